From an optimization exercise on the open Yosys and OpenROAD flow, aimed at small area; shortcuts taken in it are not production practice.
At most, simulation tests tie the RTL to the original design; equivalence was not proved.
Runs are listed by start time; runs that overlapped did not see each other's results, and the first one shown may already differ from the original design.
The series may have gaps, and a smaller design here may also do less where the tests do not look.
For runs 2, 5 and 7, only the layout was checked, not whether the RTL still works.
No activity file was given, so power comes from the tool's default toggle rates.

<file path="flow/constraint.sdc">
create_clock -name core_clock -period 12.0 [get_ports {clk}]
set_input_delay 2.4000 -clock core_clock [delete_from_list [all_inputs] [get_ports {clk}]]
set_output_delay 2.4000 -clock core_clock [all_outputs]
set_load 0.01 [all_outputs]
</file>
<file path="flow/config.mk">
export PLATFORM = sky130hd
export DESIGN_NAME = umi_packet_merge_multi
export DESIGN_NICKNAME = umi_packet_merge_multi
export VERILOG_FILES = /design/flow/design.v
export SDC_FILE = /design/flow/constraint.sdc
export NUM_CORES = 4
export LEC_CHECK = 0
export CAP_MARGIN = 20
export CORE_MARGIN = 2
export CORE_UTILIZATION = 40
export SLEW_MARGIN = 20
</file>
<file path="flow/run.sh">
#!/bin/bash
# synth_recipe.tcl (not shown) runs the flow's synth.tcl, then flattens the netlist and writes it again
# the make line also repeats each setting of config.mk as NAME=value (left out here)
make -C /OpenROAD-flow-scripts/flow DESIGN_CONFIG=/design/flow/config.mk WORK_HOME=/design/flow/orfs CLKGATE_MAP_FILE= SYNTH_SCRIPT=/design/flow/synth_recipe.tcl finish
</file>
<file path="flow/design.v">
module umi_packet_merge_multi #(
  parameter int CW      = 32,
  parameter int AW      = 64,
  parameter int IDW     = 64,
  parameter int ODW     = 256,
  parameter int TIMEOUT = 16
) (
  input  logic           clk,
  input  logic           reset,
  input  logic           flush,
  input  logic           umi_in_valid,
  input  logic [CW-1:0]  umi_in_cmd,
  input  logic [AW-1:0]  umi_in_dstaddr,
  input  logic [AW-1:0]  umi_in_srcaddr,
  input  logic [IDW-1:0] umi_in_data,
  output logic           umi_in_ready,
  output logic           umi_out_valid,
  output logic [CW-1:0]  umi_out_cmd,
  output logic [AW-1:0]  umi_out_dstaddr,
  output logic [AW-1:0]  umi_out_srcaddr,
  output logic [ODW-1:0] umi_out_data,
  input  logic           umi_out_ready,
  output logic           busy
);
  localparam int OB = ODW / 8;    
  localparam int IB = IDW / 8;    
  logic           busy_q, full_q;
  logic [8:0]     hi_q;      
  logic           eom_q;     
  logic [5:0]     mid_q;     
  logic [7:0]     lo_q;      
  logic [4:0]     cm1_q;     
  logic [AW-1:0]  dst_q, src_q;
  logic [ODW-1:0] data_q;
  logic accum;
  assign accum = busy_q & ~full_q;
  logic [2:0] bm1;
  logic       in_eom, in_mergeable;
  always_comb begin
    case (umi_in_cmd[6:5])
      2'd0:    bm1 = umi_in_cmd[10:8];
      2'd1:    bm1 = {umi_in_cmd[9:8], 1'b1};
      2'd2:    bm1 = {umi_in_cmd[8], 2'b11};
      default: bm1 = 3'b111;
    endcase
  end
  assign in_eom       = umi_in_cmd[22];
  assign in_mergeable = ~umi_in_cmd[24] &
                        ((umi_in_cmd[4:0] == 5'h01) | (umi_in_cmd[4:0] == 5'h02) |
                         (umi_in_cmd[4:0] == 5'h03) | (umi_in_cmd[4:0] == 5'h04) |
                         (umi_in_cmd[4:0] == 5'h05) | (umi_in_cmd[4:0] == 5'h07));
  logic [4:0] cnt;
  logic [5:0] sum;
  logic       fields_eq, addr_eq, fits, match;
  assign cnt = cm1_q + 5'd1;
  assign sum = {1'b0, cm1_q} + {3'b000, bm1} + 6'd1;    
  assign fits = ~sum[5];
  assign fields_eq = (umi_in_cmd[31:23] == hi_q) &
                     (umi_in_cmd[21:16] == mid_q) &
                     (umi_in_cmd[7:0]   == lo_q);
  assign addr_eq   = (umi_in_dstaddr == dst_q + AW'(cnt)) &
                     (umi_in_srcaddr == src_q + AW'(cnt));
  assign match     = fields_eq & addr_eq & fits;
  logic load, absorb, take;
  assign load   = umi_in_valid & (~busy_q | (full_q & umi_out_ready));
  assign absorb = umi_in_valid & accum & match & ~flush;
  assign take   = load | absorb;
  assign umi_in_ready = ~reset & (~busy_q | (full_q ? umi_out_ready : (match & ~flush)));
  logic [4:0]     off, last;
  logic [IDW-1:0] rot;
  logic [OB-1:0]  wr, hold;
  logic [ODW-1:0] data_d;
  assign off  = accum ? cnt : 5'd0;
  assign last = off + {2'b00, bm1};
  always_comb begin
    for (int r = 0; r < IB; r++)
      rot[r*8 +: 8] = umi_in_data[((r - int'(off[2:0])) & (IB-1))*8 +: 8];
  end
  always_comb begin
    for (int j = 0; j < OB; j++) begin
      wr[j]   = take & (5'(j) >= off) & (5'(j) <= last);
      hold[j] = ~load & ~wr[j];
      data_d[j*8 +: 8] = ({8{wr[j]}} & rot[(j%IB)*8 +: 8]) |
                         ({8{hold[j]}} & data_q[j*8 +: 8]);
    end
  end
  always_ff @(posedge clk or posedge reset) begin
    if (reset) begin
      busy_q <= 1'b0;
      full_q <= 1'b0;
    end else if (load) begin
      busy_q <= 1'b1;
      full_q <= in_eom | ~in_mergeable;
    end else if (absorb) begin
      full_q <= in_eom | (sum[4:0] == 5'd31);
    end else if (accum) begin
      if (umi_in_valid | flush) full_q <= 1'b1;
    end else if (full_q & umi_out_ready) begin
      busy_q <= 1'b0;
      full_q <= 1'b0;
    end
  end
  always_ff @(posedge clk) begin
    if (load) begin
      hi_q  <= umi_in_cmd[31:23];
      mid_q <= umi_in_cmd[21:16];
      lo_q  <= umi_in_cmd[7:0];
      dst_q <= umi_in_dstaddr;
      src_q <= umi_in_srcaddr;
    end
    if (take) eom_q <= in_eom;
    if (load)        cm1_q <= {2'b00, bm1};
    else if (absorb) cm1_q <= sum[4:0];
    data_q <= data_d;
  end
  logic [4:0] len;
  assign len = cm1_q >> lo_q[6:5];
  assign umi_out_valid   = full_q;
  assign busy            = busy_q;
  assign umi_out_cmd     = {hi_q, eom_q, mid_q, 3'b000, len, lo_q};
  assign umi_out_dstaddr = dst_q;
  assign umi_out_srcaddr = src_q;
  assign umi_out_data    = data_q;
endmodule
</file>
==> impl_metrics.yaml, run 1 <==
placed_design:
  dp.final_hpwl_um: 81000
  pre_cts_ws_ns: 2.06
  io_buffers: 639
  gp_congestion: 0.934
  place_area_um2: 31700
final_layout:
  fin_area_um2: 33300
  final_common_cell: "clkdlybuf4s50_1"
  final_cell_mix: "clkdlybuf4s50_1 (639), nand2_1 (339), dfxtp_1 (258)"
  drive_above_1_share: 0.0634
  final_nets: 3508
  area_delta_synth_final_pct: 35.4
power_and_ir_drop:
  power_density_nw_per_um2: 173
  vdd_drop_max_uv: 110
  p_leak_nw: 11.8
sta:
  hold_viol_final: 0
  fmax_ghz: 0.100
  worst_pin_slew_ns: 1.12
  maxSlewViolCount: 0
  rsz0062_at_grt: "false"
  fin_skew_ns: 0.0167
  maxSlewHeadroom: 0.230
  tns_ns: 0
  fin_crit_ns: 9.97
  worst_hold_slack_ns: 0.442
  setup_slack_ns: 2.03
  setup_viol_count_final: 0
  finalCritPeriodShare: 0.831
cts:
  cts_setup_buffers: 0
  root_buffer: "clkbuf_16"
  cts_hold_buf: 0
  h-tree-depth: 2
  clkTransAtPathRegs_ns: 0.06
  clk-insertion-delay-late_ns: 0.60
  cts.sinks: 415
  cts_repair_resize_count: 0
  cts_tree: "done"
  numCtsBuffers: 48
  cts.path.max_buffers: 3
floorplan:
  start_util: 0.406
  dieArea_um2: 63500
  ios: 648
  die_h_um: 252
  die_w_um: 252
  core_area_um2: 60600
  rows: 90
drt:
  route.top_layer_used: "met4"
  routed-wl-met2_um: 48400
  drt_wl_total_um: 103000
  drtPass1Iterations: 6
  viasPerCell: 5.71
  via_count: 23300
  drc_errors: 0
  wl_met1_um: 44200
  wl_per_cell_um: 25.3
  first_iter_violations: 1942
  wl_met3_um: 7440
  antenna_left: 0
logic_synthesis:
  ys_async_sr_fraction: 0.00482
  netlist_instances: 2637
  ys_seq_elements: 415
  yosys.area.top_type: "dfxtp_1"
  yosysWarnings: 1
  synth_edf_count: 155
  synth_area_per_cell_um2: 9.32
  synth_cell_types: 83
  synth_area_leaders: "dfxtp_1 (21%), edfxtp_1 (19%), o2bb2ai_1 (9.2%)"
  ys_seq_area_frac: 0.401
  synth_top_area_share: 0.210
  synthesis.area_um2: 24600
  yosys_most_used_dff: "dfxtp_1"
min_path:
  holdPathEnd: "data_q[159]"
  min_from: "data_q[159]"
  min_path_type: "register to register"
  whs_path_depth: 2
setup_path:
  cp-start-kind: "input pin"
  r2r_end: "data_q[125]"
  cp_max_fo: 15
  end_kind: "output pin"
  worst-setup-path-type: "input pin to output pin"
  worst_ep_required_time_ns: 9.60
  r2r-start: "cm1_q[3]"
  reg2reg_slack_ns: 4.84
  reg2reg_depth: 15
  arrival_ns: 7.57
global_route:
  grt_max_degree: 188
  grtUsageTotal: 0.315
  grt_pass1_wl_um: 151000
  grt_overflow: 0
  antenna_found_initial: 19
  first_global_vias: 22500
status:
  status: "no timing/DRC/antenna violations"
run:
  drv_cap: 0
layout make-up:
type | count | area (µm²)
Antenna cell | 18 | 45.0
Clock buffer | 67 | 1430
Clock inverter | 23 | 156
Fill cell | 5534 | 27300
Inverter | 171 | 647
Multi-Input combinational cell | 1937 | 13500
Sequential cell | 415 | 9870
Tap cell | 782 | 978
Timing Repair Buffer | 668 | 6630
logic make-up after synthesis:
logic type | Yosys count | synth area share
flip-flops | 415 | 0.401
adder cells (fa/ha/maj) | 38 | 0.0206
other | 1 | 0.000153
multiplexers | 137 | 0.0583
buffers and inverters | 287 | 0.0495
AO/OA/AOI/OAI | 508 | 0.170
XOR/XNOR | 231 | 0.0823
AND/OR/NAND/NOR | 1020 | 0.218
synthesized netlist by cell type, types with 19 or more instances:
cell type / n
a21oi_1: 60
a31oi_1: 43
and2_1: 163
and3_1: 54
and4_1: 24
clkbuf_1: 60
dfxtp_1: 258
edfxtp_1: 155
ha_1: 34
inv_1: 171
mux2_2: 40
mux2i_1: 96
nand2_1: 342
nand3_1: 59
nand4_1: 57
nor2_1: 159
nor2b_1: 19
nor3_1: 35
nor4_1: 37
o211ai_1: 22
o21ai_0: 19
o2bb2ai_1: 257
xnor2_1: 153
xor2_1: 78
metrics by stage:
stage	cells	total power, mW	util
6_report	4081	5.75	0.549
5_1_grt	4080	5.98	0.549
4_1_cts	4063	5.74	0.549
3_5_place_dp	3973	4.25	0.523
3_3_place_gp	3973	4.22	0.522
2_1_floorplan	2639	3.12	-
worst max-delay path by stage:
stage,startpoint,endpoint,slack (ns),cells past startpoint
2_1_floorplan,umi_in_cmd[5],umi_in_ready,3.94,17
3_3_place_gp,umi_in_cmd[5],umi_in_ready,2.07,18
3_5_place_dp,umi_in_cmd[5],umi_in_ready,2.06,18
4_1_cts,umi_in_cmd[5],umi_in_ready,2.04,18
5_1_grt,umi_in_cmd[5],umi_in_ready,1.78,18
6_report,umi_in_cmd[5],umi_in_ready,2.03,18
worst max-delay path: stages:
cell	delay, ns
clkdlybuf4s50_1	0.60
inv_1	0.10
ha_1	0.24
a211o_1	0.29
a21oi_1	0.42
inv_1	0.20
ha_1	0.32
a21o_1	0.17
a21o_1	0.21
nand3_1	0.10
nand4_1	0.15
or3_1	0.40
nor4_1	0.42
nand4_4	0.13
buf_4	0.30
nor4_1	0.39
o21a_1	0.18
clkdlybuf4s50_1	0.54
power by group:
part / total, mW / switching (mW) / internal (mW)
clock network: 1.49 / 0.633 / 0.854
registers: 1.89 / 0.194 / 1.69
logic: 2.37 / 1.41 / 0.963
total: 5.75 / 2.24 / 3.51
metal layers:
layer	global-route usage	vias to the layer above
met2	0.512	1028
met4	0.110	0
li1	-	10800
met3	0.0555	156
met1	0.421	11400
met5	0	-
flip-flops by register name, indices dropped and copies added (netlist names):
signal,flops
dst_q,64
data_q,256
lo_q,8
eom_q,1
busy_q,1
mid_q,6
full_q,1
hi_q,9
cm1_q,5
src_q,64
==> run 2: changes to the inputs <==
--- a/flow/design.v
+++ b/flow/design.v
@@ -58,8 +58,20 @@
   assign fields_eq = (umi_in_cmd[31:23] == hi_q) &
                      (umi_in_cmd[21:16] == mid_q) &
                      (umi_in_cmd[7:0]   == lo_q);
-  assign addr_eq   = (umi_in_dstaddr == dst_q + AW'(cnt)) &
-                     (umi_in_srcaddr == src_q + AW'(cnt));
+  logic [5:0]  dlo, slo;
+  logic [AW-1:5] dcy, scy;
+  assign dlo = {1'b0, dst_q[4:0]} + {1'b0, cnt};
+  assign slo = {1'b0, src_q[4:0]} + {1'b0, cnt};
+  always_comb begin
+    dcy[5] = dlo[5];
+    scy[5] = slo[5];
+    for (int i = 6; i < AW; i++) begin
+      dcy[i] = dcy[i-1] & dst_q[i-1];
+      scy[i] = scy[i-1] & src_q[i-1];
+    end
+  end
+  assign addr_eq   = (umi_in_dstaddr == {dst_q[AW-1:5] ^ dcy, dlo[4:0]}) &
+                     (umi_in_srcaddr == {src_q[AW-1:5] ^ scy, slo[4:0]});
   assign match     = fields_eq & addr_eq & fits;
   logic load, absorb, take;
   assign load   = umi_in_valid & (~busy_q | (full_q & umi_out_ready));
@@ -72,10 +84,10 @@
   logic [ODW-1:0] data_d;
   assign off  = accum ? cnt : 5'd0;
   assign last = off + {2'b00, bm1};
-  always_comb begin
-    for (int r = 0; r < IB; r++)
-      rot[r*8 +: 8] = umi_in_data[((r - int'(off[2:0])) & (IB-1))*8 +: 8];
-  end
+  logic [IDW-1:0] rot1, rot2;
+  assign rot1 = off[0] ? {umi_in_data[IDW-9:0], umi_in_data[IDW-1:IDW-8]}  : umi_in_data;
+  assign rot2 = off[1] ? {rot1[IDW-17:0], rot1[IDW-1:IDW-16]} : rot1;
+  assign rot  = off[2] ? {rot2[IDW-33:0], rot2[IDW-1:IDW-32]} : rot2;
   always_comb begin
     for (int j = 0; j < OB; j++) begin
       wr[j]   = take & (5'(j) >= off) & (5'(j) <= last);
==> flow/flow/run.sh (new file) <==
#!/bin/bash
# Standard layout, with plain buf_1 cells as the port buffers.
set -e
cp standard.sh standard_sh_copy.log
export BUFFER_PORTS_ARGS="-buffer_cell sky130_fd_sc_hd__buf_1"
bash standard.sh > standard.log 2>&1
==> flow/standard.sh (new file) <==
#!/bin/bash
# synth_recipe.tcl (not shown) runs the flow's synth.tcl, then flattens the netlist and writes it again
# the make line also repeats each setting of config.mk as NAME=value (left out here)
make -C /OpenROAD-flow-scripts/flow DESIGN_CONFIG=/design/flow/config.mk WORK_HOME=/design/flow/orfs CLKGATE_MAP_FILE= SYNTH_SCRIPT=/design/flow/synth_recipe.tcl "${@:-finish}"
--- a/flow/config.mk
+++ b/flow/config.mk
@@ -7,5 +7,5 @@
 export LEC_CHECK = 0
 export CAP_MARGIN = 20
 export CORE_MARGIN = 2
-export CORE_UTILIZATION = 40
+export CORE_UTILIZATION = 55
 export SLEW_MARGIN = 20
removed: flow/run.sh
==> run 2 against run 1 <==
Against the previous run: the layout now fails its checks (setup timing); worst setup slack got worse by 5.6 ns; routed wire length decreased by 19%; core utilization increased by 25 points; final cell count decreased by 29%; flip-flop and latch count unchanged.
==> impl_metrics.yaml, run 2 <==
cts:
  clk-insertion-delay-late_ns: 0.59
  cts.sinks: 415
  root_buffer: "clkbuf_16"
  clkTransAtPathRegs_ns: 0.06
  cts_tree: "done"
  h-tree-depth: 2
  cts.path.max_buffers: 3
  numCtsBuffers: 43
floorplan:
  core_area_um2: 35500
  die_w_um: 194
  dieArea_um2: 37500
  ios: 648
  rows: 69
  die_h_um: 194
  start_util: 0.557
drt:
  drtPass1Iterations: 7
  first_iter_violations: 1258
  drc_errors: 0
  antenna_left: 0
  wl_per_cell_um: 28.8
  drt_wl_total_um: 83700
  via_count: 17900
  viasPerCell: 6.15
logic_synthesis:
  yosys.area.top_type: "dfxtp_1"
  yosys_most_used_dff: "dfxtp_1"
  synth_area_per_cell_um2: 12.1
  netlist_instances: 1638
  synth_top_area_share: 0.261
  synth_common_cells: "dfxtp_1 (258), mux2i_1 (251), o2bb2ai_1 (186)"
  synth_cell_types: 65
  ys_seq_elements: 415
  yosysMostFrequentCell: "dfxtp_1"
  ys_async_sr_fraction: 0.00482
  yosysWarnings: 1
  synthesis.area_um2: 19800
  ys_seq_area_frac: 0.499
  synth_area_leaders: "dfxtp_1 (26%), edfxtp_1 (24%), mux2i_1 (13%)"
  synth_edf_count: 155
placed_design:
  io_buffers: 639
  pre_cts_ws_ns: -3.38
  dp.final_hpwl_um: 63000
  gp_congestion: 0.987
setup_path:
  cp_num_buf_inv: 3
  cp_top_family: "adder cells"
  worst_ep_required_time_ns: 9.60
  cp-start-kind: "register"
  worst-setup-path-type: "register to output pin"
  arrival_ns: 13.20
  critPathMaxStageDelay_ns: 0.46
  end_kind: "output pin"
  cp_slowest_cell: "edfxtp_1"
  cp_common_cell: "ha_4"
  reg2reg_slack_ns: -1.51
  cp_max_fo: 3
final_layout:
  largest_reg_flops: 256
  final_nets: 2785
  drive_above_1_share: 0.230
  multi_input_area_um2: 12600
  fillers: 2114
  final_cell_mix: "buf_1 (638), dfxtp_1 (258), mux2i_1 (251)"
  ff_latch_area_um2: 9870
  final_common_cell: "buf_1"
  fin_util: 0.803
  area_delta_synth_final_pct: 44.2
  top_register: "data_q"
global_route:
  antenna_found_initial: 2
  first_global_vias: 18100
  grtUsageTotal: 0.421
  grt_max_degree: 138
  grt_pass1_wl_um: 117000
  grt_overflow: 0
sta:
  fin_skew_ns: 0.0268
  hold_viol_final: 0
  worst_pin_slew_ns: 1.35
  setup_slack_ns: -3.60
  rsz0062_at_grt: "true"
  setup_viol_count_final: 264
  maxSlewViolCount: 0
  maxSlewHeadroom: 0.0974
  fmax_ghz: 0.0641
  finalCritPeriodShare: 1.30
  fin_crit_ns: 15.60
power_and_ir_drop:
  power_density_nw_per_um2: 141
  internal-power_mw: 2.72
  switchingPower_mw: 1.30
  pwr-share-comb: 0.237
  pwr-share-clk: 0.338
  vdd_drop_max_uv: 159
  power_frac_seq: 0.425
  p_leak_nw: 10.4
  swShare: 0.323
run:
  drv_cap: 0
status:
  status: "failed layout checks"
  failed_checks: "setup timing"
min_path:
  min_path_type: "register to register"
-- run 2: cell types whose count changed in the layout (fill, tap and decap cells not counted), sizes merged, moves of 71 or more --
cell           delta
mux2i           +155
inv             -113
o2bb2ai          -71
and2            -161
clkdlybuf4s50   -639
ha              +103
xnor2           -100
nand2           -253
nor2            -134
buf             +753
-- run 2: layer usage --
metal,vias to the layer above,routed length [µm],part of all wire,global-route usage
li1,7800,-,-,-
met1,8872,28700,0.34,0.453
met2,946,42300,0.51,0.753
met3,281,6200,0.074,0.0884
met4,2,6470,0.077,0.262
met5,-,13,0.00016,0
-- run 2: kinds of logic after synthesis --
group,after synthesis,share of synthesized area
compound gates,360,0.140
simple gates,237,0.0620
other cells,1,0.000190
buf+inv,107,0.0220
fa+ha+maj,141,0.0908
mux,252,0.128
flops,415,0.499
xor+xnor,125,0.0569
-- run 2: layout make-up --
cell class	count	share of cell area
diodes	1	0.0000878
flip-flops and latches	415	0.346
clock buffers	61	0.0448
well taps	461	0.0202
inverters	55	0.00768
repair buffers	782	0.135
clock inverters	17	0.00483
multi-input cells	1118	0.441
-- run 2: worst min-delay path: stages (launching register included) --
cell and delay, ns:
dfxtp_1 0.31, inv_1 0.05, mux2i_1 0.05
-- run 2: path summary, 6_finish.rpt --
kind | cells past startpoint | start | to
max in group asynchronous | 2 | reset | full_q
min in group asynchronous | 2 | reset | busy_q
min reg2reg | 2 | data_q[0] | data_q[0]
min | 2 | data_q[0] | data_q[0]
max reg2reg | 77 | cm1_q[1] | data_q[151]
max | 76 | cm1_q[1] | umi_in_ready
-- run 2: what timing repair did --
| item | in CTS | in global routing |
|---|---|---|
| hold buffers | 0 | 0 |
| setup endpoints to repair | 264 | 264 |
| gates cloned | 5 | 0 |
| gates resized for setup | 190 | 117 |
| setup buffers | 31 | 9 |
| pin swaps | 101 | 81 |
-- run 2: power by group through the flow --
stage               clock [mW]  combinational, mW  sequential (mW)
floorplan                    0              0.404             1.76
global placement             0              0.803             1.71
detailed placement           0              0.816             1.72
CTS                       1.35              0.877             1.69
global route              1.41              0.997             1.72
finish                    1.36              0.952             1.71
-- run 2: stage by stage --
step	power (mW)	hold WS (ns)	setup TNS (ns)	area (µm²)	cells
global placement	2.52	0.439	-303.64	24800	2788
floorplan	2.16	0.472	-205.18	21200	1640
detailed placement	2.53	0.445	-391.26	24800	2788
finish	4.02	0.457	-332.69	28500	2910
global route	4.12	0.469	-410.74	28500	2910
CTS	3.92	0.456	-341.07	27700	2901
==> run 3: changes to the inputs <==
--- a/flow/design.v
+++ b/flow/design.v
@@ -1,3 +1,46 @@
+module umi_merge_addr_eq (
+  input  logic [63:0] a,
+  input  logic [63:0] q,
+  input  logic [4:0]  cnt,
+  output logic        eq
+);
+  logic [5:0]  lo;
+  logic [63:5] cy;
+  logic [7:0]  blk;    
+  assign lo = {1'b0, q[4:0]} + {1'b0, cnt};
+  always_comb begin
+    blk[0] = lo[5];
+    for (int k = 1; k < 8; k++)
+      blk[k] = blk[k-1] & (&q[5+8*(k-1) +: 8]);
+    for (int i = 5; i < 64; i++) begin
+      if ((i - 5) % 8 == 0) cy[i] = blk[(i-5)/8];
+      else                  cy[i] = cy[i-1] & q[i-1];
+    end
+  end
+  assign eq = (a == {q[63:5] ^ cy, lo[4:0]});
+endmodule
+module umi_merge_rot (
+  input  logic [63:0] d,
+  input  logic [2:0]  b,
+  output logic [63:0] r
+);
+  logic [63:0] r1, r2;
+  assign r1 = b[0] ? {d[55:0],  d[63:56]} : d;
+  assign r2 = b[1] ? {r1[47:0], r1[63:48]} : r1;
+  assign r  = b[2] ? {r2[31:0], r2[63:32]} : r2;
+endmodule
+module umi_merge_dnext (
+  input  logic [31:0]  wr,
+  input  logic [31:0]  hold,
+  input  logic [63:0]  rot,
+  input  logic [255:0] q,
+  output logic [255:0] d
+);
+  always_comb begin
+    for (int j = 0; j < 32; j++)
+      d[j*8 +: 8] = ({8{wr[j]}} & rot[(j%8)*8 +: 8]) | ({8{hold[j]}} & q[j*8 +: 8]);
+  end
+endmodule
 module umi_packet_merge_multi #(
   parameter int CW      = 32,
   parameter int AW      = 64,
@@ -23,7 +66,6 @@
   output logic           busy
 );
   localparam int OB = ODW / 8;    
-  localparam int IB = IDW / 8;    
   logic           busy_q, full_q;
   logic [8:0]     hi_q;      
   logic           eom_q;     
@@ -51,28 +93,16 @@
                          (umi_in_cmd[4:0] == 5'h05) | (umi_in_cmd[4:0] == 5'h07));
   logic [4:0] cnt;
   logic [5:0] sum;
-  logic       fields_eq, addr_eq, fits, match;
-  assign cnt = cm1_q + 5'd1;
-  assign sum = {1'b0, cm1_q} + {3'b000, bm1} + 6'd1;    
+  logic       fields_eq, dst_eq, src_eq, fits, match;
+  assign cnt  = cm1_q + 5'd1;
+  assign sum  = {1'b0, cm1_q} + {3'b000, bm1} + 6'd1;    
   assign fits = ~sum[5];
   assign fields_eq = (umi_in_cmd[31:23] == hi_q) &
                      (umi_in_cmd[21:16] == mid_q) &
                      (umi_in_cmd[7:0]   == lo_q);
-  logic [5:0]  dlo, slo;
-  logic [AW-1:5] dcy, scy;
-  assign dlo = {1'b0, dst_q[4:0]} + {1'b0, cnt};
-  assign slo = {1'b0, src_q[4:0]} + {1'b0, cnt};
-  always_comb begin
-    dcy[5] = dlo[5];
-    scy[5] = slo[5];
-    for (int i = 6; i < AW; i++) begin
-      dcy[i] = dcy[i-1] & dst_q[i-1];
-      scy[i] = scy[i-1] & src_q[i-1];
-    end
-  end
-  assign addr_eq   = (umi_in_dstaddr == {dst_q[AW-1:5] ^ dcy, dlo[4:0]}) &
-                     (umi_in_srcaddr == {src_q[AW-1:5] ^ scy, slo[4:0]});
-  assign match     = fields_eq & addr_eq & fits;
+  umi_merge_addr_eq u_dst_eq (.a(umi_in_dstaddr), .q(dst_q), .cnt(cnt), .eq(dst_eq));
+  umi_merge_addr_eq u_src_eq (.a(umi_in_srcaddr), .q(src_q), .cnt(cnt), .eq(src_eq));
+  assign match = fields_eq & dst_eq & src_eq & fits;
   logic load, absorb, take;
   assign load   = umi_in_valid & (~busy_q | (full_q & umi_out_ready));
   assign absorb = umi_in_valid & accum & match & ~flush;
@@ -84,18 +114,14 @@
   logic [ODW-1:0] data_d;
   assign off  = accum ? cnt : 5'd0;
   assign last = off + {2'b00, bm1};
-  logic [IDW-1:0] rot1, rot2;
-  assign rot1 = off[0] ? {umi_in_data[IDW-9:0], umi_in_data[IDW-1:IDW-8]}  : umi_in_data;
-  assign rot2 = off[1] ? {rot1[IDW-17:0], rot1[IDW-1:IDW-16]} : rot1;
-  assign rot  = off[2] ? {rot2[IDW-33:0], rot2[IDW-1:IDW-32]} : rot2;
+  umi_merge_rot u_rot (.d(umi_in_data), .b(off[2:0]), .r(rot));
   always_comb begin
     for (int j = 0; j < OB; j++) begin
       wr[j]   = take & (5'(j) >= off) & (5'(j) <= last);
       hold[j] = ~load & ~wr[j];
-      data_d[j*8 +: 8] = ({8{wr[j]}} & rot[(j%IB)*8 +: 8]) |
-                         ({8{hold[j]}} & data_q[j*8 +: 8]);
     end
   end
+  umi_merge_dnext u_dnext (.wr(wr), .hold(hold), .rot(rot), .q(data_q), .d(data_d));
   always_ff @(posedge clk or posedge reset) begin
     if (reset) begin
       busy_q <= 1'b0;
--- a/flow/config.mk
+++ b/flow/config.mk
@@ -8,4 +8,7 @@
 export CAP_MARGIN = 20
 export CORE_MARGIN = 2
 export CORE_UTILIZATION = 55
+export CTS_BUF_LIST = sky130_fd_sc_hd__clkbuf_4 sky130_fd_sc_hd__clkbuf_8
 export SLEW_MARGIN = 20
+export SYNTH_HIERARCHICAL = 1
+export SYNTH_MINIMUM_KEEP_SIZE = 0
==> run 3 against run 2 <==
Against the previous run: now clean on timing, DRC and antenna; synthesized cell count decreased by 4.3%; area after synthesis increased by 3.6%; clock power decreased by 7%; register-to-register slack improved by 5.2 ns; clock skew decreased by 0.0031 ns; sequential share of layout area increased by 6.1 points; critical path type unchanged; largest cell class is now registers; power increased by 9.0%; worst hold slack improved by 0.012 ns.
==> impl_metrics.yaml, run 3 <==
sta:
  maxSlewViolCount: 0
  fin_crit_ns: 10.08
  hold_viol_final: 0
  tns_ns: 0
  worst_pin_slew_ns: 1.11
  rsz0062_at_grt: "false"
  fmax_ghz: 0.0992
  setup_viol_count_final: 0
  fin_skew_ns: 0.0237
  maxSlewHeadroom: 0.259
  finalCritPeriodShare: 0.840
setup_path:
  r2r-start: "cm1_q[0]"
  worst-setup-path-type: "register to output pin"
  crit_cells: 28
  cp_slowest_cell: "edfxtp_1"
  cp_max_fo: 8
  critPathMaxStageDelay_ns: 0.53
  arrival_ns: 7.68
  worst_ep_required_time_ns: 9.60
  end_kind: "output pin"
  reg2reg_depth: 28
  cp-endpoint: "umi_in_ready"
  cp_common_cell: "ha_1"
  reg2reg_slack_ns: 3.71
  cp-start-kind: "register"
  worstSetupStartpoint: "cm1_q[0]"
  cp_num_buf_inv: 2
  r2r_end: "data_q[206]"
  cp_top_family: "simple AND/OR/NAND/NOR gates"
cts:
  h-tree-depth: 3
  numCtsBuffers: 69
  root_buffer: "clkbuf_8"
  cts_tree: "done"
  cts_setup_buffers: 0
  clk-insertion-delay-late_ns: 0.64
  cts_repair_resize_count: 0
  clkTransAtPathRegs_ns: 0.06
  cts.sinks: 415
  cts_hold_buf: 0
  cts.path.max_buffers: 3
final_layout:
  largest_reg_flops: 256
  final_cell_mix: "buf_1 (639), dfxtp_1 (258), a22o_1 (256)"
  final_common_cell: "buf_1"
  fin_cells: 2712
  final_nets: 2542
  top_register: "data_q"
  fillers: 2998
  drive_above_1_share: 0.123
  multi_input_area_um2: 9770
  ff_latch_area_um2: 9870
  area_delta_synth_final_pct: 18.3
floorplan:
  rows: 70
  start_util: 0.559
  dieArea_um2: 38800
  die_h_um: 197
  die_w_um: 197
  core_area_um2: 36600
  ios: 648
drt:
  drt_wl_total_um: 69500
  drc_errors: 0
  drtPass1Iterations: 5
  first_iter_violations: 1077
  wl_per_cell_um: 25.6
  viasPerCell: 6.05
  antenna_left: 0
  via_count: 16400
logic_synthesis:
  yosysMostFrequentCell: "dfxtp_1"
  netlist_instances: 1568
  yosys_most_used_dff: "dfxtp_1"
  yosysWarnings: 9
  synth_edf_count: 155
  synthesis.area_um2: 20500
  synth_top_area_share: 0.252
  ys_async_sr_fraction: 0.00482
  yosys.area.top_type: "dfxtp_1"
  synth_area_leaders: "dfxtp_1 (25%), edfxtp_1 (23%), a22o_1 (11%)"
  synth_cell_types: 69
  ys_seq_area_frac: 0.482
  ys_seq_elements: 415
  synth_common_cells: "dfxtp_1 (258), a22o_1 (256), edfxtp_1 (155)"
  synth_area_per_cell_um2: 13.1
global_route:
  grt_overflow: 0
  grt_pass1_wl_um: 101000
  grtUsageTotal: 0.351
  antenna_found_initial: 11
  grt_max_degree: 102
  first_global_vias: 16100
status:
  status: "no timing/DRC/antenna violations"
min_path:
  min_path_type: "register to register"
power_and_ir_drop:
  power_density_nw_per_um2: 181
  p_leak_nw: 8.93
  vdd_drop_max_uv: 102
placed_design:
  dp.final_hpwl_um: 55100
  dp.cells: 2582
  gp_congestion: 0.926
  io_buffers: 639
run:
  drv_cap: 0
-- run 3: changes by cell type in the layout (fill, tap and decap cells not counted), sizes merged, moves of 41 or more --
cell / change
a22o: +256
mux2i: -245
o2bb2ai: -186
buf: -133
xnor2: +94
mux2: +65
mux4: +64
nand2: -61
clkbuf: +47
nand4: +41
-- run 3: power breakdown --
part           switching, mW  total [mW]  leakage [nW]  internal [mW]
clock network          0.584        1.27         0.736          0.686
logic                  0.811        1.31          4.62          0.501
registers              0.128        1.80          3.57           1.67
total                   1.52        4.38          8.93           2.86
-- run 3: area by class of cell --
| type | count | share of cell area |
|---|---|---|
| Sequential cell | 415 | 0.407 |
| Multi-Input combinational cell | 1025 | 0.403 |
| Inverter | 26 | 0.00423 |
| Timing Repair Buffer | 649 | 0.103 |
| Tap cell | 468 | 0.0242 |
| Antenna cell | 5 | 0.000516 |
| Clock inverter | 16 | 0.00418 |
| Clock buffer | 108 | 0.0531 |
-- run 3: worst min-delay path by stage --
stage / start / to / slack (ns) / cells past startpoint
6_report: data_q[119] / data_q[119] / 0.47 / 1
5_1_grt: data_q[23] / data_q[23] / 0.48 / 1
4_1_cts: data_q[39] / data_q[39] / 0.47 / 1
3_5_place_dp: data_q[175] / data_q[175] / 0.45 / 1
3_3_place_gp: data_q[208] / data_q[208] / 0.45 / 1
2_1_floorplan: data_q[102] / data_q[102] / 0.51 / 1
-- run 3: cell families after synthesis --
family                   share of synthesized area
AO/OA/AOI/OAI                                0.144
adder cells (fa/ha/maj)                     0.0791
flip-flops                                   0.482
buffers and inverters                       0.0429
XOR/XNOR                                    0.0795
AND/OR/NAND/NOR                             0.0603
other                                     0.000183
multiplexers                                 0.112
-- run 3: worst register-to-register path, delay by kind of cell, from the launching register on --
kind,cells,cell delay (ns)
buf+inv,1,0.25
fa+ha+maj,9,2.11
compound gates,5,2.11
simple gates,11,2.70
xor+xnor,2,0.51
flops,1,0.53
-- run 3: modules after synthesis (local to each module, per instance) --
module                  area [µm²]  cells  copies in the design  flip-flops and latches
umi_merge_addr_eq             1730    193                     2                       0
umi_merge_rot                 2360    149                     1                       0
umi_packet_merge_multi       11900    713                     1                     415
umi_merge_dnext               2760    320                     1                       0
-- run 3: metrics by stage --
step           hold WS [ns]  power [mW]  worst slack (ns)  instance area (µm²)   util
6_report              0.469        4.38              1.92                24200  0.662
5_1_grt               0.481        4.57              1.49                24200  0.662
4_1_cts               0.470        4.38              1.91                24200  0.660
3_5_place_dp          0.451        3.11              2.65                22800  0.622
3_3_place_gp          0.451        3.09              2.67                22800  0.622
2_1_floorplan         0.511        2.67              4.10                20500      -
-- run 3: per-layer routing --
layer | up-vias | GRT usage | wire [µm]
met1 | 8127 | 0.414 | 26200
met5 | - | 0 | 57
met3 | 158 | 0.0919 | 5840
met4 | 10 | 0.143 | 2690
met2 | 750 | 0.608 | 34800
li1 | 7370 | - | -
==> run 4: changes to the inputs <==
==> flow/flow/run.sh (replaced) <==
#!/bin/bash
# Standard layout, with plain buf_1 cells as the port buffers and a clock
# tree built without dummy loads.
set -e
cp standard.sh standard_sh_copy.log
export BUFFER_PORTS_ARGS="-buffer_cell sky130_fd_sc_hd__buf_1"
export CTS_ARGS="-sink_clustering_enable -repair_clock_nets -dont_use_dummy_load -buf_list {sky130_fd_sc_hd__clkbuf_4 sky130_fd_sc_hd__clkbuf_8}"
bash standard.sh > standard.log 2>&1
--- a/flow/config.mk
+++ b/flow/config.mk
@@ -7,7 +7,7 @@
 export LEC_CHECK = 0
 export CAP_MARGIN = 20
 export CORE_MARGIN = 2
-export CORE_UTILIZATION = 55
+export CORE_UTILIZATION = 65
 export CTS_BUF_LIST = sky130_fd_sc_hd__clkbuf_4 sky130_fd_sc_hd__clkbuf_8
 export SLEW_MARGIN = 20
 export SYNTH_HIERARCHICAL = 1
==> run 4 against run 3 <==
Against the previous run: still clean on timing, DRC and antenna; power decreased by 6.1%; area after synthesis unchanged; design area decreased by 2.3%; final cell count decreased by 4.7%; clock power decreased by 22%; die area decreased by 15%; synthesized cell count unchanged; sequential share of layout area increased by 0.94 points; non-clock buffer count decreased by 1; worst hold slack got worse by 0.0044 ns; largest cell class unchanged.
==> impl_metrics.yaml, run 4 <==
floorplan:
  core_area_um2: 30800
  dieArea_um2: 32900
  die_w_um: 182
  rows: 64
  ios: 648
  start_util: 0.664
  die_h_um: 182
setup_path:
  worst_ep_required_time_ns: 9.60
  cp_max_fo: 8
  reg2reg_depth: 28
  cp_slowest_cell: "edfxtp_1"
  critPathMaxStageDelay_ns: 0.54
  r2r-start: "cm1_q[0]"
  worst-setup-path-type: "register to output pin"
  reg2reg_slack_ns: 3.61
  end_kind: "output pin"
  arrival_ns: 7.69
  cp-start-kind: "register"
  r2r_end: "data_q[224]"
  cp_common_cell: "ha_1"
placed_design:
  io_buffers: 639
  dp.cells: 2509
  place_area_um2: 22700
  gp_congestion: 0.975
  dp.final_hpwl_um: 55200
cts:
  cts_setup_buffers: 0
  cts_hold_buf: 0
  cts_repair_resize_count: 0
  cts.path.max_buffers: 3
  clkTransAtPathRegs_ns: 0.05
  clk-insertion-delay-late_ns: 0.59
  cts_tree: "done"
  numCtsBuffers: 67
  h-tree-depth: 3
  root_buffer: "clkbuf_8"
  cts.sinks: 415
power_and_ir_drop:
  power_density_nw_per_um2: 174
  vdd_drop_max_uv: 134
  p_leak_nw: 8.67
final_layout:
  fillers: 2130
  multi_input_area_um2: 9790
  final_cell_mix: "buf_1 (639), dfxtp_1 (258), a22o_1 (256)"
  ff_latch_area_um2: 9870
  largest_reg_flops: 256
  final_nets: 2539
  area_delta_synth_final_pct: 15.6
  final_common_cell: "buf_1"
  drive_above_1_share: 0.102
  top_register: "data_q"
  fin_cells: 2584
  fin_area_um2: 23700
global_route:
  antenna_found_initial: 11
  grt_pass1_wl_um: 101000
  grtUsageTotal: 0.409
  grt_max_degree: 97
  grt_overflow: 0
  first_global_vias: 16400
min_path:
  holdPathEnd: "data_q[151]"
  min_path_type: "register to register"
  min_from: "data_q[151]"
  whs_path_depth: 1
sta:
  finalCritPeriodShare: 0.841
  fin_skew_ns: 0.0409
  rsz0062_at_grt: "false"
  fmax_ghz: 0.0991
  maxSlewHeadroom: 0.240
  tns_ns: 0
  worst_pin_slew_ns: 1.14
  maxSlewViolCount: 0
  hold_viol_final: 0
  fin_crit_ns: 10.09
  setup_viol_count_final: 0
drt:
  wl_per_cell_um: 26.9
  first_iter_violations: 1533
  antenna_left: 0
  viasPerCell: 6.52
  drt_wl_total_um: 69500
  via_count: 16800
  drc_errors: 0
  drtPass1Iterations: 5
logic_synthesis:
  ys_seq_area_frac: 0.482
  yosys_most_used_dff: "dfxtp_1"
  synth_edf_count: 155
  yosys.area.top_type: "dfxtp_1"
  ys_async_sr_fraction: 0.00482
  yosysMostFrequentCell: "dfxtp_1"
  netlist_instances: 1568
  yosysWarnings: 9
  synth_area_per_cell_um2: 13.1
  synth_area_leaders: "dfxtp_1 (25%), edfxtp_1 (23%), a22o_1 (11%)"
  ys_seq_elements: 415
  synth_common_cells: "dfxtp_1 (258), a22o_1 (256), edfxtp_1 (155)"
  synth_cell_types: 69
  synthesis.area_um2: 20500
  synth_top_area_share: 0.252
status:
  status: "no timing/DRC/antenna violations"
run:
  drv_cap: 0
[run 4: power breakdown]
group          switching (mW)  internal (mW)
Combinational           0.819          0.502
Sequential              0.129           1.67
Clock                   0.499          0.494
[run 4: area by class of cell]
cell class / count / share of cell area
diodes: 7 / 0.000740
clock buffers: 67 / 0.0389
inverters: 26 / 0.00433
multi-input cells: 1025 / 0.413
flip-flops and latches: 415 / 0.417
well taps: 396 / 0.0209
repair buffers: 648 / 0.105
[run 4: per-module statistics from Yosys, one instance, submodules excluded]
module / times used / area, µm² / cells inside
umi_merge_addr_eq: 2 / 1730 / 193
umi_packet_merge_multi: 1 / 11900 / 713
umi_merge_rot: 1 / 2360 / 149
umi_merge_dnext: 1 / 2760 / 320
[run 4: routing by layer]
| layer | vias to the layer above | part of all wire | routed length [µm] | GRT usage |
|---|---|---|---|---|
| li1 | 7314 | - | - | - |
| met1 | 8255 | 0.36 | 24700 | 0.467 |
| met2 | 1015 | 0.48 | 33600 | 0.687 |
| met3 | 249 | 0.093 | 6470 | 0.114 |
| met4 | 8 | 0.068 | 4710 | 0.244 |
| met5 | - | 0.00062 | 43 | 0 |
[run 4: worst max-delay path: cells and delay by family (launching register included)]
family,cells,cell delay (ns)
AND/OR/NAND/NOR,12,3.01
AO/OA/AOI/OAI,3,0.44
flip-flops,1,0.54
adder cells (fa/ha/maj),9,2.09
XOR/XNOR,2,0.48
buffers and inverters,2,0.54
[run 4: worst max path at each step]
stage	start	to	slack (ns)	cells after the start
floorplan	cm1_q[0]	umi_in_ready	4.10	27
global placement	cm1_q[0]	umi_in_ready	2.70	28
detailed placement	cm1_q[0]	umi_in_ready	2.61	28
CTS	cm1_q[0]	umi_in_ready	1.94	28
global route	cm1_q[0]	umi_in_ready	1.45	27
finish	cm1_q[0]	umi_in_ready	1.91	28
[run 4: logic make-up after synthesis]
family          synth area share
simple gates              0.0603
flops                      0.482
fa+ha+maj                 0.0791
xor+xnor                  0.0795
other cells             0.000183
buf+inv                   0.0429
compound gates             0.144
mux                        0.112
[run 4: through the flow]
step / utilization / hold WS (ns) / worst slack, ns / total power, mW
global placement: 0.736 / 0.451 / 2.70 / 3.08
detailed placement: 0.736 / 0.451 / 2.61 / 3.11
global route: 0.768 / 0.480 / 1.45 / 4.26
finish: 0.768 / 0.464 / 1.91 / 4.11
floorplan: - / 0.511 / 4.10 / 2.67
CTS: 0.765 / 0.468 / 1.94 / 4.08
==> run 5: changes to the inputs <==
--- a/flow/design.v
+++ b/flow/design.v
@@ -108,16 +108,27 @@
   assign absorb = umi_in_valid & accum & match & ~flush;
   assign take   = load | absorb;
   assign umi_in_ready = ~reset & (~busy_q | (full_q ? umi_out_ready : (match & ~flush)));
-  logic [4:0]     off, last;
+  logic [4:0]     off;
   logic [IDW-1:0] rot;
   logic [OB-1:0]  wr, hold;
   logic [ODW-1:0] data_d;
   assign off  = accum ? cnt : 5'd0;
-  assign last = off + {2'b00, bm1};
   umi_merge_rot u_rot (.d(umi_in_data), .b(off[2:0]), .r(rot));
+  logic [3:0] wend;
+  logic [7:0] in_a, in_b;
+  logic [3:0] lane_a, lane_b;
+  assign wend = {1'b0, off[2:0]} + {1'b0, bm1};
   always_comb begin
+    for (int r = 0; r < 8; r++) begin
+      in_a[r] = (3'(r) >= off[2:0]) & (4'(r) <= wend);
+      in_b[r] = (4'(r + 8) <= wend);
+    end
+    for (int q = 0; q < 4; q++) begin
+      lane_a[q] = take & (off[4:3] == 2'(q));
+      lane_b[q] = take & (off[4:3] == 2'(q - 1)) & (q != 0);
+    end
     for (int j = 0; j < OB; j++) begin
-      wr[j]   = take & (5'(j) >= off) & (5'(j) <= last);
+      wr[j]   = (lane_a[j/8] & in_a[j%8]) | (lane_b[j/8] & in_b[j%8]);
       hold[j] = ~load & ~wr[j];
     end
   end
==> flow/flow/run.sh (replaced) <==
#!/bin/bash
# Standard layout, with plain buf_1 cells as the port buffers and a clock
# tree of small clusters of clkbuf_4 built without dummy loads.
set -e
cp standard.sh standard_sh_copy.log
export BUFFER_PORTS_ARGS="-buffer_cell sky130_fd_sc_hd__buf_1"
export CTS_ARGS="-sink_clustering_enable -repair_clock_nets -dont_use_dummy_load -buf_list {sky130_fd_sc_hd__clkbuf_4} -sink_clustering_size 8 -sink_clustering_max_diameter 50"
bash standard.sh > standard.log 2>&1
--- a/flow/config.mk
+++ b/flow/config.mk
@@ -8,7 +8,9 @@
 export CAP_MARGIN = 20
 export CORE_MARGIN = 2
 export CORE_UTILIZATION = 65
-export CTS_BUF_LIST = sky130_fd_sc_hd__clkbuf_4 sky130_fd_sc_hd__clkbuf_8
+export CTS_BUF_LIST = sky130_fd_sc_hd__clkbuf_4
+export CTS_CLUSTER_DIAMETER = 50
+export CTS_CLUSTER_SIZE = 8
 export SLEW_MARGIN = 20
 export SYNTH_HIERARCHICAL = 1
 export SYNTH_MINIMUM_KEEP_SIZE = 0
==> run 5 against run 4 <==
Against the previous run: still clean on timing, DRC and antenna; final cell count down 1.3%; core utilization is 2.0 points lower; sequential share of layout area grew 1.2 points; register-to-register slack worse by 0.36 ns; worst hold slack improved by 0.0097 ns; combinational power is 45% higher; largest cell class unchanged; highest routed layer unchanged.
==> impl_metrics.yaml, run 5 <==
drt:
  first_iter_violations: 1560
  viasPerCell: 6.42
  antenna_left: 0
  drc_errors: 0
  drtPass1Iterations: 6
  wl_per_cell_um: 26.8
  drt_wl_total_um: 68300
  via_count: 16400
logic_synthesis:
  netlist_instances: 1541
  synth_xor_area_frac: 0.0782
  yosys.area_share.simple: 0.0608
  synth_cell_types: 57
  synth_comb_area_leader: "compound AO/OA/AOI/OAI gates"
  synth_adder_area_share: 0.0795
  yosys.area.top_type: "dfxtp_1"
  yosys_most_used_dff: "dfxtp_1"
  ys_seq_elements: 415
  synth_area_leaders: "dfxtp_1 (25%), edfxtp_1 (23%), a22o_1 (11%)"
  synthesis.area_um2: 20400
  yosysWarnings: 9
  ys_async_sr_fraction: 0.00482
  synth-compound-area-share: 0.139
  synth_edf_count: 155
  ys_seq_area_frac: 0.485
  synth_mux_area_frac: 0.113
  synth_top_area_share: 0.254
  synth_common_cells: "a22o_1 (258), dfxtp_1 (258), xnor2_1 (166)"
  synth_area_per_cell_um2: 13.2
placed_design:
  io_buffers: 639
  gp_congestion: 0.950
  place_area_um2: 22500
  dp.final_hpwl_um: 54400
cts:
  cts_repair_resize_count: 0
  cts_hold_buf: 0
  cts_tree: "done"
  cts.path.max_buffers: 3
  cts_setup_buffers: 0
  h-tree-depth: 2
  numCtsBuffers: 59
  cts.sinks: 415
  clkTransAtPathRegs_ns: 0.10
  clk-insertion-delay-late_ns: 0.76
  root_buffer: "clkbuf_4"
setup_path:
  cp-start-kind: "register"
  reg2reg_depth: 27
  arrival_ns: 7.61
  reg2reg_slack_ns: 3.25
  cp_max_fo: 12
  cp-endpoint: "umi_in_ready"
  r2r-start: "cm1_q[0]"
  worst-setup-path-type: "register to output pin"
  end_kind: "output pin"
  worst_ep_required_time_ns: 9.60
  worstSetupStartpoint: "cm1_q[0]"
  r2r_end: "data_q[55]"
final_layout:
  final_nets: 2497
  fillers: 2175
  fin_util: 0.748
  area_delta_synth_final_pct: 12.9
  top_register: "data_q"
  final_cell_mix: "buf_1 (639), a22o_1 (258), dfxtp_1 (258)"
  largest_reg_flops: 256
  final_common_cell: "buf_1"
  drive_above_1_share: 0.101
  fin_area_um2: 23000
global_route:
  first_global_vias: 15800
  antenna_found_initial: 17
  grt_pass1_wl_um: 99500
  grt_overflow: 0
  grtUsageTotal: 0.404
  grt_max_degree: 112
run:
  drv_cap: 0
floorplan:
  rows: 64
  ios: 648
  dieArea_um2: 32800
  die_w_um: 181
  start_util: 0.662
  core_area_um2: 30700
  die_h_um: 181
sta:
  fin_skew_ns: 0.0706
  maxSlewHeadroom: 0.288
  rsz0062_at_grt: "false"
  finalCritPeriodShare: 0.834
  maxSlewViolCount: 0
  hold_viol_final: 0
  fin_crit_ns: 10.01
  setup_viol_count_final: 0
  tns_ns: 0
  worst_pin_slew_ns: 1.07
  fmax_ghz: 0.0999
status:
  status: "no timing/DRC/antenna violations"
min_path:
  min_path_type: "register to register"
power_and_ir_drop:
  vdd_drop_max_uv: 126
  p_leak_nw: 8.37
  power_density_nw_per_um2: 195
## run 5: changes by cell type after synthesis, moves of 10 or more
cell	change
xor2_1	-24
xnor2_1	+20
a22oi_1	+10
a31oi_1	-10
nand2_1	-10
nor3_2	+10
## run 5: cell type report
type	count	area, µm²	share of cell area
antenna	16	40.0	0.00174
clock buffer	59	443	0.0193
inverter	23	92.6	0.00403
multi-input combinational	999	9630	0.419
sequential	415	9870	0.429
tap	396	495	0.0215
timing repair buffer	643	2430	0.106
## run 5: metal layers
| layer | routed length, µm | global-route usage | up-vias |
|---|---|---|---|
| met2 | 32900 | 0.683 | 948 |
| met3 | 6710 | 0.112 | 229 |
| li1 | - | - | 7185 |
| met5 | 80 | 0 | - |
| met1 | 24400 | 0.469 | 8004 |
| met4 | 4220 | 0.216 | 12 |
## run 5: power by group
part	switching, mW	total, mW	internal, mW
clock network	0.459	0.683	0.224
logic	1.20	1.92	0.719
registers	0.161	1.88	1.72
## run 5: worst min-delay path by stage
| stage | from | to | slack (ns) | depth (start not counted) |
|---|---|---|---|---|
| 5_1_grt | data_q[39] | data_q[39] | 0.48 | 1 |
| 3_3_place_gp | data_q[159] | data_q[159] | 0.45 | 1 |
| 3_5_place_dp | data_q[196] | data_q[196] | 0.45 | 1 |
| 2_1_floorplan | data_q[102] | data_q[102] | 0.51 | 1 |
| 4_1_cts | data_q[159] | data_q[159] | 0.48 | 1 |
| 6_report | data_q[159] | data_q[159] | 0.47 | 1 |
## run 5: worst max-delay path, stage by stage, from the launching register on
cell and delay [ns]:
edfxtp_1 0.62, ha_1 0.26, nand3_1 0.12, xor2_2 0.75
inv_2 0.16, ha_1 0.38, a21oi_1 0.17, o21ai_1 0.14
and3_1 0.26, and2_1 0.18, ha_1 0.19, ha_1 0.18
ha_1 0.18, ha_1 0.18, ha_1 0.19, ha_1 0.28
xnor2_1 0.24, nand4_1 0.13, nor4_1 0.48, nand4_1 0.25
nor4_2 0.19, and3b_1 0.22, nand4_1 0.10, a311oi_1 0.47
a31oi_1 0.15, nor2_1 0.12, buf_1 0.27
## run 5: metrics by stage
| stage | instances | hold WS, ns | setup WS [ns] | total power, mW |
|---|---|---|---|---|
| 6_report | 2551 | 0.474 | 1.99 | 4.48 |
| 5_1_grt | 2543 | 0.484 | 1.42 | 4.66 |
| 4_1_cts | 2535 | 0.476 | 1.98 | 4.45 |
| 3_5_place_dp | 2476 | 0.450 | 2.85 | 3.78 |
| 3_3_place_gp | 2476 | 0.450 | 2.92 | 3.75 |
| 2_1_floorplan | 1543 | 0.511 | 4.05 | 3.19 |
## run 5: cell families (layout without fill, tap and decap cells)
family | after synthesis | count (layout)
compound gates | 343 | 343
buf+inv | 129 | 725
flops | 415 | 415
fa+ha+maj | 127 | 127
mux | 137 | 137
other cells | 1 | 19
xor+xnor | 181 | 181
simple gates | 208 | 208
## run 5: Yosys stat by module, one instance, submodules excluded
module / cell area, µm² / copies in the design
umi_packet_merge_multi: 11800 / 1
umi_merge_rot: 2360 / 1
umi_merge_addr_eq: 1730 / 2
umi_merge_dnext: 2760 / 1
==> run 6: changes to the inputs <==
--- a/flow/design.v
+++ b/flow/design.v
@@ -40,6 +40,17 @@
     for (int j = 0; j < 32; j++)
       d[j*8 +: 8] = ({8{wr[j]}} & rot[(j%8)*8 +: 8]) | ({8{hold[j]}} & q[j*8 +: 8]);
   end
+endmodule
+module umi_merge_hold #(
+  parameter int W = 1
+) (
+  input  logic         wr,
+  input  logic         hold,
+  input  logic [W-1:0] a,
+  input  logic [W-1:0] q,
+  output logic [W-1:0] d
+);
+  assign d = ({W{wr}} & a) | ({W{hold}} & q);
 endmodule
 module umi_packet_merge_multi #(
   parameter int CW      = 32,
@@ -149,14 +160,14 @@
       full_q <= 1'b0;
     end
   end
+  logic [151:0] hdr_q, hdr_d;
+  assign hdr_q = {hi_q, mid_q, lo_q, dst_q, src_q};
+  umi_merge_hold #(.W(152)) u_hdr (
+    .wr(load), .hold(~load),
+    .a({umi_in_cmd[31:23], umi_in_cmd[21:16], umi_in_cmd[7:0], umi_in_dstaddr, umi_in_srcaddr}),
+    .q(hdr_q), .d(hdr_d));
   always_ff @(posedge clk) begin
-    if (load) begin
-      hi_q  <= umi_in_cmd[31:23];
-      mid_q <= umi_in_cmd[21:16];
-      lo_q  <= umi_in_cmd[7:0];
-      dst_q <= umi_in_dstaddr;
-      src_q <= umi_in_srcaddr;
-    end
+    {hi_q, mid_q, lo_q, dst_q, src_q} <= hdr_d;
     if (take) eom_q <= in_eom;
     if (load)        cm1_q <= {2'b00, bm1};
     else if (absorb) cm1_q <= sum[4:0];
==> run 6 against run 5 <==
Against the previous run: clock skew is 0.013 ns higher; clock power decreased by 0.9%; largest power group unchanged; core utilization fell by 0.65 points; routed wire length rose by 4.0%; register-to-register slack improved by 0.67 ns; sequential share of layout area shrank 6.3 points; critical endpoint unchanged; power up 31%; count of clock-buffer cells in the layout shrank 1.
==> impl_metrics.yaml, run 6 <==
cts:
  cts_hold_buf: 0
  cts.path.max_buffers: 3
  cts_repair_resize_count: 0
  root_buffer: "clkbuf_4"
  clkTransAtPathRegs_ns: 0.10
  cts.sinks: 415
  clk-insertion-delay-late_ns: 0.75
  numCtsBuffers: 58
  h-tree-depth: 2
  cts_tree: "done"
  cts_setup_buffers: 0
power_and_ir_drop:
  switchingPower_mw: 2.63
  internal-power_mw: 3.25
  vdd_drop_max_uv: 161
  power_frac_seq: 0.383
  pwr-share-comb: 0.502
  pwr-share-clk: 0.115
  swShare: 0.447
  power_density_nw_per_um2: 257
  p_leak_nw: 9.01
final_layout:
  final_cell_mix: "buf_1 (639), a22o_1 (409), dfxtp_1 (409)"
  final_common_cell: "buf_1"
  top_register: "data_q"
  fin_cells: 2701
  final_nets: 2650
  largest_reg_flops: 256
  fillers: 2328
  drive_above_1_share: 0.0977
  area_delta_synth_final_pct: 11.6
  fin_util: 0.741
drt:
  antenna_left: 0
  drt_wl_total_um: 71100
  first_iter_violations: 1681
  via_count: 17800
  drc_errors: 0
  wl_per_cell_um: 26.3
  viasPerCell: 6.58
  drtPass1Iterations: 7
floorplan:
  dieArea_um2: 32900
  die_h_um: 182
  core_area_um2: 30800
  rows: 64
  start_util: 0.664
  die_w_um: 182
  ios: 648
global_route:
  first_global_vias: 17000
  grtUsageTotal: 0.415
  antenna_found_initial: 16
  grt_pass1_wl_um: 105000
  grt_max_degree: 105
  grt_overflow: 0
setup_path:
  cp_slowest_cell: "xor2_2"
  worst_ep_required_time_ns: 9.60
  cp-start-kind: "register"
  arrival_ns: 7.43
  worst-setup-path-type: "register to output pin"
  end_kind: "output pin"
  cp_max_fo: 12
  cp_common_cell: "ha_1"
  critPathMaxStageDelay_ns: 0.72
min_path:
  min_path_type: "register to register"
placed_design:
  dp.final_hpwl_um: 55800
  dp.cells: 2629
  io_buffers: 639
  gp_congestion: 0.975
sta:
  fin_crit_ns: 9.83
  worst_pin_slew_ns: 1.03
  tns_ns: 0
  fmax_ghz: 0.102
  finalCritPeriodShare: 0.819
  rsz0062_at_grt: "false"
  hold_viol_final: 0
  maxSlewViolCount: 0
  maxSlewHeadroom: 0.309
  fin_skew_ns: 0.0832
  setup_viol_count_final: 0
status:
  status: "no timing/DRC/antenna violations"
logic_synthesis:
  yosysWarnings: 10
  synthesis.area_um2: 20500
  synth_area_per_cell_um2: 11.9
  netlist_instances: 1726
run:
  drv_cap: 0
-- run 6: changes by cell type in the layout (fill, tap and decap cells not counted), moves of 2 or more --
cell | previous run | this run
edfxtp_1 | 155 | 4
diode_2 | 16 | 13
dfxtp_1 | 258 | 409
a311oi_2 | 0 | 2
buf_4 | 4 | 7
a22o_1 | 258 | 409
a311oi_1 | 3 | 1
-- run 6: path summary, 6_finish.rpt --
check,start,to,slack (ns),cells after the start
min,data_q[46],data_q[46],0.47,1
max,cm1_q[0],umi_in_ready,2.17,27
min in group asynchronous,reset,busy_q,1.51,2
min reg2reg,data_q[46],data_q[46],0.47,1
max reg2reg,cm1_q[0],data_q[237],3.92,29
max in group asynchronous,reset,full_q,10.38,2
-- run 6: layer usage --
layer / wire (µm) / share of wire / up-vias / GRT usage
met5: 52 / 0.00073 / - / 0
met4: 5540 / 0.078 / 8 / 0.281
met3: 6850 / 0.096 / 266 / 0.0993
met2: 33200 / 0.47 / 1061 / 0.677
met1: 25400 / 0.36 / 8651 / 0.487
li1: - / - / 7794 / -
-- run 6: through the flow --
stage	cell area, µm²	total power [mW]	setup WS, ns	hold WS (ns)
global placement	22400	5.07	3.11	0.453
finish	22900	5.87	2.17	0.473
floorplan	20500	4.18	4.73	0.511
detailed placement	22400	5.15	3.02	0.451
global route	22800	6.15	1.88	0.488
CTS	22800	5.81	2.21	0.477
-- run 6: power by group through the flow --
stage | clock network [mW] | registers, mW | logic (mW)
6_report | 0.677 | 2.25 | 2.95
5_1_grt | 0.736 | 2.30 | 3.12
4_1_cts | 0.676 | 2.23 | 2.90
3_5_place_dp | 0 | 2.26 | 2.89
3_3_place_gp | 0 | 2.24 | 2.83
2_1_floorplan | 0 | 2.38 | 1.80
-- run 6: critical path: cells and delay by family, from the launching register on --
kind	cells	cell delay [ns]
AO/OA/AOI/OAI	4	0.73
AND/OR/NAND/NOR	10	1.84
adder cells (fa/ha/maj)	9	2.07
buffers and inverters	2	0.49
XOR/XNOR	2	0.97
flip-flops	1	0.58
-- run 6: area by class of cell --
type	count	area, µm²	area share
multi-input cells	1149	11000	0.480
diodes	13	32.5	0.00142
clock buffers	58	435	0.0191
repair buffers	647	2480	0.108
flip-flops and latches	415	8360	0.366
inverters	23	92.6	0.00405
well taps	396	495	0.0217
==> run 7: changes to the inputs <==
--- a/flow/design.v
+++ b/flow/design.v
@@ -81,7 +81,7 @@
   logic [8:0]     hi_q;      
   logic           eom_q;     
   logic [5:0]     mid_q;     
-  logic [7:0]     lo_q;      
+  logic [6:0]     lo_q;      
   logic [4:0]     cm1_q;     
   logic [AW-1:0]  dst_q, src_q;
   logic [ODW-1:0] data_q;
@@ -110,7 +110,7 @@
   assign fits = ~sum[5];
   assign fields_eq = (umi_in_cmd[31:23] == hi_q) &
                      (umi_in_cmd[21:16] == mid_q) &
-                     (umi_in_cmd[7:0]   == lo_q);
+                     (umi_in_cmd[6:0]   == lo_q);
   umi_merge_addr_eq u_dst_eq (.a(umi_in_dstaddr), .q(dst_q), .cnt(cnt), .eq(dst_eq));
   umi_merge_addr_eq u_src_eq (.a(umi_in_srcaddr), .q(src_q), .cnt(cnt), .eq(src_eq));
   assign match = fields_eq & dst_eq & src_eq & fits;
@@ -160,11 +160,11 @@
       full_q <= 1'b0;
     end
   end
-  logic [151:0] hdr_q, hdr_d;
+  logic [150:0] hdr_q, hdr_d;
   assign hdr_q = {hi_q, mid_q, lo_q, dst_q, src_q};
-  umi_merge_hold #(.W(152)) u_hdr (
+  umi_merge_hold #(.W(151)) u_hdr (
     .wr(load), .hold(~load),
-    .a({umi_in_cmd[31:23], umi_in_cmd[21:16], umi_in_cmd[7:0], umi_in_dstaddr, umi_in_srcaddr}),
+    .a({umi_in_cmd[31:23], umi_in_cmd[21:16], umi_in_cmd[6:0], umi_in_dstaddr, umi_in_srcaddr}),
     .q(hdr_q), .d(hdr_d));
   always_ff @(posedge clk) begin
     {hi_q, mid_q, lo_q, dst_q, src_q} <= hdr_d;
@@ -177,7 +177,7 @@
   assign len = cm1_q >> lo_q[6:5];
   assign umi_out_valid   = full_q;
   assign busy            = busy_q;
-  assign umi_out_cmd     = {hi_q, eom_q, mid_q, 3'b000, len, lo_q};
+  assign umi_out_cmd     = {hi_q, eom_q, mid_q, 3'b000, len, 1'b0, lo_q};
   assign umi_out_dstaddr = dst_q;
   assign umi_out_srcaddr = src_q;
   assign umi_out_data    = data_q;
==> run 7 against run 6 <==
Against the previous run: critical path type unchanged; power down 24%; routed wire length down 0.94%; core utilization down 1.1 points; largest cell class unchanged.
==> impl_metrics.yaml, run 7 <==
status:
  status: "no timing/DRC/antenna violations"
cts:
  cts_hold_buf: 0
  h-tree-depth: 2
  cts.path.max_buffers: 3
  cts_tree: "done"
  clk-insertion-delay-late_ns: 0.77
  numCtsBuffers: 58
  cts_repair_resize_count: 0
  cts.sinks: 414
  cts_setup_buffers: 0
  clkTransAtPathRegs_ns: 0.09
  root_buffer: "clkbuf_4"
min_path:
  min_path_type: "register to register"
final_layout:
  ff_latch_area_um2: 8340
  area_delta_synth_final_pct: 11.5
  fillers: 2466
  top_register: "data_q"
  final_nets: 2660
  multi_input_area_um2: 11000
  final_common_cell: "buf_1"
  largest_reg_flops: 256
  drive_above_1_share: 0.0895
  final_cell_mix: "buf_1 (637), dfxtp_1 (408), a22o_1 (406)"
power_and_ir_drop:
  p_leak_nw: 8.98
  power_density_nw_per_um2: 196
  vdd_drop_max_uv: 121
floorplan:
  die_w_um: 182
  start_util: 0.656
  die_h_um: 182
  core_area_um2: 31300
  rows: 65
  dieArea_um2: 33000
  ios: 648
logic_synthesis:
  synth_area_per_cell_um2: 11.8
  yosysWarnings: 10
  netlist_instances: 1742
  synthesis.area_um2: 20500
setup_path:
  arrival_ns: 7.67
  cp-start-kind: "register"
  end_kind: "output pin"
  worst-setup-path-type: "register to output pin"
  worst_ep_required_time_ns: 9.60
  reg2reg_slack_ns: 3.90
  cp_max_fo: 6
drt:
  first_iter_violations: 1568
  drt_wl_total_um: 70400
  antenna_left: 0
  via_count: 17800
  drc_errors: 0
  drtPass1Iterations: 7
  wl_per_cell_um: 25.9
  viasPerCell: 6.54
sta:
  worst_hold_slack_ns: 0.476
  worst_pin_slew_ns: 1.05
  tns_ns: 0
  setup_viol_count_final: 0
  hold_viol_final: 0
  setup_slack_ns: 1.93
  finalCritPeriodShare: 0.839
  maxSlewViolCount: 0
  maxSlewHeadroom: 0.295
  fin_skew_ns: 0.118
  fmax_ghz: 0.0993
  fin_crit_ns: 10.07
  rsz0062_at_grt: "false"
placed_design:
  gp_congestion: 0.945
  pre_cts_ws_ns: 2.78
  dp.final_hpwl_um: 55600
  io_buffers: 637
global_route:
  grt_max_degree: 108
  first_global_vias: 16800
  grtUsageTotal: 0.408
  grt_pass1_wl_um: 103000
  antenna_found_initial: 11
  grt_overflow: 0
run:
  drv_cap: 0
run 7: area by class of cell:
| class | count | area share |
|---|---|---|
| antenna | 14 | 0.00153 |
| clock buffer | 58 | 0.0190 |
| inverter | 23 | 0.00405 |
| multi-input combinational | 1161 | 0.481 |
| sequential | 414 | 0.364 |
| tap | 402 | 0.0220 |
| timing repair buffer | 646 | 0.108 |
run 7: per-stage QoR:
step / instances / power [mW] / utilization / instance area, µm²
floorplan: 1745 / 3.15 / - / 20500
global placement: 2645 / 3.73 / 0.715 / 22400
detailed placement: 2645 / 3.78 / 0.715 / 22400
CTS: 2703 / 4.44 / 0.729 / 22800
global route: 2709 / 4.67 / 0.730 / 22900
finish: 2718 / 4.47 / 0.731 / 22900
run 7: where the power goes:
group	internal [mW]	switching (mW)	total (mW)
Sequential	1.66	0.275	1.93
Clock	0.220	0.464	0.684
Combinational	0.761	1.09	1.86
run 7: worst max-delay path, stage by stage (launching register included):
cell,delay [ns]
edfxtp_1,0.51
ha_1,0.26
xnor2_1,0.43
inv_1,0.26
ha_1,0.39
a21oi_1,0.23
o21ai_1,0.19
and3_1,0.28
nor3b_1,0.18
ha_1,0.18
ha_1,0.18
ha_1,0.19
ha_1,0.18
ha_1,0.18
ha_1,0.17
ha_1,0.28
xnor2_1,0.16
nand4_1,0.11
nor4_1,0.47
nand4_1,0.23
nor4_2,0.17
nand3b_1,0.20
nor4_1,0.34
nand4_1,0.27
or3_1,0.40
a21oi_1,0.16
buf_1,0.33
run 7: worst paths after layout:
path / from / endpoint / depth (start not counted)
max in group asynchronous: reset / busy_q / 2
setup reg to reg: cm1_q[1] / data_q[237] / 26
hold reg to reg: data_q[134] / data_q[134] / 1
hold / removal: data_q[134] / data_q[134] / 1
min in group asynchronous: reset / full_q / 2
setup / recovery: cm1_q[1] / umi_in_ready / 26
run 7: routing by layer:
metal / track usage / wire length [µm]
met1: 0.463 / 24900
met2: 0.696 / 33900
met3: 0.104 / 6880
met4: 0.238 / 4720
met5: 0 / 30
==> run 8: changes to the inputs <==
--- a/flow/design.v
+++ b/flow/design.v
@@ -31,14 +31,14 @@
 endmodule
 module umi_merge_dnext (
   input  logic [31:0]  wr,
-  input  logic [31:0]  hold,
+  input  logic         hold,
   input  logic [63:0]  rot,
   input  logic [255:0] q,
   output logic [255:0] d
 );
   always_comb begin
     for (int j = 0; j < 32; j++)
-      d[j*8 +: 8] = ({8{wr[j]}} & rot[(j%8)*8 +: 8]) | ({8{hold[j]}} & q[j*8 +: 8]);
+      d[j*8 +: 8] = ({8{wr[j]}} & rot[(j%8)*8 +: 8]) | ({8{hold}} & q[j*8 +: 8]);
   end
 endmodule
 module umi_merge_hold #(
@@ -121,7 +121,7 @@
   assign umi_in_ready = ~reset & (~busy_q | (full_q ? umi_out_ready : (match & ~flush)));
   logic [4:0]     off;
   logic [IDW-1:0] rot;
-  logic [OB-1:0]  wr, hold;
+  logic [OB-1:0]  wr;
   logic [ODW-1:0] data_d;
   assign off  = accum ? cnt : 5'd0;
   umi_merge_rot u_rot (.d(umi_in_data), .b(off[2:0]), .r(rot));
@@ -138,12 +138,10 @@
       lane_a[q] = take & (off[4:3] == 2'(q));
       lane_b[q] = take & (off[4:3] == 2'(q - 1)) & (q != 0);
     end
-    for (int j = 0; j < OB; j++) begin
-      wr[j]   = (lane_a[j/8] & in_a[j%8]) | (lane_b[j/8] & in_b[j%8]);
-      hold[j] = ~load & ~wr[j];
-    end
+    for (int j = 0; j < OB; j++)
+      wr[j] = (lane_a[j/8] & in_a[j%8]) | (lane_b[j/8] & in_b[j%8]);
   end
-  umi_merge_dnext u_dnext (.wr(wr), .hold(hold), .rot(rot), .q(data_q), .d(data_d));
+  umi_merge_dnext u_dnext (.wr(wr), .hold(~load), .rot(rot), .q(data_q), .d(data_d));
   always_ff @(posedge clk or posedge reset) begin
     if (reset) begin
       busy_q <= 1'b0;
==> run 8 against run 7 <==
Against the previous run: the run now fails in 3_2_place_iop; area after synthesis is 3.1% lower; synthesized cell count is 4.2% lower.
==> impl_metrics.yaml, run 8 <==
floorplan:
  start_util: 0.655
  die_w_um: 179
  die_h_um: 179
  rows: 64
logic_synthesis:
  yosysWarnings: 10
  netlist_instances: 1669
  synthesis.area_um2: 19900
  synth_area_per_cell_um2: 11.9
status:
  haltStage: "3_2_place_iop"
  first-error: "[ERROR PPL-0024] Number of IO pins (648) exceeds maximum number of available positions (642). Increase the die perimeter from 715.54um to 881.28um."
  status: "aborted with a tool error"
==> run 9: changes to the inputs <==
--- a/flow/config.mk
+++ b/flow/config.mk
@@ -7,7 +7,7 @@
 export LEC_CHECK = 0
 export CAP_MARGIN = 20
 export CORE_MARGIN = 2
-export CORE_UTILIZATION = 65
+export CORE_UTILIZATION = 75
 export CTS_BUF_LIST = sky130_fd_sc_hd__clkbuf_4
 export CTS_CLUSTER_DIAMETER = 50
 export CTS_CLUSTER_SIZE = 8
==> run 9 against run 8 <==
Against the previous run: synthesized cell count is the same; the flow again stops in 3_2_place_iop; area after synthesis is the same.
==> impl_metrics.yaml, run 9 <==
status:
  status: "aborted with a tool error"
  first-error: "[ERROR PPL-0024] Number of IO pins (648) exceeds maximum number of available positions (596). Increase the die perimeter from 667.24um to 881.28um."
  haltStage: "3_2_place_iop"
floorplan:
  die_w_um: 167
  rows: 59
  start_util: 0.763
  die_h_um: 167
logic_synthesis:
  synthesis.area_um2: 19900
  yosysWarnings: 10
  synth_area_per_cell_um2: 11.9
  netlist_instances: 1669
==> run 10: changes to the inputs <==
--- a/flow/config.mk
+++ b/flow/config.mk
@@ -6,11 +6,11 @@
 export NUM_CORES = 4
 export LEC_CHECK = 0
 export CAP_MARGIN = 20
-export CORE_MARGIN = 2
-export CORE_UTILIZATION = 75
+export CORE_AREA = 4 4 316 126
 export CTS_BUF_LIST = sky130_fd_sc_hd__clkbuf_4
 export CTS_CLUSTER_DIAMETER = 50
 export CTS_CLUSTER_SIZE = 8
+export DIE_AREA = 0 0 320 130
 export SLEW_MARGIN = 20
 export SYNTH_HIERARCHICAL = 1
 export SYNTH_MINIMUM_KEEP_SIZE = 0
==> run 10 against run 9 <==
Against the previous run: the run now finishes clean; area after synthesis unchanged; synthesized cell count unchanged.
==> impl_metrics.yaml, run 10 <==
final_layout:
  final_common_cell: "buf_1"
  final_cell_mix: "buf_1 (637), dfxtp_1 (408), a22o_1 (406)"
  final_nets: 2601
  fillers: 3411
  largest_reg_flops: 256
  fin_cells: 2762
  ff_latch_area_um2: 8340
  drive_above_1_share: 0.0909
  area_delta_synth_final_pct: 13.6
  top_register: "data_q"
  multi_input_area_um2: 10600
logic_synthesis:
  netlist_instances: 1669
  yosysWarnings: 10
  synth_area_per_cell_um2: 11.9
  synthesis.area_um2: 19900
floorplan:
  die_w_um: 320
  die_h_um: 130
  core_area_um2: 37300
  start_util: 0.533
  ios: 648
  rows: 44
  dieArea_um2: 41600
cts:
  cts_repair_resize_count: 0
  cts.path.max_buffers: 3
  cts.sinks: 414
  clkTransAtPathRegs_ns: 0.09
  root_buffer: "clkbuf_4"
  cts_setup_buffers: 0
  h-tree-depth: 2
  clk-insertion-delay-late_ns: 0.81
  numCtsBuffers: 57
  cts_hold_buf: 0
  cts_tree: "done"
setup_path:
  worst_ep_required_time_ns: 9.60
  cp_max_fo: 6
  worst-setup-path-type: "register to output pin"
  arrival_ns: 7.50
  cp-start-kind: "register"
  reg2reg_slack_ns: 3.29
  end_kind: "output pin"
drt:
  drc_errors: 0
  wl_per_cell_um: 22.6
  drtPass1Iterations: 5
  viasPerCell: 5.84
  first_iter_violations: 1253
  via_count: 16100
  antenna_left: 0
  drt_wl_total_um: 62400
global_route:
  antenna_found_initial: 8
  grt_overflow: 0
  first_global_vias: 14900
  grtUsageTotal: 0.280
  grt_max_degree: 239
  grt_pass1_wl_um: 90300
placed_design:
  io_buffers: 637
  dp.cells: 2691
  dp.final_hpwl_um: 47000
  gp_congestion: 0.862
sta:
  finalCritPeriodShare: 0.825
  tns_ns: 0
  fmax_ghz: 0.101
  worst_pin_slew_ns: 1.03
  fin_skew_ns: 0.0887
  hold_viol_final: 0
  maxSlewViolCount: 0
  maxSlewHeadroom: 0.311
  rsz0062_at_grt: "false"
  fin_crit_ns: 9.90
  setup_viol_count_final: 0
power_and_ir_drop:
  p_leak_nw: 8.86
  power_mw: 5.65
  power_density_nw_per_um2: 250
  vdd_drop_max_uv: 126
min_path:
  min_path_type: "register to register"
status:
  status: "no timing/DRC/antenna violations"
run:
  drv_cap: 0
==> run 10: final cells by class <==
type	instances	share of cell area
Clock buffer	57	0.0189
Sequential cell	414	0.369
Inverter	22	0.00382
Antenna cell	13	0.00144
Tap cell	506	0.0280
Timing Repair Buffer	644	0.110
Multi-Input combinational cell	1106	0.469
==> run 10: routing by layer <==
metal	vias up	GRT usage	part of all wire
met5	-	0	0.00050
met4	4	0.103	0.029
met3	119	0.0595	0.068
met2	570	0.454	0.48
met1	7822	0.374	0.43
li1	7608	-	-
==> run 10: where the power goes <==
part / internal (mW) / leakage (nW) / switching (mW)
sequential: 1.82 / 3.42 / 0.417
combinational: 1.17 / 5.18 / 1.55
clock: 0.217 / 0.262 / 0.472
total: 3.21 / 8.86 / 2.44
==> run 10: final timing paths <==
path                                 to  depth (start not counted)         from
setup / recovery           umi_in_ready                         26     cm1_q[1]
setup reg to reg             data_q[77]                         26     cm1_q[1]
hold / removal              data_q[106]                          1  data_q[106]
max in group asynchronous        full_q                          2        reset
min in group asynchronous        busy_q                          2        reset
hold reg to reg             data_q[106]                          1  data_q[106]
==> run 10: metrics by stage <==
step           worst slack [ns]  hold WS [ns]  utilization  instance area (µm²)
5_1_grt                    1.36         0.490        0.606                22600
2_1_floorplan              4.70         0.511            -                19900
3_5_place_dp               2.89         0.450        0.593                22100
3_3_place_gp               2.95         0.450        0.593                22100
6_report                   2.10         0.471        0.606                22600
4_1_cts                    1.97         0.478        0.604                22500
==> run 10: critical path, stage by stage, from the launching register on <==
cell and delay, ns:
edfxtp_1 0.51, ha_1 0.26, xor2_1 0.65, ha_1 0.39, a21oi_1 0.23, o21ai_1 0.22
and3_1 0.27, and2_1 0.17, ha_1 0.18, ha_1 0.19, ha_1 0.20, ha_1 0.19
ha_1 0.18, ha_1 0.19, ha_1 0.29, xnor2_1 0.30, nand4_1 0.13, nor4_1 0.23
nand4_1 0.15, nor4_2 0.33, nand3b_1 0.14, nor4_1 0.36, nand4_1 0.29, nor3_1 0.30
nor2_1 0.06, nor2_1 0.09, buf_1 0.21
==> run 11: changes to the inputs <==
--- a/flow/config.mk
+++ b/flow/config.mk
@@ -6,11 +6,11 @@
 export NUM_CORES = 4
 export LEC_CHECK = 0
 export CAP_MARGIN = 20
-export CORE_AREA = 4 4 316 126
+export CORE_AREA = 4 4 222 222
 export CTS_BUF_LIST = sky130_fd_sc_hd__clkbuf_4
 export CTS_CLUSTER_DIAMETER = 50
 export CTS_CLUSTER_SIZE = 8
-export DIE_AREA = 0 0 320 130
+export DIE_AREA = 0 0 226 226
 export SLEW_MARGIN = 20
 export SYNTH_HIERARCHICAL = 1
 export SYNTH_MINIMUM_KEEP_SIZE = 0
==> run 11 against run 10 <==
Against the previous run: synthesized cell count stayed put; critical path depth stayed put; clock power increased by 7.4%; sequential power barely moved; design area increased by 0.99%; count of clock-buffer cells in the layout increased by 10; highest routed layer unchanged.
==> impl_metrics.yaml, run 11 <==
setup_path:
  cp-start-kind: "register"
  cp_top_family: "simple AND/OR/NAND/NOR gates"
  arrival_ns: 7.67
  cp_common_cell: "ha_1"
  worst-setup-path-type: "register to output pin"
  cp_num_buf_inv: 2
  end_kind: "output pin"
  worst_ep_required_time_ns: 9.60
  cp_slowest_cell: "xor2_2"
  cp_max_fo: 12
  critPathMaxStageDelay_ns: 0.58
sta:
  fin_crit_ns: 10.07
  setup_viol_count_final: 0
  maxSlewHeadroom: 0.202
  fmax_ghz: 0.0993
  tns_ns: 0
  worst_hold_slack_ns: 0.470
  worst_pin_slew_ns: 1.20
  hold_viol_final: 0
  fin_skew_ns: 0.116
  finalCritPeriodShare: 0.839
  maxSlewViolCount: 0
  rsz0062_at_grt: "false"
cts:
  numCtsBuffers: 67
  cts_hold_buf: 0
  cts.path.max_buffers: 3
  cts_tree: "done"
  cts_setup_buffers: 0
  clk-insertion-delay-late_ns: 0.83
  cts.sinks: 414
  clkTransAtPathRegs_ns: 0.07
  root_buffer: "clkbuf_4"
  h-tree-depth: 3
  cts_repair_resize_count: 0
power_and_ir_drop:
  pwr-share-comb: 0.482
  power_mw: 5.79
  vdd_drop_max_uv: 128
  internal-power_mw: 3.25
  swShare: 0.438
  power_frac_seq: 0.390
  pwr-share-clk: 0.128
  power_density_nw_per_um2: 254
  p_leak_nw: 8.91
  switchingPower_mw: 2.54
final_layout:
  fillers: 4484
  ff_latch_area_um2: 8340
  multi_input_area_um2: 10600
  final_common_cell: "buf_1"
  drive_above_1_share: 0.0971
  final_cell_mix: "buf_1 (637), dfxtp_1 (408), a22o_1 (406)"
  area_delta_synth_final_pct: 14.8
  fin_cells: 2876
  largest_reg_flops: 256
  final_nets: 2614
  top_register: "data_q"
global_route:
  first_global_vias: 16400
  antenna_found_initial: 14
  grt_max_degree: 111
  grt_overflow: 0
  grtUsageTotal: 0.271
  grt_pass1_wl_um: 105000
drt:
  drc_errors: 0
  drtPass1Iterations: 5
  first_iter_violations: 1172
  viasPerCell: 5.85
  antenna_left: 0
  via_count: 16800
  wl_per_cell_um: 25.4
  drt_wl_total_um: 73000
floorplan:
  ios: 648
  rows: 79
  die_w_um: 226
  dieArea_um2: 51100
  start_util: 0.425
  core_area_um2: 46800
  die_h_um: 226
placed_design:
  dp.cells: 2794
  gp_congestion: 0.921
  io_buffers: 637
  dp.final_hpwl_um: 56500
logic_synthesis:
  yosysWarnings: 10
  netlist_instances: 1669
  synthesis.area_um2: 19900
  synth_area_per_cell_um2: 11.9
run:
  drv_cap: 0
status:
  status: "no timing/DRC/antenna violations"
min_path:
  min_path_type: "register to register"
run 11: changes by cell type in the layout (fill, tap and decap cells not counted):
cell and delta:
clkbuf_4 +11, buf_4 +3, buf_12 -1, o21ai_1 -1, o21ai_2 +1, xor2_1 -1, xor2_2 +1
run 11: power groups by stage:
stage	Combinational [mW]	Clock, mW	Sequential (mW)
2_1_floorplan	1.72	0	2.38
3_3_place_gp	2.76	0	2.26
3_5_place_dp	2.79	0	2.28
4_1_cts	2.80	0.768	2.25
5_1_grt	3.01	0.818	2.32
6_report	2.79	0.740	2.26
run 11: stage by stage:
step           instance area, µm²  utilization  setup slack (ns)
2_1_floorplan               19900            -              4.70
3_3_place_gp                22200        0.476              2.66
3_5_place_dp                22200        0.476              2.66
4_1_cts                     22700        0.486              1.73
5_1_grt                     22800        0.488              1.36
6_report                    22800        0.488              1.93
run 11: worst reg2reg max path: cells and delay by family (launching register included):
family	cells	cell delay [ns]
buffers and inverters	1	0.34
adders and majority gates	7	1.36
AOI/OAI and AO/OA	4	2.40
xor gates and xnor gates	2	0.74
and+or+nand+nor	12	3.50
DFF	1	0.51
run 11: per-layer routing:
metal / global-route usage / wire (µm) / up-vias
met2: 0.466 / 35900 / 707
li1: - / - / 7667
met3: 0.0837 / 6230 / 126
met4: 0.0962 / 2470 / 6
met1: 0.321 / 28300 / 8307
met5: 0 / 41 / -
run 11: area by class of cell:
class / count / area share
well taps: 607 / 0.0333
inverters: 22 / 0.00378
repair buffers: 647 / 0.109
diodes: 13 / 0.00143
flip-flops and latches: 414 / 0.365
multi-input cells: 1106 / 0.465
clock buffers: 67 / 0.0220
run 11: final timing paths:
| kind | start | endpoint | slack (ns) | cells after the start |
|---|---|---|---|---|
| worst min register to register | data_q[63] | data_q[63] | 0.47 | 1 |
| worst max-delay path | cm1_q[1] | umi_in_ready | 1.93 | 26 |
| worst min-delay path | data_q[63] | data_q[63] | 0.47 | 1 |
| max in group asynchronous | reset | busy_q | 10.45 | 2 |
| min in group asynchronous | reset | full_q | 1.41 | 2 |
| worst max register to register | cm1_q[1] | data_q[116] | 3.05 | 26 |
==> run 12: changes to the inputs <==
==> flow/flow/run.sh (replaced) <==
#!/bin/bash
# Standard layout, with plain buf_1 cells as the port buffers and a clock
# tree of clusters of at most 7 sinks on clkbuf_4 built without dummy loads.
set -e
cp standard.sh standard_sh_copy.log
export BUFFER_PORTS_ARGS="-buffer_cell sky130_fd_sc_hd__buf_1"
export CTS_ARGS="-sink_clustering_enable -repair_clock_nets -dont_use_dummy_load -buf_list {sky130_fd_sc_hd__clkbuf_4} -sink_clustering_size 7 -sink_clustering_max_diameter 40"
bash standard.sh > standard.log 2>&1
--- a/flow/config.mk
+++ b/flow/config.mk
@@ -6,11 +6,11 @@
 export NUM_CORES = 4
 export LEC_CHECK = 0
 export CAP_MARGIN = 20
-export CORE_AREA = 4 4 222 222
+export CORE_AREA = 4 4 316 126
 export CTS_BUF_LIST = sky130_fd_sc_hd__clkbuf_4
-export CTS_CLUSTER_DIAMETER = 50
-export CTS_CLUSTER_SIZE = 8
-export DIE_AREA = 0 0 226 226
+export CTS_CLUSTER_DIAMETER = 40
+export CTS_CLUSTER_SIZE = 7
+export DIE_AREA = 0 0 320 130
 export SLEW_MARGIN = 20
 export SYNTH_HIERARCHICAL = 1
 export SYNTH_MINIMUM_KEEP_SIZE = 0
==> run 12 against run 11 <==
Against the previous run: flip-flop and latch count unchanged; synthesized cell count stayed put; non-clock buffer count fell by 3; area after synthesis unchanged; design area down 0.58%; clock power up 0.7%; critical path type unchanged; largest power group unchanged.
==> impl_metrics.yaml, run 12 <==
status:
  status: "no timing/DRC/antenna violations"
setup_path:
  r2r-start: "cm1_q[0]"
  cp_num_buf_inv: 1
  cp_max_fo: 6
  cp_common_cell: "ha_1"
  reg2reg_slack_ns: 3.25
  cp_top_family: "simple AND/OR/NAND/NOR gates"
  worst-setup-path-type: "register to output pin"
  reg2reg_depth: 25
  cp_slowest_cell: "xor2_1"
  arrival_ns: 7.53
  worst_ep_required_time_ns: 9.60
  cp-start-kind: "register"
  r2r_end: "data_q[107]"
  critPathMaxStageDelay_ns: 0.67
  end_kind: "output pin"
logic_synthesis:
  netlist_instances: 1669
  synth_area_per_cell_um2: 11.9
  synthesis.area_um2: 19900
  yosysWarnings: 10
cts:
  cts_setup_buffers: 0
  numCtsBuffers: 69
  cts.path.max_buffers: 3
  clk-insertion-delay-late_ns: 0.79
  h-tree-depth: 3
  cts_repair_resize_count: 0
  clkTransAtPathRegs_ns: 0.09
  cts_hold_buf: 0
  cts.sinks: 414
  cts_tree: "done"
  root_buffer: "clkbuf_4"
placed_design:
  gp_congestion: 0.862
  dp.cells: 2691
  io_buffers: 637
  place_area_um2: 22100
  dp.final_hpwl_um: 47000
sta:
  rsz0062_at_grt: "false"
  fin_skew_ns: 0.0633
  fin_crit_ns: 9.93
  setup_viol_count_final: 0
  maxSlewViolCount: 0
  tns_ns: 0
  worst_pin_slew_ns: 1.17
  finalCritPeriodShare: 0.827
  hold_viol_final: 0
  fmax_ghz: 0.101
  maxSlewHeadroom: 0.223
min_path:
  min_from: "data_q[32]"
  min_path_type: "register to register"
  whs_path_depth: 1
  holdPathEnd: "data_q[32]"
final_layout:
  fillers: 3408
  multi_input_area_um2: 10600
  ff_latch_area_um2: 8340
  fin_area_um2: 22700
  final_cell_mix: "buf_1 (637), dfxtp_1 (408), a22o_1 (406)"
  final_common_cell: "buf_1"
  top_register: "data_q"
  drive_above_1_share: 0.0958
  fin_util: 0.609
  fin_cells: 2774
  largest_reg_flops: 256
  final_nets: 2613
  area_delta_synth_final_pct: 14.1
drt:
  drtPass1Iterations: 5
  drc_errors: 0
  wl_per_cell_um: 22.5
  antenna_left: 0
  first_iter_violations: 1429
  drt_wl_total_um: 62500
  viasPerCell: 5.86
  via_count: 16300
floorplan:
  die_w_um: 320
  die_h_um: 130
  start_util: 0.533
  rows: 44
  ios: 648
  core_area_um2: 37300
  dieArea_um2: 41600
power_and_ir_drop:
  power_density_nw_per_um2: 252
  p_leak_nw: 8.91
  power_mw: 5.71
  vdd_drop_max_uv: 126
run:
  drv_cap: 0
global_route:
  grt_pass1_wl_um: 90400
  first_global_vias: 14900
  grt_overflow: 0
  grt_max_degree: 239
  antenna_found_initial: 7
  grtUsageTotal: 0.282
## run 12: per-layer routing
| metal | up-vias | GRT usage | part of all wire |
|---|---|---|---|
| met5 | - | 0 | 0.00021 |
| met4 | 2 | 0.102 | 0.028 |
| met3 | 113 | 0.0634 | 0.067 |
| met2 | 570 | 0.456 | 0.48 |
| met1 | 7924 | 0.377 | 0.43 |
| li1 | 7648 | - | - |
## run 12: worst max path at each step
stage          cells past startpoint     start      endpoint  slack, ns
2_1_floorplan                     25  cm1_q[1]  umi_in_ready       4.70
3_3_place_gp                      25  cm1_q[1]  umi_in_ready       2.95
3_5_place_dp                      26  cm1_q[0]  umi_in_ready       2.89
4_1_cts                           26  cm1_q[0]  umi_in_ready       1.99
5_1_grt                           26  cm1_q[0]  umi_in_ready       1.40
6_report                          25  cm1_q[0]  umi_in_ready       2.07
## run 12: stage by stage
step	hold WS, ns	setup slack, ns
finish	0.470	2.07
global route	0.486	1.40
CTS	0.475	1.99
detailed placement	0.450	2.89
global placement	0.450	2.95
floorplan	0.511	4.70
## run 12: cell type report
cell class                 count  area share
timing repair buffer         644       0.109
clock buffer                  69      0.0228
multi-input combinational   1106       0.467
tap                          506      0.0279
inverter                      22     0.00381
sequential                   414       0.368
antenna                       13     0.00143
## run 12: worst reg2reg max path: stages (launching register included)
cell and delay, ns:
edfxtp_1 0.51, ha_1 0.27, xor2_1 0.67, ha_1 0.40
a21oi_1 0.23, o21ai_1 0.23, and3_1 0.29, and2_1 0.17
ha_1 0.18, ha_1 0.19, ha_1 0.18, ha_1 0.18
ha_1 0.20, ha_1 0.30, xnor2_1 0.17, nand4_1 0.22
nor4_1 0.50, nand4_1 0.20, nor4_2 0.26, nand3b_1 0.14
nor4_1 0.36, nand4_1 0.29, o31ai_2 0.76, nand2_1 0.64
o22ai_1 0.89, a22o_1 0.26
## run 12: power breakdown
group          leakage (nW)  total [mW]  internal [mW]  switching [mW]
clock                 0.318       0.745          0.265           0.480
combinational          5.18        2.72           1.17            1.55
sequential             3.42        2.24           1.82           0.419
==> run 13: changes to the inputs <==
==> flow/flow/run.sh (replaced) <==
#!/bin/bash
# Standard layout with three changes:
#  - synthesis maps logic with an area-oriented ABC script (flow/abc_area_map.script,
#    the ORFS speed script with delay relaxed and without ABC's buffering/upsizing);
#    the rest of the synthesis, and so every register, is the standard one;
#  - plain buf_1 cells as the port buffers;
#  - a clock tree of small clusters of clkbuf_4 built without dummy loads.
set -e
cp standard.sh standard_sh_copy.log
export BUFFER_PORTS_ARGS="-buffer_cell sky130_fd_sc_hd__buf_1"
export CTS_ARGS="-sink_clustering_enable -repair_clock_nets -dont_use_dummy_load -buf_list {sky130_fd_sc_hd__clkbuf_4} -sink_clustering_size 8 -sink_clustering_max_diameter 50"
rm -rf synth_scripts
cp -r "$FLOW_HOME/scripts" synth_scripts
cp flow/abc_area_map.script synth_scripts/abc_speed.script
bash standard.sh SCRIPTS_DIR="$PWD/synth_scripts" synth > synth.log 2>&1
bash standard.sh > standard.log 2>&1
==> flow/flow/abc_area_map.script (new file) <==
&get -n
&st
&dch
&nf -R 1000 -p
&st
&syn2
&if -g -K 6
&synch2
&nf -R 1000 -p
&st
&syn2
&if -g -K 6
&synch2
&nf -R 1000 -p
&st
&syn2
&if -g -K 6
&synch2
&nf -R 1000 -p
&st
&syn2
&if -g -K 6
&synch2
&nf -R 1000 -p
&st
&syn2
&if -g -K 6
&synch2
&nf -R 1000 -p
&put
topo
stime -c
dnsize -c
--- a/flow/config.mk
+++ b/flow/config.mk
@@ -6,11 +6,11 @@
 export NUM_CORES = 4
 export LEC_CHECK = 0
 export CAP_MARGIN = 20
-export CORE_AREA = 4 4 316 126
+export CORE_AREA = 4 4 222 222
 export CTS_BUF_LIST = sky130_fd_sc_hd__clkbuf_4
-export CTS_CLUSTER_DIAMETER = 40
-export CTS_CLUSTER_SIZE = 7
-export DIE_AREA = 0 0 320 130
+export CTS_CLUSTER_DIAMETER = 50
+export CTS_CLUSTER_SIZE = 8
+export DIE_AREA = 0 0 226 226
 export SLEW_MARGIN = 20
 export SYNTH_HIERARCHICAL = 1
 export SYNTH_MINIMUM_KEEP_SIZE = 0
==> run 13 against run 12 <==
Against the previous run: still clean; critical path depth grew 3; flip-flop and latch count is the same; fmax shrank 6.4%; count of clock-buffer cells in the layout shrank 3; synthesized cell count grew 0.90%; sequential power is essentially flat; first-iteration DRC count shrank 0.49%; routed wire length grew 20%; clock power shrank 2%; area after synthesis shrank 6.8%; power grew 1.3%; critical endpoint unchanged; largest cell class unchanged.
==> impl_metrics.yaml, run 13 <==
placed_design:
  gp_congestion: 0.967
  place_area_um2: 21800
  io_buffers: 637
  dp.final_hpwl_um: 58000
final_layout:
  final_common_cell: "buf_1"
  fin_area_um2: 22300
  largest_reg_flops: 256
  final_cell_mix: "buf_1 (637), dfxtp_1 (408), a22o_1 (406)"
  final_nets: 2759
  top_register: "data_q"
  fin_util: 0.478
  drive_above_1_share: 0.0375
  area_delta_synth_final_pct: 20.6
setup_path:
  cp_common_cell: "ha_1"
  reg2reg_depth: 29
  worst-setup-path-type: "register to output pin"
  cp_slowest_cell: "edfxtp_1"
  worst_ep_required_time_ns: 9.60
  cp_max_fo: 6
  end_kind: "output pin"
  arrival_ns: 8.20
  critPathMaxStageDelay_ns: 0.49
  cp-start-kind: "register"
cts:
  h-tree-depth: 3
  cts_hold_buf: 0
  clk-insertion-delay-late_ns: 0.81
  cts.path.max_buffers: 3
  cts_tree: "done"
  numCtsBuffers: 66
  cts.sinks: 414
  cts_setup_buffers: 0
  root_buffer: "clkbuf_4"
  cts_repair_resize_count: 0
  clkTransAtPathRegs_ns: 0.05
drt:
  first_iter_violations: 1422
  viasPerCell: 5.81
  drt_wl_total_um: 75000
  drc_errors: 0
  via_count: 17600
  wl_per_cell_um: 24.8
  drtPass1Iterations: 5
  antenna_left: 0
global_route:
  grt_pass1_wl_um: 108000
  grt_overflow: 0
  grt_max_degree: 124
  first_global_vias: 17200
  grtUsageTotal: 0.277
  antenna_found_initial: 16
floorplan:
  ios: 648
  start_util: 0.396
  die_h_um: 226
  core_area_um2: 46800
  rows: 79
  dieArea_um2: 51100
  die_w_um: 226
sta:
  worst_pin_slew_ns: 1.25
  rsz0062_at_grt: "false"
  maxSlewHeadroom: 0.168
  setup_viol_count_final: 0
  maxSlewViolCount: 0
  fmax_ghz: 0.0943
  finalCritPeriodShare: 0.884
  fin_skew_ns: 0.0674
  hold_viol_final: 0
  tns_ns: 0
  fin_crit_ns: 10.60
power_and_ir_drop:
  p_leak_nw: 8.88
  power_density_nw_per_um2: 259
  vdd_drop_max_uv: 112
status:
  status: "no timing/DRC/antenna violations"
run:
  drv_cap: 0
min_path:
  whs_path_depth: 1
  min_path_type: "register to register"
logic_synthesis:
  netlist_instances: 1684
  synth_area_per_cell_um2: 11.0
  yosysWarnings: 10
  synthesis.area_um2: 18500
[run 13: critical path: cells and delay by family (launching register included)]
| kind | cells | cell delay [ns] |
|---|---|---|
| DFF | 1 | 0.49 |
| xor gates and xnor gates | 2 | 0.59 |
| adders and majority gates | 9 | 2.11 |
| and+or+nand+nor | 13 | 3.19 |
| AOI/OAI and AO/OA | 2 | 0.50 |
| buffers and inverters | 2 | 0.56 |
[run 13: worst paths after layout]
path                        startpoint            to  slack [ns]
hold reg to reg            data_q[135]   data_q[135]        0.47
hold / removal             data_q[135]   data_q[135]        0.47
max in group asynchronous        reset        busy_q       10.46
setup reg to reg              cm1_q[0]    data_q[87]        2.54
min in group asynchronous        reset        full_q        1.44
setup / recovery              cm1_q[0]  umi_in_ready        1.40
[run 13: layout make-up]
type                    instances  area [µm²]
multi-input cells            1246       10100
flip-flops and latches        414        8340
diodes                         17        42.5
clock buffers                  66         495
repair buffers                653        2510
well taps                     607         759
inverters                      22        85.1
fillers                      4596       24400
[run 13: power breakdown]
part           switching (mW)  internal (mW)
sequential              0.429           1.83
clock                   0.478          0.253
combinational            1.75           1.04
total                    2.66           3.13
[run 13: metal layers]
layer | GRT usage | wire length, µm
met1 | 0.322 | 29500
met2 | 0.475 | 36300
met3 | 0.0976 | 6650
met4 | 0.0925 | 2480
met5 | 0 | 53
[run 13: through the flow]
stage,setup slack (ns),std cells,hold WS (ns),total power [mW]
6_report,1.40,3025,0.471,5.79
5_1_grt,0.707,3018,0.480,6.17
4_1_cts,1.19,3008,0.472,5.81
3_5_place_dp,2.04,2942,0.451,5.06
3_3_place_gp,2.19,2941,0.451,5.01
2_1_floorplan,0.871,1687,0.511,3.96

-- what the ideal ports hide --
Ports are ideal in the flow. The routed layouts listed here were re-timed in OpenROAD. Step 1, drivers: a clkbuf_16 drives clk and a buf_2 each remaining input, both assumed. Step 2, shift: input delay + t, output delay - t, t = (earliest + latest rising clock arrival at the registers) / 2. This alone moves slack from input paths to output paths. Three values: no drivers, after step 1, after step 2; two values: the first two.
| run | t (ns) | slack for setup (ns) | worst setup path after step 2 | cell pins on the clock port's net |
|---|---|---|---|---|
| run 1 | 0.655 | 2.029 / 1.996 / 1.996 | input to output | 1 |
| run 2 | 0.635 | -3.601 / -3.659 / -3.023 | register to output | 1 |
| run 3 | 0.686 | 1.923 / 1.869 / 2.556 | register to output | 1 |
| run 4 | 0.615 | 1.908 / 1.861 / 2.476 | register to output | 1 |
| run 5 | 0.777 | 1.987 / 1.934 / 2.711 | register to output | 1 |
| run 6 | 0.766 | 2.170 / 2.117 / 2.883 | register to output | 1 |
| run 7 | 0.760 | 1.934 / 1.883 / 2.644 | register to output | 1 |
| run 10 | 0.818 | 2.098 / 2.044 / 2.862 | register to output | 1 |
| run 11 | 0.822 | 1.932 / 1.880 / 2.702 | register to output | 1 |
| run 12 | 0.808 | 2.073 / 2.019 / 2.828 | register to output | 1 |
| run 13 | 0.828 | 1.395 / 1.342 / 2.170 | register to output | 1 |
For run 1, which loses most, drivers alone change the setup slack by -0.033 ns; drivers and shift together by -0.033 ns.
